This design comes from an exercise in tuning for small area on the open sky130 flow, not from production work. Function was checked by simulation only, so behaviour that the tests miss may differ from the original. The runs stand in the order in which they began. Some may have run side by side, so a run need not build on the results above it, and the first need not be the original design. Not every run is shown, and edits may drop behaviour that the tests do not exercise. Power and IR drop assume default switching activity.

**design/flow/config.mk**
```make
export PLATFORM = sky130hd
export DESIGN_NAME = rv_core
export DESIGN_NICKNAME = rv_core
export VERILOG_FILES = /design/flow/design.v
export SDC_FILE = /design/flow/constraint.sdc
export NUM_CORES = 4
export LEC_CHECK = 0
export CAP_MARGIN = 20
export CORE_MARGIN = 2
export CORE_UTILIZATION = 40
export SETUP_SLACK_MARGIN = 0.2
export SLEW_MARGIN = 20
export SYNTH_HIERARCHICAL = 1
```
**design/flow/design.v**
```verilog
package rv_pkg;
  localparam int XLEN       = 32;
  localparam int NUM_REGS   = 32;
  localparam int INSN_BYTES = 4;
  typedef logic [XLEN-1:0] word_t;
  typedef logic [XLEN-1:0] addr_t;
  typedef logic [31:0]     insn_t;
  typedef logic [4:0]      reg_idx_t;
  typedef logic [6:0]      opcode_t;
  typedef logic [2:0]      funct3_t;
  typedef logic [3:0]      alu_op_t;
  localparam opcode_t OP_LUI     = 7'b0110111;
  localparam opcode_t OP_REG_IMM = 7'b0010011;
  localparam opcode_t OP_BRANCH  = 7'b1100011;
  localparam opcode_t OP_SYSTEM  = 7'b1110011;
  localparam funct3_t F3_ADD  = 3'b000;
  localparam funct3_t F3_SLL  = 3'b001;
  localparam funct3_t F3_SLT  = 3'b010;
  localparam funct3_t F3_SLTU = 3'b011;
  localparam funct3_t F3_XOR  = 3'b100;
  localparam funct3_t F3_SR   = 3'b101;
  localparam funct3_t F3_OR   = 3'b110;
  localparam funct3_t F3_AND  = 3'b111;
  localparam funct3_t F3_BEQ  = 3'b000;
  localparam funct3_t F3_BNE  = 3'b001;
  localparam funct3_t F3_BLT  = 3'b100;
  localparam funct3_t F3_BGE  = 3'b101;
  localparam funct3_t F3_BLTU = 3'b110;
  localparam funct3_t F3_BGEU = 3'b111;
  localparam logic [6:0] F7_ALT = 7'b0100000;
  localparam alu_op_t ALU_ADD  = 4'd0;
  localparam alu_op_t ALU_SLT  = 4'd1;
  localparam alu_op_t ALU_SLTU = 4'd2;
  localparam alu_op_t ALU_XOR  = 4'd3;
  localparam alu_op_t ALU_OR   = 4'd4;
  localparam alu_op_t ALU_AND  = 4'd5;
  localparam alu_op_t ALU_SLL  = 4'd6;
  localparam alu_op_t ALU_SRL  = 4'd7;
  localparam alu_op_t ALU_SRA  = 4'd8;
  localparam alu_op_t ALU_LUI  = 4'd9;
  localparam insn_t ECALL_WORD = 32'h0000_0073;
endpackage
module reg_dec (
  input  rv_pkg::reg_idx_t idx,
  input  logic             en,
  output logic [31:1]      sel
);
  always_comb
  begin
    for (int i = 1; i < 32; i++)
    begin
      sel[i] = en && (idx == i);
    end
  end
endmodule
module reg_aoi3 (
  input  logic [2:0] sel,
  input  logic [2:0] d,
  output logic       y_n
);
  assign y_n = ~|(sel & d);
endmodule
module reg_rd_bit (
  input  logic [31:1] sel,
  input  logic [31:1] d,
  output logic        y
);
  logic [10:0] grp_n;
  genvar g;
  generate
    for (g = 0; g < 10; g++)
    begin : g_grp
      reg_aoi3 u_aoi (.sel(sel[3*g+3:3*g+1]), .d(d[3*g+3:3*g+1]), .y_n(grp_n[g]));
    end
  endgenerate
  assign grp_n[10] = ~(sel[31] & d[31]);
  assign y = ~&grp_n;
endmodule
module reg_rd_bit_alt (
  input  logic [32:1] sel,
  input  logic [32:1] d,
  output logic        y
);
  logic [10:0] grp_n;
  genvar g;
  generate
    for (g = 0; g < 10; g++)
    begin : g_grp
      reg_aoi3 u_aoi (.sel(sel[3*g+3:3*g+1]), .d(d[3*g+3:3*g+1]), .y_n(grp_n[g]));
    end
  endgenerate
  assign grp_n[10] = ~((sel[31] & d[31]) | (sel[32] & d[32]));
  assign y = ~&grp_n;
endmodule
module reg_file (
  input  logic             clk,
  input  logic             rst,
  input  logic             wr_en,
  input  rv_pkg::reg_idx_t wr_idx,
  input  rv_pkg::word_t    wr_data,
  input  rv_pkg::reg_idx_t rs1,
  input  rv_pkg::reg_idx_t rs2,
  input  logic             rs2_en,
  input  rv_pkg::word_t    rs2_alt,
  output rv_pkg::word_t    rs1_data,
  output rv_pkg::word_t    rs2_data
);
  logic [31:0] regs [1:31];
  logic [31:1] wr_sel;
  logic [31:1] sel1;
  logic [31:1] sel2;
  rv_pkg::word_t wr_word;
  assign wr_word = rst ? '0 : wr_data;
  reg_dec u_wr_dec  (.idx(wr_idx), .en(wr_en), .sel(wr_sel));
  reg_dec u_rs1_dec (.idx(rs1),    .en(1'b1),  .sel(sel1));
  reg_dec u_rs2_dec (.idx(rs2),    .en(rs2_en), .sel(sel2));
  genvar i;
  genvar b;
  generate
    for (i = 1; i < 32; i++)
    begin : g_reg
      always_ff @(posedge clk)
      begin
        if (rst || wr_sel[i])
          regs[i] <= wr_word;
      end
    end
    for (b = 0; b < 32; b++)
    begin : g_rd
      logic [31:1] col;
      for (i = 1; i < 32; i++)
      begin : g_col
        assign col[i] = regs[i][b];
      end
      reg_rd_bit u_rd1 (.sel(sel1), .d(col), .y(rs1_data[b]));
      reg_rd_bit_alt u_rd2 (.sel({~rs2_en, sel2}), .d({rs2_alt[b], col}), .y(rs2_data[b]));
    end
  endgenerate
endmodule
module insn_decoder (
  input  rv_pkg::insn_t    insn,
  output rv_pkg::reg_idx_t rs1,
  output rv_pkg::reg_idx_t rs2,
  output rv_pkg::reg_idx_t rd,
  output logic             wr_en,
  output logic             is_branch,
  output logic             halt
);
  rv_pkg::opcode_t opcode;
  rv_pkg::funct3_t funct3;
  logic [6:0]      funct7;
  logic            writes_rd;
  assign opcode = insn[6:0];
  assign rd     = insn[11:7];
  assign funct3 = insn[14:12];
  assign rs1    = insn[19:15];
  assign rs2    = insn[24:20];
  assign funct7 = insn[31:25];
  always_comb
  begin
    writes_rd = 1'b0;
    is_branch = 1'b0;
    halt      = 1'b0;
    case (opcode)
      rv_pkg::OP_LUI:
      begin
        writes_rd = 1'b1;
      end
      rv_pkg::OP_REG_IMM:
      begin
        case (funct3)
          rv_pkg::F3_SLL: writes_rd = (funct7 == 7'b0000000);
          rv_pkg::F3_SR:  writes_rd = (funct7 == 7'b0000000) || (funct7 == rv_pkg::F7_ALT);
          default:        writes_rd = 1'b1;
        endcase
      end
      rv_pkg::OP_BRANCH:
      begin
        is_branch = (funct3[2:1] != 2'b01);
      end
      rv_pkg::OP_SYSTEM:
      begin
        halt = (insn == rv_pkg::ECALL_WORD);
      end
      default:
      begin
        writes_rd = 1'b0;
      end
    endcase
  end
  assign wr_en = writes_rd && (rd != '0);
endmodule
module cmp_tree #(
  parameter int N = 32
) (
  input  logic [N-1:0] a,
  input  logic [N-1:0] b,
  output logic         lt,
  output logic         eq
);
  localparam int L = (N > 16) ? 5 : (N > 8) ? 4 : (N > 4) ? 3 : (N > 2) ? 2 : 1;
  logic [N-1:0] l [0:L];
  logic [N-1:0] e [0:L];
  always_comb
  begin
    for (int i = 0; i < N; i++)
    begin
      l[0][i] = ~a[i] & b[i];
      e[0][i] = ~(a[i] ^ b[i]);
    end
    for (int k = 1; k <= L; k++)
    begin
      l[k] = '0;
      e[k] = '0;
      for (int i = 0; 2 * i < ((N + (1 << (k-1)) - 1) >> (k-1)); i++)
      begin
        if (2 * i + 1 < ((N + (1 << (k-1)) - 1) >> (k-1)))
        begin
          l[k][i] = l[k-1][2*i+1] | (e[k-1][2*i+1] & l[k-1][2*i]);
          e[k][i] = e[k-1][2*i+1] & e[k-1][2*i];
        end
        else
        begin
          l[k][i] = l[k-1][2*i];
          e[k][i] = e[k-1][2*i];
        end
      end
    end
  end
  assign lt = l[L][0];
  assign eq = e[L][0];
endmodule
module add_bk #(
  parameter int N = 16
) (
  input  logic [N-1:0] a,
  input  logic [N-1:0] b,
  output logic [N-1:0] s,
  output logic         co
);
  localparam int L = (N > 16) ? 5 : (N > 8) ? 4 : (N > 4) ? 3 : (N > 2) ? 2 : 1;
  logic [N-1:0] g;
  logic [N-1:0] p;
  logic [N-1:0] gg;
  logic [N-1:0] pp;
  logic [N:0]   c;
  always_comb
  begin
    g  = a & b;
    p  = a ^ b;
    gg = g;
    pp = p;
    for (int k = 0; k < L; k++)
    begin
      for (int i = 0; i < N; i++)
      begin
        if ((i % (2 << k)) == (2 << k) - 1)
        begin
          gg[i] = gg[i] | (pp[i] & gg[i - (1 << k)]);
          pp[i] = pp[i] & pp[i - (1 << k)];
        end
      end
    end
    for (int k = L - 2; k >= 0; k--)
    begin
      for (int i = 0; i < N; i++)
      begin
        if ((i % (2 << k)) == (1 << k) - 1 && i >= (2 << k))
        begin
          gg[i] = gg[i] | (pp[i] & gg[i - (1 << k)]);
          pp[i] = pp[i] & pp[i - (1 << k)];
        end
      end
    end
    c[0] = 1'b0;
    for (int i = 0; i < N; i++)
      c[i+1] = gg[i];
    s  = p ^ c[N-1:0];
    co = c[N];
  end
endmodule
module add_carry #(
  parameter int N = 16
) (
  input  logic [N-1:0] a,
  input  logic [N-1:0] b,
  output logic [N-1:0] c,
  output logic         co
);
  localparam int L = (N > 16) ? 5 : (N > 8) ? 4 : (N > 4) ? 3 : (N > 2) ? 2 : 1;
  logic [N-1:0] gg;
  logic [N-1:0] pp;
  always_comb
  begin
    gg = a & b;
    pp = a | b;
    for (int k = 0; k < L; k++)
    begin
      for (int i = 0; i < N; i++)
      begin
        if ((i % (2 << k)) == (2 << k) - 1)
        begin
          gg[i] = gg[i] | (pp[i] & gg[i - (1 << k)]);
          pp[i] = pp[i] & pp[i - (1 << k)];
        end
      end
    end
    for (int k = L - 2; k >= 0; k--)
    begin
      for (int i = 0; i < N; i++)
      begin
        if ((i % (2 << k)) == (1 << k) - 1 && i >= (2 << k))
        begin
          gg[i] = gg[i] | (pp[i] & gg[i - (1 << k)]);
          pp[i] = pp[i] & pp[i - (1 << k)];
        end
      end
    end
    c  = {gg[N-2:0], 1'b0};
    co = gg[N-1];
  end
endmodule
module alu_bit (
  input  logic a,
  input  logic t,
  input  logic k1,
  input  logic k0,
  input  logic add,
  input  logic sh_n,
  input  logic up,
  input  logic sel_sh,
  input  logic sel_up,
  output logic y
);
  logic other;
  assign other = add ? (a ^ t) : (a ? k1 : k0);
  assign y     = sel_up ? up : (sel_sh ? ~sh_n : other);
endmodule
module alu_shift_stage #(
  parameter int S   = 1,
  parameter bit INV = 1'b0
) (
  input  rv_pkg::word_t x,
  input  logic          fill,
  input  logic          left,
  input  logic          right,
  input  logic          keep,
  output rv_pkg::word_t y_n
);
  always_comb
  begin
    for (int b = 0; b < 32; b++)
    begin
      y_n[b] = ~((left  & ((b - S >= 0) ? x[(b - S) & 31] : INV)) |
                 (right & ((b + S < 32) ? x[(b + S) & 31] : fill)) |
                 (keep  & x[b]));
    end
  end
endmodule
module int_alu (
  input  rv_pkg::insn_t insn,
  input  rv_pkg::word_t operand,
  input  logic          ltu,
  input  logic          lts,
  output rv_pkg::word_t result
);
  rv_pkg::funct3_t funct3;
  rv_pkg::word_t   a;
  logic [11:0]     imm;
  logic            s;
  rv_pkg::word_t   imm_x;
  assign funct3 = insn[14:12];
  assign a      = operand;
  assign imm    = insn[31:20];
  assign s      = insn[31];
  assign imm_x  = {{20{s}}, imm};
  logic [11:0] c_lo;
  logic        c12;
  logic        inc;
  logic        dec;
  logic [19:0] ones_below;
  logic [19:0] zeros_below;
  rv_pkg::word_t t;
  add_carry #(.N(12)) u_add (.a(a[11:0]), .b(imm), .c(c_lo), .co(c12));
  assign inc = c12 & ~s;
  assign dec = ~c12 & s;
  always_comb
  begin
    ones_below[0]  = 1'b1;
    zeros_below[0] = 1'b1;
    for (int k = 1; k < 20; k++)
    begin
      ones_below[k]  = ones_below[k-1] & a[12+k-1];
      zeros_below[k] = zeros_below[k-1] & ~a[12+k-1];
    end
    for (int k = 0; k < 20; k++)
    begin
      t[12+k] = (inc & ones_below[k]) | (dec & zeros_below[k]);
    end
  end
  assign t[11:0] = imm ^ c_lo;
  logic [4:0]    shamt;
  logic          sh_left;
  logic          sh_fill;
  rv_pkg::word_t st0_n;
  rv_pkg::word_t st1;
  rv_pkg::word_t st2_n;
  rv_pkg::word_t st3;
  rv_pkg::word_t st4_n;
  assign shamt   = insn[24:20];
  assign sh_left = ~funct3[2];
  assign sh_fill = (insn[31:25] == rv_pkg::F7_ALT) & a[31];
  alu_shift_stage #(.S(1),  .INV(1'b0)) u_sh0 (.x(a),     .fill(sh_fill),  .left(sh_left & shamt[0]), .right(~sh_left & shamt[0]), .keep(~shamt[0]), .y_n(st0_n));
  alu_shift_stage #(.S(2),  .INV(1'b1)) u_sh1 (.x(st0_n), .fill(~sh_fill), .left(sh_left & shamt[1]), .right(~sh_left & shamt[1]), .keep(~shamt[1]), .y_n(st1));
  alu_shift_stage #(.S(4),  .INV(1'b0)) u_sh2 (.x(st1),   .fill(sh_fill),  .left(sh_left & shamt[2]), .right(~sh_left & shamt[2]), .keep(~shamt[2]), .y_n(st2_n));
  alu_shift_stage #(.S(8),  .INV(1'b1)) u_sh3 (.x(st2_n), .fill(~sh_fill), .left(sh_left & shamt[3]), .right(~sh_left & shamt[3]), .keep(~shamt[3]), .y_n(st3));
  alu_shift_stage #(.S(16), .INV(1'b0)) u_sh4 (.x(st3),   .fill(sh_fill),  .left(sh_left & shamt[4]), .right(~sh_left & shamt[4]), .keep(~shamt[4]), .y_n(st4_n));
  logic          is_lui;
  logic          op_add;
  logic          op_sh;
  logic          op_slt;
  logic          op_xor;
  logic          op_or;
  logic          op_and;
  rv_pkg::word_t k1;
  rv_pkg::word_t k0;
  logic          lt;
  logic          is_opimm;
  assign is_lui   = (insn[6:0] == rv_pkg::OP_LUI);
  assign is_opimm = (insn[6:0] == rv_pkg::OP_REG_IMM);
  assign op_add   = ~is_opimm | (funct3 == 3'b000);
  assign op_sh    = is_opimm & (funct3[1:0] == 2'b01);
  assign op_slt   = is_opimm & (funct3[2:1] == 2'b01);
  assign op_xor   = is_opimm & (funct3 == 3'b100);
  assign op_or    = is_opimm & (funct3 == 3'b110);
  assign op_and   = is_opimm & (funct3 == 3'b111);
  assign lt     = funct3[0] ? ltu : lts;
  always_comb
  begin
    for (int b = 0; b < 32; b++)
    begin
      k1[b] = (op_xor & ~imm_x[b]) | op_or | (op_and & imm_x[b]);
      k0[b] = (op_xor | op_or) & imm_x[b];
    end
    k1[0] = k1[0] | (op_slt & lt);
    k0[0] = k0[0] | (op_slt & lt);
  end
  genvar b;
  generate
    for (b = 0; b < 32; b++)
    begin : g_bit
      alu_bit u_bit (
        .a      (a[b]),
        .t      (t[b]),
        .k1     (k1[b]),
        .k0     (k0[b]),
        .add    (op_add),
        .sh_n   (st4_n[b]),
        .up     ((b >= 12) ? insn[b] : 1'b0),
        .sel_sh (op_sh & ~is_lui),
        .sel_up (is_lui),
        .y      (result[b])
      );
    end
  endgenerate
endmodule
module pc_unit (
  input  logic            clk,
  input  logic            rst,
  input  rv_pkg::insn_t   insn,
  input  logic            is_branch,
  input  logic            eq,
  input  logic            ltu,
  input  logic            lts,
  input  logic            halt,
  output rv_pkg::addr_t   pc
);
  rv_pkg::funct3_t funct3;
  logic            cond;
  logic            taken;
  assign funct3 = insn[14:12];
  always_comb
  begin
    case (funct3[2:1])
      2'b00:   cond = eq;
      2'b10:   cond = lts;
      default: cond = ltu;
    endcase
  end
  assign taken = is_branch & (cond ^ funct3[0]);
  logic [31:1] pc_q;
  logic [12:1] off;
  logic        off_neg;
  logic [12:1] nxt_lo;
  logic        c13;
  logic        inc;
  logic        dec;
  logic [18:0] ones_below;
  logic [18:0] zeros_below;
  logic [31:13] nxt_hi;
  assign off     = taken ? {insn[31], insn[7], insn[30:25], insn[11:8]} : {10'b0, ~halt, 1'b0};
  assign off_neg = taken & insn[31];
  add_bk #(.N(12)) u_add (.a(pc_q[12:1]), .b(off), .s(nxt_lo), .co(c13));
  assign inc = c13 & ~off_neg;
  assign dec = ~c13 & off_neg;
  always_comb
  begin
    ones_below[0]  = 1'b1;
    zeros_below[0] = 1'b1;
    for (int k = 1; k < 19; k++)
    begin
      ones_below[k]  = ones_below[k-1] & pc_q[13+k-1];
      zeros_below[k] = zeros_below[k-1] & ~pc_q[13+k-1];
    end
    for (int k = 0; k < 19; k++)
    begin
      nxt_hi[13+k] = pc_q[13+k] ^ ((inc & ones_below[k]) | (dec & zeros_below[k]));
    end
  end
  always_ff @(posedge clk)
  begin
    if (rst)
      pc_q <= '0;
    else
      pc_q <= {nxt_hi, nxt_lo};
  end
  assign pc = {pc_q, 1'b0};
endmodule
module rv_core (
  input  logic             clk,
  input  logic             rst,
  input  rv_pkg::insn_t    insn,
  output rv_pkg::addr_t    pc,
  output logic             halt,
  output logic             wb_en,
  output rv_pkg::reg_idx_t wb_rd,
  output rv_pkg::word_t    wb_data
);
  rv_pkg::reg_idx_t rs1;
  rv_pkg::reg_idx_t rs2;
  logic             dec_wr_en;
  logic             is_branch;
  rv_pkg::word_t rs1_data;
  rv_pkg::word_t rs2_data;
  rv_pkg::word_t imm_i;
  logic cmp_eq;
  logic cmp_ltu;
  logic cmp_lts;
  insn_decoder u_decoder (
    .insn      (insn),
    .rs1       (rs1),
    .rs2       (rs2),
    .rd        (wb_rd),
    .wr_en     (dec_wr_en),
    .is_branch (is_branch),
    .halt      (halt)
  );
  assign wb_en = dec_wr_en && !rst;
  reg_file u_reg_file (
    .clk      (clk),
    .rst      (rst),
    .wr_en    (wb_en),
    .wr_idx   (wb_rd),
    .wr_data  (wb_data),
    .rs1      (rs1),
    .rs2      (rs2),
    .rs2_en   (is_branch),
    .rs2_alt  (imm_i),
    .rs1_data (rs1_data),
    .rs2_data (rs2_data)
  );
  assign imm_i = {{20{insn[31]}}, insn[31:20]};
  cmp_tree #(.N(32)) u_cmp (.a(rs1_data), .b(rs2_data), .lt(cmp_ltu), .eq(cmp_eq));
  assign cmp_lts = (rs1_data[31] ^ rs2_data[31]) ? rs1_data[31] : cmp_ltu;
  int_alu u_alu (
    .insn    (insn),
    .operand (rs1_data),
    .ltu     (cmp_ltu),
    .lts     (cmp_lts),
    .result  (wb_data)
  );
  pc_unit u_pc_unit (
    .clk       (clk),
    .rst       (rst),
    .insn      (insn),
    .is_branch (is_branch),
    .eq        (cmp_eq),
    .ltu       (cmp_ltu),
    .lts       (cmp_lts),
    .halt      (halt),
    .pc        (pc)
  );
endmodule
```
**design/flow/run.sh**
```bash
#!/bin/bash
# synth_recipe.tcl (not shown) runs the flow's synth.tcl, then flattens the netlist and writes it again
# the make line also repeats each setting of config.mk as NAME=value (left out here)
make -C /OpenROAD-flow-scripts/flow DESIGN_CONFIG=/design/flow/config.mk WORK_HOME=/design/flow/orfs CLKGATE_MAP_FILE= SYNTH_SCRIPT=/design/flow/synth_recipe.tcl finish
```
**design/flow/constraint.sdc**
```tcl
create_clock -name core_clock -period 12.0 [get_ports {clk}]
set_input_delay 2.4000 -clock core_clock [delete_from_list [all_inputs] [get_ports {clk}]]
set_output_delay 2.4000 -clock core_clock [all_outputs]
set_load 0.01 [all_outputs]
```
==> results of run 1 <==
## Yosys cell counts (all sizes together), types with 26 or more instances
cell,n
a2111o,32
a21oi,93
a222oi,769
a22o,32
buf,70
clkbuf,26
dfxtp,31
edfxtp,992
ha,47
inv,97
mux2i,71
nand2,95
nand4,142
nor2,191
nor2b,54
nor3,28
nor3b,41
o31ai,35
or2,39
or4,38
## state kept, by name (all words and copies together), names as in the netlist
name and count:
u_pc_unit.pc_q 31, u_reg_file.regs 992
## through the flow
step / power, W / instance area, um^2 / TNS, ns / hold WS, ns
floorplan: 0.00518 / 47500 / 0 / 0.554
global placement: 0.00573 / 52800 / -0.455 / 0.521
detailed placement: 0.00575 / 52800 / -0.498 / 0.557
CTS: 0.00895 / 56300 / 0 / 0.572
global route: 0.00923 / 57200 / 0 / 0.591
finish: 0.00900 / 57200 / 0 / 0.559
## per-module statistics from Yosys (local to each module, per instance), excerpt
| module | cell area (um^2) | times used | flip-flops and latches |
|---|---|---|---|
| reg_aoi3 | 10.0 | 640 | 0 |
| insn_decoder | 265 | 1 | 0 |
| pc_unit | 1570 | 1 | 31 |
| int_alu | 935 | 1 | 0 |
| alu_bit | 57.6 | 32 | 0 |
| reg_file | 30200 | 1 | 992 |
| reg_rd_bit | 27.5 | 32 | 0 |
| rv_core | 21.3 | 1 | 0 |
| reg_dec | 230 | 3 | 0 |
| reg_rd_bit_alt | 36.3 | 32 | 0 |
## repair_timing
action                     CTS  global route
pin swaps                    4            47
hold buffers                 0             0
gates cloned                 0            24
setup endpoints to repair    2             7
gates resized for setup     10            37
setup buffers                3            60
## layout make-up
| cell class | instances | area share, % |
|---|---|---|
| Inverter | 97 | 0.643 |
| Multi-Input combinational cell | 2004 | 29.8 |
| Sequential cell | 1023 | 53.2 |
| Antenna cell | 1 | 0.00438 |
| Tap cell | 1536 | 3.36 |
| Clock buffer | 123 | 4.73 |
| Clock inverter | 69 | 1.16 |
| Timing Repair Buffer | 471 | 7.10 |
## routing by layer
layer / up-vias / global-route usage [%] / share of wire (%)
met2: 3724 / 45.5 / 42
met4: 8 / 14.5 / 5.7
met5: - / 0.560 / 0.11
met1: 19800 / 41.5 / 36
met3: 656 / 9.46 / 17
li1: 15900 / - / -
## layout by cell type, fill, tap and decap left out, types with 25 or more instances in the layout
cell type        instances
edfxtp_1               992
a222oi_1               769
buf_4                  343
nand4_1                142
nor2_1                 125
clkbuf_16              105
inv_1                   96
clkdlybuf4s50_1         96
nand2_1                 94
a21oi_1                 93
nor2_4                  77
mux2i_1                 71
ha_1                    47
nor3b_1                 41
or2_2                   34
or4_4                   33
a2111o_1                32
a22o_1                  32
o31ai_2                 31
dfxtp_1                 31
nor2b_1                 28
nor3_1                  25
a22oi_1                 25
## worst paths after layout
kind              cells after the start            endpoint                    start  slack [ns]
hold / removal                        2  u_pc_unit.pc_q[31]       u_pc_unit.pc_q[31]        0.56
setup reg to reg                     31  u_pc_unit.pc_q[31]  u_reg_file.regs[25][10]        4.02
setup / recovery                     26          wb_data[0]                 insn[20]        0.16
hold reg to reg                       2  u_pc_unit.pc_q[31]       u_pc_unit.pc_q[31]        0.56
## cell families (layout without fill, tap and decap cells)
| kind of cell | Yosys count | in the layout | share of synthesized area, % |
|---|---|---|---|
| simple gates | 728 | 752 | 8.84 |
| other cells | 4 | 23 | 0.0316 |
| flops | 1023 | 1023 | 64.1 |
| xor+xnor | 23 | 23 | 0.424 |
| compound gates | 1066 | 1066 | 21.2 |
| fa+ha+maj | 59 | 59 | 1.62 |
| mux | 82 | 82 | 1.76 |
| buf+inv | 193 | 760 | 2.10 |
## worst max-delay path, delay by kind of cell
family | cells | cell delay (ns)
mux | 2 | 0.41
buf+inv | 7 | 2.45
compound gates | 7 | 1.81
fa+ha+maj | 2 | 0.64
simple gates | 8 | 1.71
## where the power goes
| part | switching, W | internal (W) |
|---|---|---|
| Clock | 0.00143 | 0.00181 |
| Sequential | 0.000199 | 0.00444 |
| Combinational | 0.000762 | 0.000352 |
| Total | 0.00239 | 0.00661 |
==> notes.md, run 1 <==
- Slew @ Worst Pin: 1.24 ns
- Pleak: 20.2 nW
- Hold WC Path Type: register to register
- Crit path max fanout: 13
- All-layer global routing usage: 30.8%
- Reg area: 0.0304 mm^2
- Vias per inst: 7.52
- Post-place setup slack: -0.260 ns
- TritonCTS Buffers: 104
- Avg Cell Area, Syn: 14.9 um^2
- First-pass GRT wire length: 269,000 um
- I/O pins: 105
- DR WL/cell: 38.4 um
- Htree depth: 3
- Critical path class: input port to output port
- Vias post-DR: 40,100
- Nets: 3,788
- CTS tree: done
- Grt total ovfl: 0
- Clk sinks: 1,023
- Final Hold Viols: 0
- Synth area leaders: edfxtp_1 63%, a222oi_1 16%, nand4_1 1.9%
- Critical path's most frequent cell: buf_4
- Pwr dens: 157 mW/mm^2
- Mapped Cells: 3,178
- Die width: 349 um
- DP Cell Count: 5,044
- Post-synthesis sequential area ratio: 64.1%
- Required @ worst endpoint: 9.60 ns
- Yosys reg bits: 1,023
- Share of cells above drive strength 1: 20.8%
- Async SR Flop Fraction: 0%
- Area of the multi-input gates: 0.0170 mm^2
- Final wirelength: 204,000 um
- Clk latency of the worst-skew pair: 0.71 ns
- Area growth from synthesis to layout: 20.4%
- Placer Congestion: 1.00
- Die H: 349 um
- Largest area contributor in the netlist: edfxtp_1
- Fill cell count: 10,100
- Maximum clock insertion buffer count: 3
- Tcrit/Tclk final: 98.7%
- Number of enable flip-flop cells after synthesis: 992
- CP peak stage delay: 0.89 ns
- Final Critical Period: 11.84 ns
- Achievable Freq: 84.5 MHz
- Slew Viols, Final: 0
- RSZ-0062 raised after global routing: yes
- Yosys top cell area share: 62.8%
- Buffers on Ports: 103
- Post-Route Utilization: 48.5%
- Root Buffer: clkbuf_16
- Initial Util: 40.3%
- Yosys cell types: 82
- Clock skew: 0.0394 ns
- First-pass DRT Iterations: 20
- Max VDD drop: 0.120 mV
- Initial antenna violation count: 4
- Routed Antenna Nets: 0
- Worst rel slew slack: 16.9%
- # Max-Cap Violations: 0
- Core Box Area: 0.118 mm^2
- Cell area after synthesis: 0.0475 mm^2
- Main synth FF type: edfxtp_1
- Register clock-pin slew on the reported worst setup and hold paths: 0.06 ns
- Non-Filler Instances: 5,324
- Pin count of the biggest net entering global routing: 65
- Die Area: 0.121 mm^2
- CP startpoint kind: input port
- Final setup violation count: 0
- Final HPWL DP: 129,000 um
- # rows: 126
- DRC: 0
- Initial DRC count: 11,700
- Yosys warns: 23
- CP Capture Type: output port
- Vias in the first global route: 36,400
- Final setup margin: 0.162 ns
- Critical-path top delay cell: clkdlybuf4s50_1
- Crit path DAT: 9.44 ns
- Status: timing/DRC/antenna clean
==> inputs of run 2 (changes only) <==
--- a/design/flow/design.v
+++ b/design/flow/design.v
@@ -41,4 +41,16 @@
   localparam insn_t ECALL_WORD = 32'h0000_0073;
 endpackage
+module reg_dec_all (
+  input  rv_pkg::reg_idx_t idx,
+  output logic [31:1]      sel
+);
+  always_comb
+  begin
+    for (int i = 1; i < 32; i++)
+    begin
+      sel[i] = (idx == i);
+    end
+  end
+endmodule
 module reg_dec (
   input  rv_pkg::reg_idx_t idx,
@@ -61,4 +73,32 @@
   assign y_n = ~|(sel & d);
 endmodule
+module reg_nand4 (
+  input  logic [3:0] x,
+  output logic       y
+);
+  assign y = ~&x;
+endmodule
+module reg_nand3 (
+  input  logic [2:0] x,
+  output logic       y
+);
+  assign y = ~&x;
+endmodule
+module reg_or3 (
+  input  logic [2:0] x,
+  output logic       y
+);
+  assign y = |x;
+endmodule
+module reg_or11_n (
+  input  logic [10:0] x_n,
+  output logic        y
+);
+  logic [2:0] part;
+  reg_nand4 u_p0 (.x(x_n[3:0]),  .y(part[0]));
+  reg_nand4 u_p1 (.x(x_n[7:4]),  .y(part[1]));
+  reg_nand3 u_p2 (.x(x_n[10:8]), .y(part[2]));
+  reg_or3   u_y  (.x(part),      .y(y));
+endmodule
 module reg_rd_bit (
   input  logic [31:1] sel,
@@ -75,5 +115,5 @@
   endgenerate
   assign grp_n[10] = ~(sel[31] & d[31]);
-  assign y = ~&grp_n;
+  reg_or11_n u_or (.x_n(grp_n), .y(y));
 endmodule
 module reg_rd_bit_alt (
@@ -91,5 +131,5 @@
   endgenerate
   assign grp_n[10] = ~((sel[31] & d[31]) | (sel[32] & d[32]));
-  assign y = ~&grp_n;
+  reg_or11_n u_or (.x_n(grp_n), .y(y));
 endmodule
 module reg_file (
@@ -113,5 +153,5 @@
   assign wr_word = rst ? '0 : wr_data;
   reg_dec u_wr_dec  (.idx(wr_idx), .en(wr_en), .sel(wr_sel));
-  reg_dec u_rs1_dec (.idx(rs1),    .en(1'b1),  .sel(sel1));
+  reg_dec_all u_rs1_dec (.idx(rs1), .sel(sel1));
   reg_dec u_rs2_dec (.idx(rs2),    .en(rs2_en), .sel(sel2));
   genvar i;
@@ -321,19 +361,99 @@
   end
 endmodule
-module alu_bit (
+module gate_o21ai (
+  input  logic a1,
+  input  logic a2,
+  input  logic b1,
+  output logic y
+);
+  assign y = ~((a1 | a2) & b1);
+endmodule
+module gate_a21o (
+  input  logic a1,
+  input  logic a2,
+  input  logic b1,
+  output logic x
+);
+  assign x = (a1 & a2) | b1;
+endmodule
+module gate_mux2i (
+  input  logic a0,
+  input  logic a1,
+  input  logic s,
+  output logic y
+);
+  assign y = ~(s ? a1 : a0);
+endmodule
+module gate_a222oi (
+  input  logic a1,
+  input  logic a2,
+  input  logic b1,
+  input  logic b2,
+  input  logic c1,
+  input  logic c2,
+  output logic y
+);
+  assign y = ~((a1 & a2) | (b1 & b2) | (c1 & c2));
+endmodule
+module gate_a221oi (
+  input  logic a1,
+  input  logic a2,
+  input  logic b1,
+  input  logic b2,
+  input  logic c1,
+  output logic y
+);
+  assign y = ~((a1 & a2) | (b1 & b2) | c1);
+endmodule
+module gate_a22oi (
+  input  logic a1,
+  input  logic a2,
+  input  logic b1,
+  input  logic b2,
+  output logic y
+);
+  assign y = ~((a1 & a2) | (b1 & b2));
+endmodule
+module alu_bit_hi (
   input  logic a,
-  input  logic t,
+  input  logic t_n,
   input  logic k1,
-  input  logic k0,
+  input  logic k0_n,
   input  logic add,
+  input  logic add_n,
   input  logic sh_n,
-  input  logic up,
-  input  logic sel_sh,
+  input  logic up_n,
   input  logic sel_up,
+  input  logic sel_sh,
+  input  logic sel_op,
+  output logic y
+);
+  logic j1;
+  logic j0;
+  logic op_n;
+  gate_a21o   u_j1 (.a1(add), .a2(t_n), .b1(k1), .x(j1));
+  gate_o21ai  u_j0 (.a1(add_n), .a2(t_n), .b1(k0_n), .y(j0));
+  gate_mux2i  u_op (.a0(j0), .a1(j1), .s(a), .y(op_n));
+  gate_a222oi u_y  (.a1(sel_up), .a2(up_n), .b1(sel_sh), .b2(sh_n), .c1(sel_op), .c2(op_n), .y(y));
+endmodule
+module alu_bit_lo (
+  input  logic a,
+  input  logic t_n,
+  input  logic k1,
+  input  logic k0_n,
+  input  logic add,
+  input  logic add_n,
+  input  logic sh_n,
+  input  logic sel_sh,
+  input  logic sel_op,
   output logic y
 );
-  logic other;
-  assign other = add ? (a ^ t) : (a ? k1 : k0);
-  assign y     = sel_up ? up : (sel_sh ? ~sh_n : other);
+  logic j1;
+  logic j0;
+  logic op_n;
+  gate_a21o   u_j1 (.a1(add), .a2(t_n), .b1(k1), .x(j1));
+  gate_o21ai  u_j0 (.a1(add_n), .a2(t_n), .b1(k0_n), .y(j0));
+  gate_mux2i  u_op (.a0(j0), .a1(j1), .s(a), .y(op_n));
+  gate_a22oi  u_y  (.a1(sel_sh), .a2(sh_n), .b1(sel_op), .b2(op_n), .y(y));
 endmodule
 module alu_shift_stage #(
@@ -381,5 +501,5 @@
   logic [19:0] ones_below;
   logic [19:0] zeros_below;
-  rv_pkg::word_t t;
+  rv_pkg::word_t t_n;
   add_carry #(.N(12)) u_add (.a(a[11:0]), .b(imm), .c(c_lo), .co(c12));
   assign inc = c12 & ~s;
@@ -396,8 +516,8 @@
     for (int k = 0; k < 20; k++)
     begin
-      t[12+k] = (inc & ones_below[k]) | (dec & zeros_below[k]);
+      t_n[12+k] = ~((inc & ones_below[k]) | (dec & zeros_below[k]));
     end
   end
-  assign t[11:0] = imm ^ c_lo;
+  assign t_n[11:0] = ~(imm ^ c_lo);
   logic [4:0]    shamt;
   logic          sh_left;
@@ -424,10 +544,11 @@
   logic          op_and;
   rv_pkg::word_t k1;
-  rv_pkg::word_t k0;
+  rv_pkg::word_t k0_n;
   logic          lt;
   logic          is_opimm;
+  logic          sel_op;
   assign is_lui   = (insn[6:0] == rv_pkg::OP_LUI);
   assign is_opimm = (insn[6:0] == rv_pkg::OP_REG_IMM);
-  assign op_add   = ~is_opimm | (funct3 == 3'b000);
+  assign op_add   = ~is_opimm & ~is_lui | is_opimm & (funct3 == 3'b000);
   assign op_sh    = is_opimm & (funct3[1:0] == 2'b01);
   assign op_slt   = is_opimm & (funct3[2:1] == 2'b01);
@@ -435,29 +556,47 @@
   assign op_or    = is_opimm & (funct3 == 3'b110);
   assign op_and   = is_opimm & (funct3 == 3'b111);
-  assign lt     = funct3[0] ? ltu : lts;
+  assign sel_op   = ~is_lui & ~op_sh;
+  assign lt       = funct3[0] ? ltu : lts;
   always_comb
   begin
     for (int b = 0; b < 32; b++)
     begin
-      k1[b] = (op_xor & ~imm_x[b]) | op_or | (op_and & imm_x[b]);
-      k0[b] = (op_xor | op_or) & imm_x[b];
+      k1[b]   = (op_xor & ~imm_x[b]) | op_or | (op_and & imm_x[b]);
+      k0_n[b] = ~((op_xor | op_or) & imm_x[b]);
     end
-    k1[0] = k1[0] | (op_slt & lt);
-    k0[0] = k0[0] | (op_slt & lt);
+    k1[0]   = k1[0] | (op_slt & lt);
+    k0_n[0] = k0_n[0] & ~(op_slt & lt);
   end
   genvar b;
   generate
-    for (b = 0; b < 32; b++)
-    begin : g_bit
-      alu_bit u_bit (
+    for (b = 0; b < 12; b++)
+    begin : g_lo
+      alu_bit_lo u_bit (
+        .a      (a[b]),
+        .t_n    (t_n[b]),
+        .k1     (k1[b]),
+        .k0_n   (k0_n[b]),
+        .add    (op_add),
+        .add_n  (~op_add),
+        .sh_n   (st4_n[b]),
+        .sel_sh (op_sh),
+        .sel_op (~op_sh),
+        .y      (result[b])
+      );
+    end
+    for (b = 12; b < 32; b++)
+    begin : g_hi
+      alu_bit_hi u_bit (
         .a      (a[b]),
-        .t      (t[b]),
+        .t_n    (t_n[b]),
         .k1     (k1[b]),
-        .k0     (k0[b]),
+        .k0_n   (k0_n[b]),
         .add    (op_add),
+        .add_n  (~op_add),
         .sh_n   (st4_n[b]),
-        .up     ((b >= 12) ? insn[b] : 1'b0),
-        .sel_sh (op_sh & ~is_lui),
+        .up_n   (~insn[b]),
         .sel_up (is_lui),
+        .sel_sh (op_sh),
+        .sel_op (sel_op),
         .y      (result[b])
       );
==> design/flow/flow/run.sh (new file) <==
#!/bin/bash
# The standard layout, with a clock tree of fewer, larger sink clusters and
# no dummy loads, and plain buffers on the ports.
set -euo pipefail
export CTS_ARGS="-sink_clustering_enable -repair_clock_nets -dont_use_dummy_load -sink_clustering_size 25 -sink_clustering_max_diameter 60 -buf_list {sky130_fd_sc_hd__clkbuf_8 sky130_fd_sc_hd__clkbuf_16}"
export BUFFER_PORTS_ARGS="-buffer_cell sky130_fd_sc_hd__buf_2"
bash standard.sh > standard.log 2>&1
==> design/flow/standard.sh (new file) <==
#!/bin/bash
# synth_recipe.tcl (not shown) runs the flow's synth.tcl, then flattens the netlist and writes it again
# the make line also repeats each setting of config.mk as NAME=value (left out here)
make -C /OpenROAD-flow-scripts/flow DESIGN_CONFIG=/design/flow/config.mk WORK_HOME=/design/flow/orfs CLKGATE_MAP_FILE= SYNTH_SCRIPT=/design/flow/synth_recipe.tcl "${@:-finish}"
--- a/design/flow/config.mk
+++ b/design/flow/config.mk
@@ -9,4 +9,5 @@
 export CORE_MARGIN = 2
 export CORE_UTILIZATION = 40
+export PLACE_DENSITY = 0.4
 export SETUP_SLACK_MARGIN = 0.2
 export SLEW_MARGIN = 20
removed: design/flow/run.sh
==> run 2 against run 1 <==
Design area fell by 7.1%. Wire length fell by 0.75%. Utilization fell by 2.7 points. Area after synthesis fell by 1.6%. Sequential share of layout area rose by 4.1 points. Largest cell class unchanged. Maximum frequency rose by 1.3%. Worst hold slack got worse by 0.014 ns. Highest routed layer unchanged.
==> notes.md, run 2 <==
- Status: timing/DRC/antenna clean
- Area growth from synthesis to layout: 13.7%
- RSZ-0062 raised after global routing: no
- Pleak: 18.1 nW
- Critical path class: input port to output port
- Root Buffer: clkbuf_16
- Nets: 3,487
- Crit path max fanout: 20
- Core Box Area: 0.116 mm^2
- Avg Cell Area, Syn: 15.1 um^2
- Max FFs per register: 992
- DRC: 0
- Logic pwr share: 15.5%
- Largest register by flop count: u_reg_file.regs
- Sequential share of power: 54.0%
- First-pass DRT Iterations: 17
- Clk pwr share: 30.4%
- Yosys top cell area share: 63.8%
- Required @ worst endpoint: 9.60 ns
- Total negative slack: 0 ns
- Pin count of the biggest net entering global routing: 41
- Switching share of power: 28.0%
- Tcrit/Tclk final: 97.3%
- Clk latency of the worst-skew pair: 0.72 ns
- Main synth FF type: edfxtp_1
- CP startpoint kind: input port
- Reg area: 0.0304 mm^2
- TritonCTS Buffers: 100
- Clk sinks: 1,023
- # rows: 125
- CP Capture Type: output port
- Net Sw Power: 0.00249 W
- CTS tree: done
- Hold WC Path Type: register to register
- Most frequent cells after synthesis: 992 x edfxtp_1, 789 x a222oi_1, 173 x nor2_1
- Max VDD drop: 0.0999 mV
- Vias in the first global route: 35,200
- Htree depth: 3
- Largest registers: u_reg_file.regs x992, u_pc_unit.pc_q x31
- Yosys warns: 24
- Final setup violation count: 0
- DR WL/cell: 41.1 um
- Flop2flop setup slack: 3.92 ns
- Commonest non-fill, non-tap cells in the layout: 992 x edfxtp_1, 789 x a222oi_1, 192 x buf_4, 140 x nand4_1, 107 x nor2_1
- PostCTS Resize Cnt: 0
- Worst rel slew slack: 20.8%
- All-layer global routing usage: 32.6%
- Area of the multi-input gates: 0.0160 mm^2
- Buffers on Ports: 103
- Largest area contributor in the netlist: edfxtp_1
- Async SR Flop Fraction: 0%
- Share of cells above drive strength 1: 18.0%
- Number of enable flip-flop cells after synthesis: 992
- Clock skew: 0.105 ns
- I/O pins: 105
- Count leader, synth: edfxtp_1
- Final Critical Period: 11.68 ns
- Fill cell count: 10,200
- Grt total ovfl: 0
- Routed Antenna Nets: 0
- Yosys cell types: 85
- Die width: 346 um
- Maximum clock insertion buffer count: 3
- Achievable Freq: 85.6 MHz
- First-pass GRT wire length: 277,000 um
- Synth area leaders: edfxtp_1 64%, a222oi_1 17%, nand4_1 1.9%
- Cell area after synthesis: 0.0467 mm^2
- Vias per inst: 7.62
- Register clock-pin slew on the reported worst setup and hold paths: 0.05 ns
- Placer Congestion: 0.917
- Initial Util: 40.2%
- Initial DRC count: 9,333
- Commonest non-fill, non-tap cell in the layout: edfxtp_1
- Die Area: 0.120 mm^2
- Pwr dens: 167 mW/mm^2
- Internal: 0.00640 W
- Final HPWL DP: 128,000 um
- Post-synthesis sequential area ratio: 65.1%
- Final Hold Viols: 0
- Final wirelength: 203,000 um
- Vias post-DR: 37,600
- Crit path DAT: 9.28 ns
- Slew @ Worst Pin: 1.19 ns
- Mapped Cells: 3,091
- Die H: 346 um
- Initial antenna violation count: 16
- # Max-Cap Violations: 0
- Slew Viols, Final: 0
- Worst hold margin: 0.545 ns
- Yosys reg bits: 1,023
run 2: cell types whose count changed after synthesis, moves of 33 or more:
cell,change
nand3_1,+68
a21o_1,+33
or3_1,+61
a21oi_1,-62
a22oi_2,+44
nor3b_1,-36
run 2: power by group through the flow:
stage,sequential [W],clock (W),combinational [W]
CTS,0.00479,0.00275,0.00135
global placement,0.00485,0,0.00132
global route,0.00485,0.00288,0.00144
finish,0.00480,0.00271,0.00138
detailed placement,0.00486,0,0.00134
floorplan,0.00479,0,0.000678
run 2: path summary, 6_finish.rpt:
kind,cells after the start,endpoint,from
worst max register to register,27,u_pc_unit.pc_q[31],u_reg_file.regs[19][15]
worst min-delay path,2,u_pc_unit.pc_q[31],u_pc_unit.pc_q[31]
worst min register to register,2,u_pc_unit.pc_q[31],u_pc_unit.pc_q[31]
worst max-delay path,26,wb_data[0],insn[3]
run 2: modules after synthesis, one instance, submodules excluded, excerpt:
module | flip-flops and latches | cells inside | area (um^2) | copies in the design
reg_rd_bit_alt | 0 | 1 | 12.5 | 32
gate_mux2i | 0 | 1 | 10.0 | 32
reg_nand3 | 0 | 1 | 5.00 | 64
reg_or3 | 0 | 1 | 6.26 | 64
gate_a222oi | 0 | 1 | 10.0 | 20
gate_a22oi | 0 | 1 | 12.5 | 12
int_alu | 0 | 172 | 957 | 1
reg_aoi3 | 0 | 1 | 10.0 | 640
reg_dec_all | 0 | 46 | 218 | 1
reg_file | 992 | 1062 | 30200 | 1
insn_decoder | 0 | 39 | 265 | 1
reg_rd_bit | 0 | 1 | 3.75 | 32
gate_a21o | 0 | 1 | 7.51 | 32
rv_core | 0 | 3 | 21.3 | 1
gate_o21ai | 0 | 1 | 5.00 | 32
run 2: stage by stage:
stage | util, % | instances | area (um^2) | setup slack, ns | total power (W)
final | 45.8 | 4933 | 53100 | 0.319 | 0.00890
after global routing | 45.7 | 4925 | 53100 | 0.227 | 0.00916
after CTS | 45.7 | 4919 | 53000 | 0.369 | 0.00888
after detailed placement | 43.5 | 4819 | 50500 | 0.351 | 0.00620
after global placement | 43.5 | 4816 | 50500 | 0.0248 | 0.00617
after floorplan | - | 3091 | 46700 | 0.922 | 0.00547
run 2: repair_timing:
item | in CTS | in global routing
hold buffers | 0 | 0
endpoints found under the setup margin | 0 | 1
setup buffers | 0 | 2
run 2: metal layers:
metal,share of wire [%],vias up,track usage [%]
li1,-,15000,-
met1,39,19200,44.4
met2,45,2914,50.7
met3,12,414,6.51
met4,4.8,14,14.3
met5,0.047,-,0
run 2: kinds of logic (layout without fill, tap and decap cells):
logic type / count (synthesis) / after routing / synth area share, %
XOR/XNOR: 22 / 22 / 0.413
AND/OR/NAND/NOR: 731 / 731 / 8.69
AO/OA/AOI/OAI: 1033 / 1033 / 21.0
multiplexers: 52 / 52 / 1.14
flip-flops: 1023 / 1023 / 65.1
adder cells (fa/ha/maj): 59 / 59 / 1.65
buffers and inverters: 169 / 476 / 1.94
other: 2 / 13 / 0.0161
run 2: worst max-delay path, stage by stage:
cell	delay [ns]
buf_2	0.10
and3b_1	0.22
nand4b_1	0.15
nor3_1	0.25
buf_4	0.28
nand4bb_1	0.42
nor2_4	0.94
buf_4	0.40
a222oi_1	0.15
nand4_1	0.29
or3_1	0.23
ha_1	0.28
a21oi_1	0.16
o21ai_0	0.13
a221oi_1	0.42
buf_4	0.18
o21ai_0	0.20
a21o_1	0.33
maj3_2	0.36
o2bb2ai_1	0.13
a22oi_1	0.19
nor2_1	0.06
a21o_1	0.16
mux2i_1	0.38
a22oi_2	0.21
buf_2	0.20
run 2: layout make-up:
cell class,instances,area share (%)
antenna,11,0.0518
clock buffer,100,4.71
inverter,77,0.544
multi-input combinational,1899,30.1
sequential,1023,57.3
tap,1524,3.59
timing repair buffer,299,3.78
==> inputs of run 3 (changes only) <==
==> design/flow/flow/run.sh (replaced) <==
#!/bin/bash
# The standard layout with: a clock tree of fewer sink clusters and no dummy
# loads; plain buffers on the ports; global routing that keeps met1 lighter.
set -euo pipefail
export CTS_ARGS="-sink_clustering_enable -repair_clock_nets -dont_use_dummy_load -sink_clustering_size 20 -sink_clustering_max_diameter 60 -buf_list {sky130_fd_sc_hd__clkbuf_8}"
export BUFFER_PORTS_ARGS="-buffer_cell sky130_fd_sc_hd__buf_2"
export FASTROUTE_TCL="$PWD/flow/fastroute.tcl"
bash standard.sh > standard.log 2>&1
==> design/flow/flow/fastroute.tcl (new file) <==
# Global routing with less of the lowest two layers handed out, so that
# more of the wiring goes to met3 and met4 and met1 stays free for pin access.
set_global_routing_layer_adjustment $::env(MIN_ROUTING_LAYER)-$::env(MAX_ROUTING_LAYER) 0.2
set_global_routing_layer_adjustment met1 0.5
set_global_routing_layer_adjustment met2 0.35

set_routing_layers -clock $::env(MIN_CLK_ROUTING_LAYER)-$::env(MAX_ROUTING_LAYER)
set_routing_layers -signal $::env(MIN_ROUTING_LAYER)-$::env(MAX_ROUTING_LAYER)
--- a/design/flow/config.mk
+++ b/design/flow/config.mk
@@ -7,7 +7,9 @@
 export LEC_CHECK = 0
 export CAP_MARGIN = 20
+export CELL_PAD_IN_SITES_DETAIL_PLACEMENT = 1
+export CELL_PAD_IN_SITES_GLOBAL_PLACEMENT = 1
 export CORE_MARGIN = 2
 export CORE_UTILIZATION = 40
-export PLACE_DENSITY = 0.4
+export PLACE_DENSITY = 0.45
 export SETUP_SLACK_MARGIN = 0.2
 export SLEW_MARGIN = 20
==> run 3 against run 2 <==
Still clean. Combinational power about the same. Count of clock-buffer cells in the layout increased by 1. Worst setup slack gained 0.070 ns. Largest cell class unchanged. Sequential cell count did not move.
==> notes.md, run 3 <==
- Main combinational cell family by area after synthesis: compound AO/OA/AOI/OAI gates
- Clk pwr share: 23.6%
- # rows: 125
- Clock skew: 0.104 ns
- Post-synthesis adder-cell area fraction: 1.65%
- Die Area: 0.120 mm^2
- Vias in the first global route: 38,900
- Worst rel slew slack: 20.7%
- # Max-Cap Violations: 0
- I/O pins: 105
- Pin count of the biggest net entering global routing: 54
- Status: timing/DRC/antenna clean
- Achievable Freq: 86.1 MHz
- Number of enable flip-flop cells after synthesis: 992
- Nets: 3,488
- Main synth FF type: edfxtp_1
- Buffers on Ports: 103
- Yosys cell types: 85
- CP startpoint kind: input port
- Complex-gate fraction of the synthesized area: 21.0%
- Pwr Total: 0.00805 W
- Critical path class: input port to output port
- Commonest non-fill, non-tap cells in the layout: 992 x edfxtp_1, 789 x a222oi_1, 186 x buf_4, 140 x nand4_1, 106 x nor2_1
- Yosys top cell area share: 63.8%
- Required @ worst endpoint: 9.60 ns
- Final Hold Viols: 0
- Xor/xnor share of the synthesized area: 0.413%
- Switching share of power: 29.4%
- First-pass DRT Iterations: 14
- DR WL/cell: 42.3 um
- Final Critical Period: 11.61 ns
- Register clock-pin slew on the reported worst setup and hold paths: 0.05 ns
- Async SR Flop Fraction: 0%
- Cell area after synthesis: 0.0467 mm^2
- Synth area leaders: edfxtp_1 64%, a222oi_1 17%, nand4_1 1.9%
- Grt total ovfl: 0
- Htree depth: 3
- Count leader, synth: edfxtp_1
- Die H: 346 um
- Pwr dens: 154 mW/mm^2
- Avg Cell Area, Syn: 15.1 um^2
- TritonCTS Buffers: 101
- First-pass GRT wire length: 290,000 um
- Slew @ Worst Pin: 1.19 ns
- Final wirelength: 209,000 um
- Initial DRC count: 5,974
- Crit path DAT: 9.21 ns
- Largest register by flop count: u_reg_file.regs
- Worst hold margin: 0.580 ns
- Internal: 0.00568 W
- Most frequent cells after synthesis: 992 x edfxtp_1, 789 x a222oi_1, 173 x nor2_1
- Maximum clock insertion buffer count: 3
- DRC: 0
- Core Box Area: 0.116 mm^2
- Post-Route Utilization: 44.9%
- Yosys reg bits: 1,023
- Net Sw Power: 0.00237 W
- Logic pwr share: 16.7%
- Final setup margin: 0.389 ns
- Clk latency of the worst-skew pair: 0.82 ns
- Share of cells above drive strength 1: 18.2%
- Clk sinks: 1,023
- Slew Viols, Final: 0
- Max VDD drop: 0.100 mV
- Yosys warns: 24
- Max FFs per register: 992
- Mux contribution to synthesized area: 1.14%
- Routed Antenna Nets: 0
- Largest area contributor in the netlist: edfxtp_1
- Pleak: 17.6 nW
- Initial Util: 40.2%
- All-layer global routing usage: 41.5%
- Tcrit/Tclk final: 96.8%
- Area growth from synthesis to layout: 11.7%
- Total negative slack: 0 ns
- CP Capture Type: output port
- Final setup violation count: 0
- Mapped Cells: 3,091
- Root Buffer: clkbuf_8
- Largest registers: u_reg_file.regs x992, u_pc_unit.pc_q x31
- RSZ-0062 raised after global routing: no
- Vias per inst: 7.48
- Simple-Gate Fraction of Synth Area: 8.69%
- Commonest non-fill, non-tap cell in the layout: edfxtp_1
- Vias post-DR: 36,900
- Initial antenna violation count: 9
- Post-synthesis sequential area ratio: 65.1%
- Crit path max fanout: 19
- Placer Congestion: 1.01
- Final HPWL DP: 134,000 um
- Hold WC Path Type: register to register
- Die width: 346 um
- CTS tree: done
- Post-place setup slack: 0.398 ns
- Sequential share of power: 59.7%
==> run 3: cell counts after synthesis <==
Identical to the previous run, type by type.
==> run 3: power by group through the flow <==
stage	clock network [W]	logic, W	registers, W
5_1_grt	0.00206	0.00143	0.00485
6_report	0.00190	0.00135	0.00480
3_3_place_gp	0	0.00129	0.00483
2_1_floorplan	0	0.000678	0.00479
4_1_cts	0.00195	0.00133	0.00479
3_5_place_dp	0	0.00132	0.00487
==> run 3: layout make-up <==
| type | count | area, um^2 |
|---|---|---|
| Antenna cell | 10 | 25.0 |
| Clock buffer | 101 | 1390 |
| Fill cell | 11500 | 63900 |
| Inverter | 77 | 289 |
| Multi-Input combinational cell | 1899 | 16000 |
| Sequential cell | 1023 | 30400 |
| Tap cell | 1524 | 1910 |
| Timing Repair Buffer | 299 | 2160 |
==> run 3: metal layers <==
| layer | wire (um) | up-vias | track usage [%] |
|---|---|---|---|
| li1 | - | 15000 | - |
| met3 | 27100 | 682 | 16.6 |
| met5 | 112 | - | 0.520 |
| met2 | 89600 | 2589 | 61.9 |
| met4 | 18600 | 8 | 28.1 |
| met1 | 73200 | 18700 | 59.7 |
==> run 3: worst paths after layout <==
| check | depth (start not counted) | from | slack [ns] | endpoint |
|---|---|---|---|---|
| max | 21 | insn[15] | 0.39 | wb_data[25] |
| min | 2 | u_pc_unit.pc_q[31] | 0.58 | u_pc_unit.pc_q[31] |
| max reg2reg | 28 | u_reg_file.regs[19][10] | 4.23 | u_pc_unit.pc_q[24] |
| min reg2reg | 2 | u_pc_unit.pc_q[31] | 0.58 | u_pc_unit.pc_q[31] |
==> run 3: kinds of logic after synthesis <==
logic type / Yosys count
AO/OA/AOI/OAI: 1033
flip-flops: 1023
AND/OR/NAND/NOR: 731
buffers and inverters: 169
adder cells (fa/ha/maj): 59
multiplexers: 52
XOR/XNOR: 22
other: 2
==> run 3: stage by stage <==
| step | std cells | area, um^2 |
|---|---|---|
| finish | 4933 | 52200 |
| global route | 4927 | 52100 |
| CTS | 4916 | 52000 |
| detailed placement | 4815 | 50600 |
| global placement | 4809 | 50500 |
| floorplan | 3091 | 46700 |
==> run 3: per-module statistics from Yosys (local to each module, per instance), a selection <==
module / flip-flops and latches / area (um^2)
int_alu: 0 / 957
reg_dec: 0 / 230
insn_decoder: 0 / 265
gate_a222oi: 0 / 10.0
rv_core: 0 / 21.3
reg_rd_bit_alt: 0 / 12.5
reg_or3: 0 / 6.26
gate_a22oi: 0 / 12.5
gate_mux2i: 0 / 10.0
pc_unit: 31 / 1570
reg_aoi3: 0 / 10.0
reg_rd_bit: 0 / 3.75
reg_dec_all: 0 / 218
gate_o21ai: 0 / 5.00
==> run 3: worst max-delay path, cell delays in order <==
cell and delay, ns:
buf_2 0.25, nand3b_1 0.59, nor2_4 0.33, a222oi_1 0.45, nand4_1 0.46, or3_1 0.74
o211ai_2 0.15, o211ai_2 0.14, a221o_2 0.43, a2111oi_0 0.49, o22ai_1 0.21, inv_1 0.10
ha_1 0.19, nor4b_4 0.33, nand2_2 0.20, nor3_2 0.26, mux2i_1 0.16, o21ai_1 0.19
mux2i_1 0.17, a222oi_1 0.70, buf_2 0.26
==> run 3: timing repair <==
action                                 CTS  global route
setup endpoints to repair                0             8
hold buffers                             0             0
endpoints found under the hold margin    0             0
setup buffers                            0             5
gates resized for setup                  0             3
==> inputs of run 4 (changes only) <==
--- a/design/flow/config.mk
+++ b/design/flow/config.mk
@@ -6,5 +6,5 @@
 export NUM_CORES = 4
 export LEC_CHECK = 0
-export CAP_MARGIN = 20
+export CAP_MARGIN = 10
 export CELL_PAD_IN_SITES_DETAIL_PLACEMENT = 1
 export CELL_PAD_IN_SITES_GLOBAL_PLACEMENT = 1
@@ -12,5 +12,5 @@
 export CORE_UTILIZATION = 40
 export PLACE_DENSITY = 0.45
-export SETUP_SLACK_MARGIN = 0.2
-export SLEW_MARGIN = 20
+export SETUP_SLACK_MARGIN = 0.1
+export SLEW_MARGIN = 10
 export SYNTH_HIERARCHICAL = 1
==> run 4 against run 3 <==
Maximum frequency is 0.97% lower. Final cell count is 0.30% lower. Clock power hardly changed. Critical path depth is 1 higher. Clock skew is 0.043 ns higher. Sequential cell count stayed put. Count of clock-buffer cells in the layout is 2 higher. Synthesized cell count stayed put. Register-to-register slack worse by 0.09 ns. Worst setup slack worse by 0.11 ns. Non-clock buffer count is 10 lower. Utilization is 0.19 points lower. Largest cell class unchanged.
==> notes.md, run 4 <==
- Cell area after synthesis: 0.0467 mm^2
- Die H: 346 um
- Mapped Cells: 3,091
- Initial antenna violation count: 11
- Status: timing/DRC/antenna clean
- RSZ-0062 raised after global routing: no
- Avg Cell Area, Syn: 15.1 um^2
- Met1 Track Usage GR: 60.1%
- DRC: 0
- Root Buffer: clkbuf_8
- Hold Startpoint: u_pc_unit.pc_q[31]
- Register clock-pin slew on the reported worst setup and hold paths: 0.09 ns
- Pleak: 17.5 nW
- Async SR Flop Fraction: 0%
- Pwr dens: 155 mW/mm^2
- Total negative slack: 0 ns
- Die Area: 0.120 mm^2
- TritonCTS Buffers: 103
- Clock skew: 0.147 ns
- # Max-Cap Violations: 0
- Core Box Area: 0.116 mm^2
- Clk sinks: 1,023
- Max VDD drop: 0.109 mV
- Synth area leaders: edfxtp_1 64%, a222oi_1 17%, nand4_1 1.9%
- Tcrit/Tclk final: 97.7%
- Yosys cell types: 85
- Achievable Freq: 85.3 MHz
- Initial Util: 40.2%
- Worst rel slew slack: 9.45%
- CTS tree: done
- Number of enable flip-flop cells after synthesis: 992
- Nets: 3,480
- Main synth FF type: edfxtp_1
- Die width: 346 um
- Grt total ovfl: 0
- # rows: 125
- Largest registers: u_reg_file.regs x992, u_pc_unit.pc_q x31
- First-pass GRT wire length: 290,000 um
- Fill cell count: 11,500
- Htree depth: 3
- Final Hold Viols: 0
- Required @ worst endpoint: 9.60 ns
- Placed Area: 0.0505 mm^2
- Post-synthesis sequential area ratio: 65.1%
- Final HPWL DP: 133,000 um
- Post-Route Utilization: 44.7%
- Final wirelength: 208,000 um
- First-pass DRT Iterations: 12
- Initial DRC count: 5,965
- All-layer global routing usage: 41.5%
- Area growth from synthesis to layout: 11.2%
- Vias per inst: 7.50
- Final instance area: 0.0519 mm^2
- Critical path class: input port to output port
- Final Critical Period: 11.73 ns
- Slew @ Worst Pin: 1.36 ns
- Largest register by flop count: u_reg_file.regs
- Crit path DAT: 9.33 ns
- Count leader, synth: edfxtp_1
- Most frequent cells after synthesis: 992 x edfxtp_1, 789 x a222oi_1, 173 x nor2_1
- Routed Antenna Nets: 0
- Buffers on Ports: 103
- Hold WC Path Type: register to register
- Vias post-DR: 36,900
- Critical path startpoint: insn[16]
- Pin count of the biggest net entering global routing: 54
- Slew Viols, Final: 0
- Vias in the first global route: 38,800
- Crit Reg-Reg Startpoint: u_reg_file.regs[7][27]
- Yosys warns: 24
- Largest area contributor in the netlist: edfxtp_1
- I/O pins: 105
- Share of cells above drive strength 1: 17.9%
- Commonest non-fill, non-tap cells in the layout: 992 x edfxtp_1, 789 x a222oi_1, 184 x buf_4, 140 x nand4_1, 106 x nor2_1
- Cell depth of the worst flop-to-flop path: 28
- Hold depth: 2
- Final setup violation count: 0
- Maximum clock insertion buffer count: 3
- GR peak layer: met2
- Met2 Use GR: 62.2%
- Clk latency of the worst-skew pair: 0.84 ns
- Placer Congestion: 1.01
- CP startpoint kind: input port
- CP Capture Type: output port
- Yosys reg bits: 1,023
- DR WL/cell: 42.4 um
- Routing usage on met3: 16.2%
- Crit path max fanout: 17
- Worst hold margin: 0.586 ns
- Commonest non-fill, non-tap cell in the layout: edfxtp_1
- Yosys top cell area share: 63.8%
- Max FFs per register: 992
## run 4: cell counts after synthesis
Identical to the previous run, type by type.
## run 4: path summary, 6_finish.rpt
check	end	slack, ns
min reg2reg	u_pc_unit.pc_q[31]	0.59
min	u_pc_unit.pc_q[31]	0.59
max	wb_data[18]	0.27
max reg2reg	u_pc_unit.pc_q[24]	4.14
## run 4: worst max-delay path, stage by stage
cell and delay (ns):
buf_2 0.24, nand3b_1 0.60, nor2_4 0.32, buf_4 0.34, a222oi_1 0.34, nand4_1 0.24
or3_1 0.70, o211ai_2 0.26, o211ai_2 0.16, a221o_2 0.44, a2111oi_0 0.51, o22ai_1 0.20
inv_1 0.10, ha_1 0.20, nor4b_4 0.34, nor2b_1 0.26, nor3b_1 0.21, a31oi_1 0.09
o21ai_1 0.17, mux2i_1 0.11, a222oi_1 0.78, buf_2 0.27
## run 4: layout make-up
class,instances,area [um^2],area share (%)
antenna,3,7.51,0.0145
clock buffer,103,1420,2.73
inverter,77,289,0.557
multi-input combinational,1899,15900,30.7
sequential,1023,30400,58.6
tap,1524,1910,3.67
timing repair buffer,289,1950,3.76
## run 4: logic make-up (layout without fill, tap and decap cells)
group	count (synthesis)	in the layout	share of synthesized area (%)
simple gates	731	731	8.69
fa+ha+maj	59	59	1.65
other cells	2	5	0.0161
flops	1023	1023	65.1
xor+xnor	22	22	0.413
buf+inv	169	469	1.94
compound gates	1033	1033	21.0
mux	52	52	1.14
## run 4: modules after synthesis, one instance, submodules excluded, a selection
module / cells inside / times used
gate_mux2i: 1 / 32
rv_core: 3 / 1
reg_aoi3: 1 / 640
int_alu: 172 / 1
gate_a222oi: 1 / 20
gate_a22oi: 1 / 12
gate_a21o: 1 / 32
reg_nand4: 1 / 128
reg_nand3: 1 / 64
reg_dec: 46 / 2
reg_dec_all: 46 / 1
reg_rd_bit_alt: 1 / 32
reg_or3: 1 / 64
reg_rd_bit: 1 / 32
pc_unit: 176 / 1
## run 4: what timing repair did
| action | 4_1_cts | 5_1_grt |
|---|---|---|
| hold endpoints to repair | 0 | 0 |
| setup endpoints to repair | 0 | 5 |
| resized for setup | 0 | 1 |
| hold buffers | 0 | 0 |
| setup buffers | 0 | 2 |
## run 4: layer usage
layer	wire length [um]	vias to the layer above
li1	-	15000
met1	74500	18700
met2	89700	2483
met3	25600	697
met4	18500	4
met5	69	-
## run 4: power by group
| group | switching [W] | internal [W] |
|---|---|---|
| logic | 0.000974 | 0.000369 |
| clock network | 0.00116 | 0.000758 |
| registers | 0.000238 | 0.00456 |
| total | 0.00237 | 0.00569 |
## run 4: per-stage QoR
stage | setup slack, ns | total power [W] | instances
2_1_floorplan | 0.922 | 0.00547 | 3091
3_3_place_gp | 0.488 | 0.00612 | 4809
3_5_place_dp | 0.419 | 0.00619 | 4809
4_1_cts | 0.408 | 0.00808 | 4912
5_1_grt | 0.113 | 0.00834 | 4917
6_report | 0.275 | 0.00806 | 4918
==> inputs of run 5 (changes only) <==
--- a/design/flow/config.mk
+++ b/design/flow/config.mk
@@ -6,5 +6,5 @@
 export NUM_CORES = 4
 export LEC_CHECK = 0
-export CAP_MARGIN = 10
+export CAP_MARGIN = 5
 export CELL_PAD_IN_SITES_DETAIL_PLACEMENT = 1
 export CELL_PAD_IN_SITES_GLOBAL_PLACEMENT = 1
@@ -12,5 +12,5 @@
 export CORE_UTILIZATION = 40
 export PLACE_DENSITY = 0.45
-export SETUP_SLACK_MARGIN = 0.1
-export SLEW_MARGIN = 10
+export SETUP_SLACK_MARGIN = 0.05
+export SLEW_MARGIN = 5
 export SYNTH_HIERARCHICAL = 1
==> run 5 against run 4 <==
Clock skew fell by 0.0039 ns. Still clean. Area after synthesis did not move. Register-to-register slack barely moved. Via count rose by 0.29%. Count of clock-buffer cells in the layout fell by 1.
==> notes.md, run 5 <==
- DRC: 0
- Crit path DAT: 9.23 ns
- Reg area: 0.0304 mm^2
- Post-place setup slack: 0.427 ns
- Yosys reg bits: 1,023
- Flop2flop setup slack: 4.13 ns
- DR WL/cell: 42.5 um
- Required @ worst endpoint: 9.60 ns
- Clock skew: 0.143 ns
- # rows: 125
- Final instance area: 0.0519 mm^2
- Most frequent cells after synthesis: 992 x edfxtp_1, 789 x a222oi_1, 173 x nor2_1
- CTS tree: done
- FF-to-FF End: u_pc_unit.pc_q[21]
- Clk latency of the worst-skew pair: 0.84 ns
- Register clock-pin slew on the reported worst setup and hold paths: 0.09 ns
- Largest register by flop count: u_reg_file.regs
- Vias post-DR: 37,000
- CP startpoint kind: input port
- Slew Viols, Final: 0
- Die Area: 0.120 mm^2
- Largest registers: u_reg_file.regs x992, u_pc_unit.pc_q x31
- Final setup margin: 0.374 ns
- Initial Util: 40.2%
- First-pass DRT Iterations: 11
- TritonCTS Buffers: 102
- Max FFs per register: 992
- Clk sinks: 1,023
- Main synth FF type: edfxtp_1
- Cell area after synthesis: 0.0467 mm^2
- Max VDD drop: 0.109 mV
- Initial antenna violation count: 9
- Core Box Area: 0.116 mm^2
- Die H: 346 um
- Final wirelength: 209,000 um
- Largest area contributor in the netlist: edfxtp_1
- Grt total ovfl: 0
- Placer Congestion: 1.01
- Nets: 3,478
- Vias in the first global route: 38,700
- Die width: 346 um
- Count leader, synth: edfxtp_1
- Htree depth: 3
- Post-synthesis sequential area ratio: 65.1%
- Hold depth: 2
- Hold EP: u_pc_unit.pc_q[31]
- Async SR Flop Fraction: 0%
- Worst rel slew slack: 6.60%
- Final Critical Period: 11.63 ns
- CP Capture Type: output port
- Slew @ Worst Pin: 1.40 ns
- Yosys cell types: 85
- # Max-Cap Violations: 0
- Root Buffer: clkbuf_8
- Area growth from synthesis to layout: 11.1%
- Final HPWL DP: 133,000 um
- Synth area leaders: edfxtp_1 64%, a222oi_1 17%, nand4_1 1.9%
- Yosys warns: 24
- Routed Antenna Nets: 0
- Cell depth of the worst flop-to-flop path: 28
- Hold WC Path Type: register to register
- Maximum clock insertion buffer count: 3
- Placed Area: 0.0505 mm^2
- Buffers on Ports: 103
- Pin count of the biggest net entering global routing: 54
- Commonest non-fill, non-tap cell in the layout: edfxtp_1
- Pwr Total: 0.00806 W
- Status: timing/DRC/antenna clean
- Commonest non-fill, non-tap cells in the layout: 992 x edfxtp_1, 789 x a222oi_1, 184 x buf_4, 140 x nand4_1, 106 x nor2_1
- Yosys top cell area share: 63.8%
- Mapped Cells: 3,091
- First-pass GRT wire length: 289,000 um
- Final setup violation count: 0
- Crit path max fanout: 17
- Share of cells above drive strength 1: 17.8%
- Achievable Freq: 86.0 MHz
- I/O pins: 105
- Pleak: 17.5 nW
- Final Hold Viols: 0
- Number of enable flip-flop cells after synthesis: 992
- Crit Reg-Reg Startpoint: u_reg_file.regs[7][27]
- Initial DRC count: 5,810
- PostCTS Resize Cnt: 0
- All-layer global routing usage: 41.5%
- Fill cell count: 11,500
- Hold Startpoint: u_pc_unit.pc_q[31]
- RSZ-0062 raised after global routing: no
- Area of the multi-input gates: 0.0159 mm^2
- Vias per inst: 7.52
- Avg Cell Area, Syn: 15.1 um^2
- Total negative slack: 0 ns
- Tcrit/Tclk final: 96.9%
- Pwr dens: 155 mW/mm^2
- Critical path class: input port to output port
-- run 5: layer usage --
metal / up-vias / GRT usage (%) / routed length, um
met4: 2 / 28.4 / 18700
met2: 2674 / 61.7 / 89600
met5: - / 0.280 / 16
met1: 18700 / 60.3 / 74000
li1: 15000 / - / -
met3: 694 / 15.9 / 26500
-- run 5: report_power, final --
part	internal, W	leakage, nW	switching, W
logic	0.000369	6.36	0.000975
clock network	0.000751	0.733	0.00117
registers	0.00456	10.4	0.000240
-- run 5: Yosys stat by module, one instance, submodules excluded, a selection --
module / cell area (um^2) / cells inside / copies in the design
reg_nand3: 5.00 / 1 / 64
reg_dec: 230 / 46 / 2
pc_unit: 1570 / 176 / 1
gate_o21ai: 5.00 / 1 / 32
gate_mux2i: 10.0 / 1 / 32
gate_a21o: 7.51 / 1 / 32
reg_file: 30200 / 1062 / 1
reg_nand4: 6.26 / 1 / 128
insn_decoder: 265 / 39 / 1
int_alu: 957 / 172 / 1
rv_core: 21.3 / 3 / 1
reg_aoi3: 10.0 / 1 / 640
reg_dec_all: 218 / 46 / 1
-- run 5: final cells by class --
class | instances | share of cell area, %
diodes | 4 | 0.0193
clock buffers | 102 | 2.71
inverters | 77 | 0.557
multi-input cells | 1899 | 30.7
flip-flops and latches | 1023 | 58.6
well taps | 1524 | 3.67
repair buffers | 288 | 3.72
-- run 5: worst max-delay path by stage --
| stage | from | to | slack (ns) | cells after the start |
|---|---|---|---|---|
| CTS | insn[18] | wb_data[25] | 0.41 | 23 |
| global placement | insn[3] | u_pc_unit.pc_q[31] | 0.49 | 34 |
| detailed placement | insn[18] | wb_data[25] | 0.43 | 23 |
| global route | insn[19] | wb_data[28] | 0.06 | 21 |
| finish | insn[16] | wb_data[25] | 0.37 | 22 |
| floorplan | insn[3] | u_pc_unit.pc_q[31] | 0.92 | 32 |
-- run 5: cells by family after synthesis --
group                      Yosys count  synth area share (%)
other                                2                0.0161
adders and majority gates           59                  1.65
buffers and inverters              169                  1.94
and+or+nand+nor                    731                  8.69
DFF                               1023                  65.1
muxes                               52                  1.14
AOI/OAI and AO/OA                 1033                  21.0
xor gates and xnor gates            22                 0.413
-- run 5: per-stage QoR --
| stage | utilization, % | instances | hold slack, ns |
|---|---|---|---|
| 2_1_floorplan | - | 3091 | 0.554 |
| 3_3_place_gp | 43.5 | 4809 | 0.551 |
| 3_5_place_dp | 43.5 | 4809 | 0.560 |
| 4_1_cts | 44.7 | 4911 | 0.583 |
| 5_1_grt | 44.7 | 4915 | 0.627 |
| 6_report | 44.7 | 4917 | 0.579 |
-- run 5: worst max-delay path, stage by stage --
cell	delay, ns
buf_2	0.25
nand3b_1	0.57
nor2_4	0.31
buf_4	0.34
a222oi_1	0.34
nand4_1	0.24
or3_1	0.69
o211ai_2	0.26
o211ai_2	0.16
a221o_2	0.42
a2111oi_0	0.48
o22ai_1	0.20
inv_1	0.10
ha_1	0.20
nor4b_4	0.33
nand2_2	0.20
nor3_2	0.26
mux2i_1	0.16
o21ai_1	0.19
mux2i_1	0.17
a222oi_1	0.64
buf_2	0.25
-- run 5: what timing repair did --
| action | in CTS | in global routing |
|---|---|---|
| hold endpoints to repair | 0 | 0 |
| setup buffers | 0 | 2 |
| hold buffers | 0 | 0 |
| endpoints found under the setup margin | 0 | 2 |
==> inputs of run 6 (changes only) <==
--- a/design/flow/config.mk
+++ b/design/flow/config.mk
@@ -11,5 +11,5 @@
 export CORE_MARGIN = 2
 export CORE_UTILIZATION = 40
-export PLACE_DENSITY = 0.45
+export PLACE_DENSITY = 0.55
 export SETUP_SLACK_MARGIN = 0.05
 export SLEW_MARGIN = 5
==> run 6 against run 5 <==
Still clean on timing, DRC and antenna. Clock power is 2% lower. Utilization is 0.23 points higher. Total power is 1.3% higher. Count of clock-buffer cells in the layout is 2 lower. Combinational power is 9.7% higher. Maximum frequency is 0.69% higher. Worst hold slack worse by 0.011 ns. Final cell count is 0.75% higher. Via count is 0.31% higher. Register-to-register slack worse by 0.85 ns. Critical path type unchanged. Largest power group unchanged.
==> notes.md, run 6 <==
- CTS tree: done
- Cell depth of the worst flop-to-flop path: 27
- Critical-path top delay cell: or3_1
- Hold EP: u_pc_unit.pc_q[31]
- Yosys warns: 24
- Routed Antenna Nets: 0
- Synth area leaders: edfxtp_1 64%, a222oi_1 17%, nand4_1 1.9%
- First-pass GRT wire length: 298,000 um
- Required @ worst endpoint: 9.60 ns
- First-pass DRT Iterations: 12
- Largest register by flop count: u_reg_file.regs
- Critical path class: input port to output port
- Yosys reg bits: 1,023
- Final setup violation count: 0
- Initial antenna violation count: 22
- Clk latency of the worst-skew pair: 0.82 ns
- Buffers on Ports: 103
- Yosys top cell area share: 63.8%
- CP Capture Type: output port
- Area of the multi-input gates: 0.0160 mm^2
- Worst hold margin: 0.568 ns
- DP Cell Count: 4,844
- Most frequent cells after synthesis: 992 x edfxtp_1, 789 x a222oi_1, 173 x nor2_1
- Area growth from synthesis to layout: 11.7%
- Final Critical Period: 11.55 ns
- Number of enable flip-flop cells after synthesis: 992
- Hold Startpoint: u_pc_unit.pc_q[31]
- Non-Filler Instances: 4,954
- Switching share of power: 30.3%
- Die width: 346 um
- Async SR Flop Fraction: 0%
- Post-synthesis sequential area ratio: 65.1%
- Hold WC Path Type: register to register
- Main synth FF type: edfxtp_1
- Achievable Freq: 86.6 MHz
- Htree depth: 3
- Crit path DAT: 9.15 ns
- Final Hold Viols: 0
- FF-to-FF End: u_pc_unit.pc_q[31]
- Status: timing/DRC/antenna clean
- Yosys cell types: 85
- Root Buffer: clkbuf_8
- DR WL/cell: 43.5 um
- Logic pwr share: 18.1%
- Crit Reg-Reg Startpoint: u_reg_file.regs[4][31]
- Clock skew: 0.158 ns
- Crit path buffers/inverters: 5
- Initial DRC count: 6,175
- RSZ-0062 raised after global routing: no
- Largest area contributor in the netlist: edfxtp_1
- Die H: 346 um
- Maximum clock insertion buffer count: 3
- Slew @ Worst Pin: 1.28 ns
- CP peak stage delay: 0.70 ns
- Core Box Area: 0.116 mm^2
- Worst rel slew slack: 14.6%
- Final HPWL DP: 141,000 um
- Initial Util: 40.2%
- Final wirelength: 215,000 um
- Vias post-DR: 37,100
- Net Sw Power: 0.00247 W
- Commonest non-fill, non-tap cell in the layout: edfxtp_1
- Clk sinks: 1,023
- TritonCTS Buffers: 100
- Reg area: 0.0304 mm^2
- Commonest non-fill, non-tap cells in the layout: 992 x edfxtp_1, 789 x a222oi_1, 218 x buf_4, 140 x nand4_1, 106 x nor2_1
- DRC: 0
- Hold depth: 2
- Clk pwr share: 23.1%
- Cell area after synthesis: 0.0467 mm^2
- Max FFs per register: 992
- Worst path cell trace: buf_2, buf_4, nand3b_1, nor2_4, buf_4, a222oi_1, nand4_1, or3_1, o211ai_2, o211ai_2, a221o_2, a2111oi_0, o22ai_1, inv_1, ha_1, nor4b_4, nand2_2, nor3_2, mux2i_1, o21ai_1, mux2i_1, a222oi_1, buf_2
- Pin count of the biggest net entering global routing: 62
- Flop2flop setup slack: 3.28 ns
- Sequential share of power: 58.9%
- Share of cells above drive strength 1: 18.7%
- Register clock-pin slew on the reported worst setup and hold paths: 0.08 ns
- Largest registers: u_reg_file.regs x992, u_pc_unit.pc_q x31
- Max VDD drop: 0.0983 mV
- Internal: 0.00570 W
- All-layer global routing usage: 43.0%
- Pleak: 17.7 nW
- Mapped Cells: 3,091
- Die Area: 0.120 mm^2
- Tcrit/Tclk final: 96.2%
- Crit path max fanout: 17
- Count leader, synth: edfxtp_1
- Nets: 3,511
- Slew Viols, Final: 0
- Pwr dens: 157 mW/mm^2
- Grt total ovfl: 0
- Vias in the first global route: 38,700
- CP delay by family, top: simple AND/OR/NAND/NOR gates
- # rows: 125
- Vias per inst: 7.49
- # Max-Cap Violations: 0
- Total negative slack: 0 ns
- Avg Cell Area, Syn: 15.1 um^2
- Fill cell count: 11,500
- I/O pins: 105
- CP startpoint kind: input port
- Placer Congestion: 0.994
run 6: cells by family after synthesis:
family                   synth area share (%)
flip-flops                               65.1
XOR/XNOR                                0.413
adder cells (fa/ha/maj)                  1.65
multiplexers                             1.14
other                                  0.0161
AO/OA/AOI/OAI                            21.0
AND/OR/NAND/NOR                          8.69
buffers and inverters                    1.94
run 6: per-module statistics from Yosys, one instance, submodules excluded, a selection:
module,cells,flops+latches
reg_dec,46,0
gate_a21o,1,0
rv_core,3,0
reg_dec_all,46,0
gate_o21ai,1,0
reg_or3,1,0
gate_a222oi,1,0
gate_mux2i,1,0
reg_aoi3,1,0
run 6: worst reg2reg max path, stage by stage (launching register included):
cell and delay (ns):
edfxtp_1 0.41, a222oi_1 0.47, nand4_1 0.60, or3_1 0.81, inv_1 0.14, ha_1 0.17
and4_1 0.34, nand4_1 0.33, nor2_1 0.28, nand2_1 0.14, nor3_1 0.72, mux2i_1 0.19
buf_4 0.19, a211o_1 0.28, a21boi_0 0.29, buf_4 0.21, mux2i_1 0.10, fa_1 0.48
a211oi_2 0.30, nor3_2 0.09, o211ai_2 0.18, a311oi_2 0.13, inv_1 0.09, ha_1 0.17
or4b_1 0.51, nor4_4 0.45, a32oi_1 0.18, mux2_1 0.33
run 6: timing repair:
action | CTS | global route
endpoints found under the setup margin | 0 | 11
gates resized for setup | 0 | 4
hold buffers | 0 | 0
setup buffers | 0 | 2
run 6: how the worst max path moves through the flow:
| stage | start | end | slack [ns] | cells after the start |
|---|---|---|---|---|
| final | insn[15] | wb_data[25] | 0.45 | 23 |
| after global routing | insn[18] | wb_data[27] | 0.08 | 23 |
| after CTS | insn[19] | wb_data[31] | 0.19 | 21 |
| after detailed placement | insn[15] | u_pc_unit.pc_q[31] | 0.12 | 32 |
| after global placement | insn[15] | u_pc_unit.pc_q[31] | 0.07 | 32 |
| after floorplan | insn[3] | u_pc_unit.pc_q[31] | 0.92 | 32 |
run 6: layout make-up:
type	count	share of cell area (%)
flip-flops and latches	1023	58.3
multi-input cells	1899	30.6
repair buffers	323	4.23
well taps	1524	3.66
clock buffers	100	2.64
inverters	77	0.554
diodes	8	0.0384
run 6: routing by layer:
metal,GRT usage (%),vias up,wire length [um]
li1,-,15000,-
met1,60.7,19000,74700
met2,62.5,2482,89200
met3,21.6,637,32600
met4,26.9,6,18700
met5,0,-,37
run 6: power groups by stage:
stage               clock network [W]  registers, W  logic, W
floorplan                           0       0.00479  0.000678
global placement                    0       0.00484   0.00139
detailed placement                  0       0.00488   0.00142
CTS                           0.00192       0.00480   0.00143
global route                  0.00203       0.00485   0.00155
finish                        0.00188       0.00481   0.00147
run 6: stage by stage:
| stage | power [W] | utilization (%) | setup WS, ns | instance area [um^2] |
|---|---|---|---|---|
| after floorplan | 0.00547 | - | 0.922 | 46700 |
| after global placement | 0.00623 | 43.7 | 0.0721 | 50700 |
| after detailed placement | 0.00630 | 43.7 | 0.121 | 50700 |
| after CTS | 0.00814 | 44.9 | 0.193 | 52100 |
| after global routing | 0.00843 | 44.9 | 0.0788 | 52200 |
| final | 0.00817 | 45.0 | 0.453 | 52200 |
==> inputs of run 7 (changes only) <==
==> design/flow/flow/run.sh (replaced) <==
#!/bin/bash
# The standard layout with: a clock tree of fewer sink clusters and no dummy
# loads; plain buffers on the ports; global routing that keeps met1 lighter.
set -euo pipefail
export CTS_ARGS="-sink_clustering_enable -repair_clock_nets -dont_use_dummy_load -sink_clustering_size 20 -sink_clustering_max_diameter 50 -buf_list {sky130_fd_sc_hd__clkbuf_8}"
export BUFFER_PORTS_ARGS="-buffer_cell sky130_fd_sc_hd__buf_2"
export FASTROUTE_TCL="$PWD/flow/fastroute.tcl"
bash standard.sh > standard.log 2>&1
--- a/design/flow/config.mk
+++ b/design/flow/config.mk
@@ -11,5 +11,5 @@
 export CORE_MARGIN = 2
 export CORE_UTILIZATION = 40
-export PLACE_DENSITY = 0.55
+export PLACE_DENSITY = 0.45
 export SETUP_SLACK_MARGIN = 0.05
 export SLEW_MARGIN = 5
==> run 7 against run 6 <==
Still clean. Count of clock-buffer cells in the layout is 14 higher. Sequential share of layout area up 0.11 points. Utilization down 0.084 points. Design area shrank 0.19%. Total power down 0.14%. Critical path depth down 1. First-iteration DRC count down 6.8%. Critical path type unchanged. Highest routed layer unchanged.
==> notes.md, run 7 <==
- Status: timing/DRC/antenna clean
- Grt total ovfl: 0
- Worst rel slew slack: 8.11%
- Yosys cell types: 85
- Fill cell count: 11,500
- CP Capture Type: output port
- Yosys reg bits: 1,023
- Final wirelength: 209,000 um
- Crit path DAT: 9.23 ns
- Net Sw Power: 0.00239 W
- Crit path buffers/inverters: 4
- Clk sinks: 1,023
- Main combinational cell family by area after synthesis: compound AO/OA/AOI/OAI gates
- Hold WC Path Type: register to register
- Clk latency of the worst-skew pair: 0.86 ns
- Final setup violation count: 0
- Crit Reg-Reg Startpoint: u_reg_file.regs[7][27]
- Count leader, synth: edfxtp_1
- Final setup margin: 0.371 ns
- Max VDD drop: 0.104 mV
- Max FFs per register: 992
- Cell depth of the worst flop-to-flop path: 28
- CP delay by family, top: compound AO/OA/AOI/OAI gates
- First-pass GRT wire length: 289,000 um
- Mux contribution to synthesized area: 1.14%
- First-pass DRT Iterations: 11
- Pleak: 17.6 nW
- Register clock-pin slew on the reported worst setup and hold paths: 0.06 ns
- Most frequent cells after synthesis: 992 x edfxtp_1, 789 x a222oi_1, 173 x nor2_1
- Switching share of power: 29.3%
- Logic pwr share: 16.5%
- Xor/xnor share of the synthesized area: 0.413%
- Non-Filler Instances: 4,932
- Routed Antenna Nets: 0
- Root Buffer: clkbuf_8
- Initial antenna violation count: 8
- Required @ worst endpoint: 9.60 ns
- Sequential share of power: 58.9%
- # rows: 125
- DRT met1 WL: 74,300 um
- Largest area contributor in the netlist: edfxtp_1
- CP peak stage delay: 0.69 ns
- CTS tree: done
- Post-synthesis adder-cell area fraction: 1.65%
- Placer Congestion: 1.01
- Vias in the first global route: 38,900
- Worst path cell trace: buf_2, nand3b_1, nor2_4, buf_4, a222oi_1, nand4_1, or3_1, o211ai_2, o211ai_2, a221o_2, a2111oi_0, o22ai_1, inv_1, ha_1, nor4b_4, nand2_2, nor3_2, mux2i_1, o21ai_1, mux2i_1, a222oi_1, buf_2
- Clock skew: 0.183 ns
- Critical-path top delay cell: or3_1
- Largest registers: u_reg_file.regs x992, u_pc_unit.pc_q x31
- Synth area leaders: edfxtp_1 64%, a222oi_1 17%, nand4_1 1.9%
- Htree depth: 3
- Mapped Cells: 3,091
- Hold Startpoint: u_pc_unit.pc_q[31]
- Vias per inst: 7.51
- WL met2: 88,900 um
- Hold EP: u_pc_unit.pc_q[31]
- Final Hold Viols: 0
- Internal: 0.00577 W
- Yosys warns: 24
- Vias post-DR: 37,000
- Core Box Area: 0.116 mm^2
- I/O pins: 105
- Maximum clock insertion buffer count: 3
- DRC: 0
- Post-place setup slack: 0.427 ns
- Slew Viols, Final: 0
- Commonest non-fill, non-tap cell in the layout: edfxtp_1
- DR top layer: met5
- FF-to-FF End: u_pc_unit.pc_q[21]
- Clk pwr share: 24.7%
- RSZ-0062 raised after global routing: no
- Slew @ Worst Pin: 1.38 ns
- Achievable Freq: 86.0 MHz
- Nets: 3,490
- Die H: 346 um
- Simple-Gate Fraction of Synth Area: 8.69%
- DR WL/cell: 42.3 um
- Async SR Flop Fraction: 0%
- Initial Util: 40.2%
- Buffers on Ports: 103
- Area growth from synthesis to layout: 11.5%
- Share of cells above drive strength 1: 18.1%
- Pin count of the biggest net entering global routing: 54
- Main synth FF type: edfxtp_1
- Number of enable flip-flop cells after synthesis: 992
- CP startpoint kind: input port
- Final Critical Period: 11.63 ns
- DP Cell Count: 4,809
- Tcrit/Tclk final: 96.9%
- Largest register by flop count: u_reg_file.regs
- DR WL met3: 26,200 um
- Crit path max fanout: 17
- Pwr dens: 157 mW/mm^2
- Post-synthesis sequential area ratio: 65.1%
- Flop2flop setup slack: 4.14 ns
- Die Area: 0.120 mm^2
- Die width: 346 um
- Complex-gate fraction of the synthesized area: 21.0%
- Total negative slack: 0 ns
- Critical path class: input port to output port
- Yosys top cell area share: 63.8%
- Commonest non-fill, non-tap cells in the layout: 992 x edfxtp_1, 789 x a222oi_1, 184 x buf_4, 140 x nand4_1, 114 x clkbuf_8
- # Max-Cap Violations: 0
- Final HPWL DP: 133,000 um
- Cell area after synthesis: 0.0467 mm^2
- Avg Cell Area, Syn: 15.1 um^2
- TritonCTS Buffers: 114
- Levels on crit path: 22
- Hold depth: 2
- All-layer global routing usage: 41.4%
- Initial DRC count: 5,758
run 7: cell counts after synthesis:
Identical to the previous run, type by type.
run 7: timing repair:
action / CTS / global route
endpoints found under the setup margin: 0 / 2
setup buffers: 0 / 2
hold buffers: 0 / 0
gates resized for setup: 0 / 0
run 7: worst max-delay path by stage:
stage                         from                 end  slack (ns)
final                     insn[16]         wb_data[25]        0.37
after CTS                 insn[18]         wb_data[25]        0.41
after detailed placement  insn[18]         wb_data[25]        0.43
after global placement     insn[3]  u_pc_unit.pc_q[31]        0.49
after global routing       insn[3]          wb_data[0]        0.10
after floorplan            insn[3]  u_pc_unit.pc_q[31]        0.92
run 7: kinds of logic (layout without fill, tap and decap cells):
| group | Yosys count | after routing |
|---|---|---|
| AND/OR/NAND/NOR | 731 | 731 |
| buffers and inverters | 169 | 479 |
| XOR/XNOR | 22 | 22 |
| other | 2 | 9 |
| flip-flops | 1023 | 1023 |
| AO/OA/AOI/OAI | 1033 | 1033 |
| adder cells (fa/ha/maj) | 59 | 59 |
| multiplexers | 52 | 52 |
run 7: per-stage QoR:
stage / utilization [%] / hold slack [ns] / instance area (um^2) / total power (W)
finish: 44.9 / 0.568 / 52100 / 0.00816
global route: 44.9 / 0.621 / 52100 / 0.00843
CTS: 44.8 / 0.576 / 52000 / 0.00817
detailed placement: 43.5 / 0.560 / 50500 / 0.00619
global placement: 43.5 / 0.551 / 50500 / 0.00612
floorplan: - / 0.554 / 46700 / 0.00547
run 7: layout make-up:
cell class / count / area (um^2) / area share, %
antenna: 7 / 17.5 / 0.0336
clock buffer: 114 / 1570 / 3.01
inverter: 77 / 289 / 0.555
multi-input combinational: 1899 / 15900 / 30.6
sequential: 1023 / 30400 / 58.4
tap: 1524 / 1910 / 3.66
timing repair buffer: 288 / 1930 / 3.71
run 7: power groups by stage:
stage	Clock [W]	Combinational (W)	Sequential, W
final	0.00201	0.00134	0.00480
after global routing	0.00216	0.00142	0.00485
after global placement	0	0.00129	0.00483
after CTS	0.00205	0.00132	0.00479
after detailed placement	0	0.00132	0.00487
after floorplan	0	0.000678	0.00479
run 7: routing by layer:
metal | global-route usage (%) | up-vias
met5 | 0.600 | -
met4 | 28.6 | 9
met3 | 16.4 | 738
met2 | 61.4 | 2537
met1 | 59.7 | 18800
li1 | - | 15000
run 7: modules after synthesis (local to each module, per instance), a selection:
module          times used  flops+latches  cells  area [um^2]
reg_or3                 64              0      1         6.26
insn_decoder             1              0     39          265
reg_rd_bit_alt          32              0      1         12.5
gate_o21ai              32              0      1         5.00
reg_dec                  2              0     46          230
reg_aoi3               640              0      1         10.0
reg_file                 1            992   1062        30200
pc_unit                  1             31    176         1570
run 7: tightest hold or removal path, delay by kind of cell, from the launching register on:
kind,cells,cell delay (ns)
flops,1,0.33
mux,1,0.12
simple gates,1,0.09

-- re-timing with driven ports --
Ports are ideal in the flow. The routed layouts listed here were re-timed in OpenROAD.
Step 1 sets driving cells, clkbuf_16 on the clock port and buf_2 on the other inputs (assumed; they add their load-dependent delay and slew).
Step 2 adds t to the input delays and takes it off the output delays; t is the mean of the earliest and latest rising clock arrival at the registers after step 1. Input paths then give back, and output paths get back, about the clock's delay inside the block.
Slacks: ideal ports / drivers / drivers and shift; pairs: ideal ports / drivers.
run	t, ns	slack for setup (ns)	slew at the worst register clock pin (ns)
run 1	0.768	0.162 / 0.129 / 0.121	0.07 / 0.07
run 2	0.746	0.319 / 0.292 / 0.060	0.09 / 0.09
run 3	0.837	0.389 / 0.367 / 0.360	0.12 / 0.12
run 4	0.846	0.275 / 0.246 / 0.246	0.12 / 0.12
run 5	0.842	0.374 / 0.339 / 0.339	0.12 / 0.12
run 6	0.811	0.453 / 0.420 / -0.283	0.11 / 0.11
run 7	0.840	0.371 / 0.336 / 0.233	0.11 / 0.11
With both steps, setup timing fails in run 6, where it was met with ideal ports. For run 6, which loses most, drivers alone change the setup slack by -0.033 ns; drivers and shift together by -0.736 ns.
